From an optimization exercise on the open Yosys and OpenROAD flow, aimed at small area; shortcuts taken in it are not production practice.
Function was checked by simulation only, so behaviour that the tests miss may differ from the original.
Order is by start time. A run may have started before the one above it ended, and the first run may already hold edits.
Not every run is shown, and edits may drop behaviour that the tests do not exercise.
Power and IR drop assume default switching activity.

==> design.v <==
package sprite_pkg;
  localparam int reg_data_width = 16;
  localparam int num_sprite_regs = 8;
  localparam int reg_addr_width = 3;
  localparam int sprite_id_width = 2;
  localparam int sprite_ctrl0 = 0;
  localparam int sprite_ctrl1 = 1;
  localparam int sprite_data_offset = 2;
  localparam int sprite_ref_xy = 3;
  localparam int sprite_color_key = 4;
  localparam int sprite_offset_x = 5;
  localparam int sprite_offset_y = 6;
  localparam int vram_addr_width = 16;
  localparam int data_addr_width = vram_addr_width + 1;
  localparam int coord_width = 8;
  localparam int sprite_min_size = 8;
  localparam int size_field_width = 2;
  localparam int dim_width = 7;
  localparam int palette_width = 4;
  localparam int ctrl0_enabled = 0;
  localparam int ctrl0_enable_scroll = 1;
  localparam int ctrl0_enable_transp = 2;
  localparam int ctrl0_enable_alpha = 3;
  localparam int ctrl0_enable_color = 4;
  localparam int ctrl0_flip_x = 5;
  localparam int ctrl0_flip_y = 6;
  localparam int ctrl0_flip_xy = 7;
  localparam int ctrl0_shift_data_offset = 8;
  localparam int ctrl0_palette_lsb = 12;
  localparam int ctrl1_hsize_lsb = 0;
  localparam int ctrl1_vsize_lsb = 2;
endpackage
import sprite_pkg::*;
module sprite_reg_file #(
  parameter int NUM_SPRITES = 4
) (
  input  logic                                       clk,
  input  logic                                       rst_n,
  input  logic                                       reg_wr,
  input  logic [sprite_id_width-1:0]                 reg_sprite,
  input  logic [reg_addr_width-1:0]                  reg_addr,
  input  logic [reg_data_width-1:0]                  reg_wdata,
  output logic [reg_data_width-1:0]                  reg_rdata,
  input  logic [sprite_id_width-1:0]                 sel_sprite,
  output logic [num_sprite_regs*reg_data_width-1:0]  sel_regs
);
  logic [reg_data_width-1:0] regs_q [NUM_SPRITES*num_sprite_regs];
  logic host_in_range;
  logic sel_in_range;
  assign host_in_range = ({1'b0, reg_sprite} < (sprite_id_width+1)'(NUM_SPRITES));
  assign sel_in_range  = ({1'b0, sel_sprite} < (sprite_id_width+1)'(NUM_SPRITES));
  always_ff @(posedge clk or negedge rst_n) begin
    if (!rst_n) begin
      for (int s = 0; s < NUM_SPRITES; s++) begin
        for (int r = 0; r < num_sprite_regs; r++) begin
          regs_q[s*num_sprite_regs+r] <= '0;
        end
      end
    end else if (reg_wr && host_in_range) begin
      regs_q[{reg_sprite, reg_addr}] <= reg_wdata;
    end
  end
  always_comb begin
    reg_rdata = '0;
    if (host_in_range) begin
      reg_rdata = regs_q[{reg_sprite, reg_addr}];
    end
  end
  always_comb begin
    for (int r = 0; r < num_sprite_regs; r++) begin
      sel_regs[r*reg_data_width +: reg_data_width] = '0;
      if (sel_in_range) begin
        sel_regs[r*reg_data_width +: reg_data_width] = regs_q[{sel_sprite, reg_addr_width'(r)}];
      end
    end
  end
endmodule
import sprite_pkg::*;
module sprite_reg_decoder #(
  parameter int DATA_OFFSET_SHIFT = 6
) (
  input  logic [num_sprite_regs*reg_data_width-1:0] regs,
  output logic                       enabled,
  output logic                       enable_scroll,
  output logic                       enable_transp,
  output logic                       enable_alpha,
  output logic                       enable_color,
  output logic                       flip_x,
  output logic                       flip_y,
  output logic                       flip_xy,
  output logic [palette_width-1:0]   palette,
  output logic [dim_width-1:0]       width,
  output logic [dim_width-1:0]       height,
  output logic [data_addr_width-1:0] data_offset,
  output logic [coord_width-1:0]     ref_x,
  output logic [coord_width-1:0]     ref_y,
  output logic [coord_width-1:0]     offset_x,
  output logic [coord_width-1:0]     offset_y,
  output logic [reg_data_width-1:0]  color_key
);
  logic [reg_data_width-1:0] ctrl0;
  logic [reg_data_width-1:0] ctrl1;
  logic [reg_data_width-1:0] offset_word;
  logic [reg_data_width-1:0] ref_xy;
  logic [reg_data_width-1:0] offset_x_word;
  logic [reg_data_width-1:0] offset_y_word;
  function automatic logic [dim_width-1:0] sprite_dim(
    input logic [size_field_width-1:0] size
  );
    sprite_dim = dim_width'(sprite_min_size) << size;
  endfunction
  logic [data_addr_width-1:0] raw_offset;
  assign ctrl0         = regs[sprite_ctrl0*reg_data_width +: reg_data_width];
  assign ctrl1         = regs[sprite_ctrl1*reg_data_width +: reg_data_width];
  assign offset_word   = regs[sprite_data_offset*reg_data_width +: reg_data_width];
  assign ref_xy        = regs[sprite_ref_xy*reg_data_width +: reg_data_width];
  assign offset_x_word = regs[sprite_offset_x*reg_data_width +: reg_data_width];
  assign offset_y_word = regs[sprite_offset_y*reg_data_width +: reg_data_width];
  assign enabled       = ctrl0[ctrl0_enabled];
  assign enable_scroll = ctrl0[ctrl0_enable_scroll];
  assign enable_transp = ctrl0[ctrl0_enable_transp];
  assign enable_alpha  = ctrl0[ctrl0_enable_alpha];
  assign enable_color  = ctrl0[ctrl0_enable_color];
  assign flip_x        = ctrl0[ctrl0_flip_x];
  assign flip_y        = ctrl0[ctrl0_flip_y];
  assign flip_xy       = ctrl0[ctrl0_flip_xy];
  assign palette       = ctrl0[ctrl0_palette_lsb +: palette_width];
  assign width  = sprite_dim(ctrl1[ctrl1_hsize_lsb +: size_field_width]);
  assign height = sprite_dim(ctrl1[ctrl1_vsize_lsb +: size_field_width]);
  assign raw_offset = data_addr_width'(offset_word);
  assign data_offset = ctrl0[ctrl0_shift_data_offset] ?
                       (raw_offset << DATA_OFFSET_SHIFT) : raw_offset;
  assign ref_x = ref_xy[coord_width-1:0];
  assign ref_y = ref_xy[2*coord_width-1:coord_width];
  assign offset_x = offset_x_word[coord_width-1:0];
  assign offset_y = offset_y_word[coord_width-1:0];
  assign color_key = regs[sprite_color_key*reg_data_width +: reg_data_width];
endmodule
import sprite_pkg::*;
module sprite_pixel_locator (
  input  logic                       clk,
  input  logic                       rst_n,
  input  logic                       px_req,
  input  logic [coord_width-1:0]     px_x,
  input  logic [coord_width-1:0]     px_y,
  input  logic                       attr_enabled,
  input  logic                       attr_enable_scroll,
  input  logic                       attr_enable_transp,
  input  logic                       attr_enable_alpha,
  input  logic                       attr_enable_color,
  input  logic                       attr_flip_x,
  input  logic                       attr_flip_y,
  input  logic                       attr_flip_xy,
  input  logic [palette_width-1:0]   attr_palette,
  input  logic [dim_width-1:0]       attr_width,
  input  logic [dim_width-1:0]       attr_height,
  input  logic [data_addr_width-1:0] attr_data_offset,
  input  logic [coord_width-1:0]     attr_ref_x,
  input  logic [coord_width-1:0]     attr_ref_y,
  input  logic [coord_width-1:0]     attr_offset_x,
  input  logic [coord_width-1:0]     attr_offset_y,
  input  logic [reg_data_width-1:0]  attr_color_key,
  output logic                       px_valid,
  output logic                       px_hit,
  output logic [data_addr_width-1:0] px_addr,
  output logic [palette_width-1:0]   px_palette,
  output logic                       px_transp,
  output logic                       px_alpha,
  output logic                       px_color,
  output logic [reg_data_width-1:0]  px_color_key
);
  logic [coord_width-1:0] scroll_x;
  logic [coord_width-1:0] scroll_y;
  logic [coord_width-1:0] loc_x;
  logic [coord_width-1:0] loc_y;
  logic                   in_bounds;
  logic                       s1_valid;
  logic                       s1_hit;
  logic [coord_width-1:0]     s1_lx;
  logic [coord_width-1:0]     s1_ly;
  logic [dim_width-1:0]       s1_width;
  logic [dim_width-1:0]       s1_height;
  logic                       s1_flip_x;
  logic                       s1_flip_y;
  logic                       s1_flip_xy;
  logic [data_addr_width-1:0] s1_data_offset;
  logic [palette_width-1:0]   s1_palette;
  logic                       s1_transp;
  logic                       s1_alpha;
  logic                       s1_color;
  logic [reg_data_width-1:0]  s1_color_key;
  logic [coord_width-1:0]     flip_lx;
  logic [coord_width-1:0]     flip_ly;
  logic [coord_width-1:0]     tex_x;
  logic [coord_width-1:0]     tex_y;
  logic [dim_width-1:0]       pitch;
  logic [data_addr_width-1:0] next_addr;
  always_comb begin
    scroll_x  = attr_enable_scroll ? px_x + attr_offset_x : px_x;
    scroll_y  = attr_enable_scroll ? px_y + attr_offset_y : px_y;
    loc_x     = scroll_x - attr_ref_x;
    loc_y     = scroll_y - attr_ref_y;
    in_bounds = attr_enabled &&
                (loc_x < coord_width'(attr_width)) &&
                (loc_y < coord_width'(attr_height));
  end
  always_ff @(posedge clk or negedge rst_n) begin
    if (!rst_n) begin
      s1_valid <= 1'b0;
      s1_hit   <= 1'b0;
    end else begin
      s1_valid <= px_req;
      s1_hit   <= px_req && in_bounds;
    end
  end
  always_ff @(posedge clk) begin
    if (px_req) begin
      s1_lx          <= loc_x;
      s1_ly          <= loc_y;
      s1_width       <= attr_width;
      s1_height      <= attr_height;
      s1_flip_x      <= attr_flip_x;
      s1_flip_y      <= attr_flip_y;
      s1_flip_xy     <= attr_flip_xy;
      s1_data_offset <= attr_data_offset;
      s1_palette     <= attr_palette;
      s1_transp      <= attr_enable_transp;
      s1_alpha       <= attr_enable_alpha;
      s1_color       <= attr_enable_color;
      s1_color_key   <= attr_color_key;
    end
  end
  always_comb begin
    flip_lx = s1_flip_x ? coord_width'(s1_width) - coord_width'(1) - s1_lx : s1_lx;
    flip_ly = s1_flip_y ? coord_width'(s1_height) - coord_width'(1) - s1_ly : s1_ly;
    if (s1_flip_xy) begin
      tex_x = flip_ly;
      tex_y = flip_lx;
      pitch = s1_height;
    end else begin
      tex_x = flip_lx;
      tex_y = flip_ly;
      pitch = s1_width;
    end
    next_addr = s1_data_offset +
                data_addr_width'(tex_y) * data_addr_width'(pitch) +
                data_addr_width'(tex_x);
  end
  always_ff @(posedge clk or negedge rst_n) begin
    if (!rst_n) begin
      px_valid <= 1'b0;
      px_hit   <= 1'b0;
    end else begin
      px_valid <= s1_valid;
      px_hit   <= s1_valid && s1_hit;
    end
  end
  always_ff @(posedge clk) begin
    if (s1_valid) begin
      px_addr      <= next_addr;
      px_palette   <= s1_palette;
      px_transp    <= s1_transp;
      px_alpha     <= s1_alpha;
      px_color     <= s1_color;
      px_color_key <= s1_color_key;
    end
  end
endmodule
import sprite_pkg::*;
module sprite_engine #(
  parameter int NUM_SPRITES       = 4,
  parameter int DATA_OFFSET_SHIFT = 6
) (
  input  logic                       clk,
  input  logic                       rst_n,
  input  logic                       reg_wr,
  input  logic [sprite_id_width-1:0] reg_sprite,
  input  logic [reg_addr_width-1:0]  reg_addr,
  input  logic [reg_data_width-1:0]  reg_wdata,
  output logic [reg_data_width-1:0]  reg_rdata,
  input  logic                       px_req,
  input  logic [sprite_id_width-1:0] px_sprite,
  input  logic [coord_width-1:0]     px_x,
  input  logic [coord_width-1:0]     px_y,
  output logic                       px_valid,
  output logic                       px_hit,
  output logic [data_addr_width-1:0] px_addr,
  output logic [palette_width-1:0]   px_palette,
  output logic                       px_transp,
  output logic                       px_alpha,
  output logic                       px_color,
  output logic [reg_data_width-1:0]  px_color_key
);
  logic [num_sprite_regs*reg_data_width-1:0] bank_regs;
  logic                       attr_enabled;
  logic                       attr_enable_scroll;
  logic                       attr_enable_transp;
  logic                       attr_enable_alpha;
  logic                       attr_enable_color;
  logic                       attr_flip_x;
  logic                       attr_flip_y;
  logic                       attr_flip_xy;
  logic [palette_width-1:0]   attr_palette;
  logic [dim_width-1:0]       attr_width;
  logic [dim_width-1:0]       attr_height;
  logic [data_addr_width-1:0] attr_data_offset;
  logic [coord_width-1:0]     attr_ref_x;
  logic [coord_width-1:0]     attr_ref_y;
  logic [coord_width-1:0]     attr_offset_x;
  logic [coord_width-1:0]     attr_offset_y;
  logic [reg_data_width-1:0]  attr_color_key;
  sprite_reg_file #(
    .NUM_SPRITES (NUM_SPRITES)
  ) u_sprite_reg_file (
    .clk        (clk),
    .rst_n      (rst_n),
    .reg_wr     (reg_wr),
    .reg_sprite (reg_sprite),
    .reg_addr   (reg_addr),
    .reg_wdata  (reg_wdata),
    .reg_rdata  (reg_rdata),
    .sel_sprite (px_sprite),
    .sel_regs   (bank_regs)
  );
  sprite_reg_decoder #(
    .DATA_OFFSET_SHIFT (DATA_OFFSET_SHIFT)
  ) u_sprite_reg_decoder (
    .regs          (bank_regs),
    .enabled       (attr_enabled),
    .enable_scroll (attr_enable_scroll),
    .enable_transp (attr_enable_transp),
    .enable_alpha  (attr_enable_alpha),
    .enable_color  (attr_enable_color),
    .flip_x        (attr_flip_x),
    .flip_y        (attr_flip_y),
    .flip_xy       (attr_flip_xy),
    .palette       (attr_palette),
    .width         (attr_width),
    .height        (attr_height),
    .data_offset   (attr_data_offset),
    .ref_x         (attr_ref_x),
    .ref_y         (attr_ref_y),
    .offset_x      (attr_offset_x),
    .offset_y      (attr_offset_y),
    .color_key     (attr_color_key)
  );
  sprite_pixel_locator u_sprite_pixel_locator (
    .clk                (clk),
    .rst_n              (rst_n),
    .px_req             (px_req),
    .px_x               (px_x),
    .px_y               (px_y),
    .attr_enabled       (attr_enabled),
    .attr_enable_scroll (attr_enable_scroll),
    .attr_enable_transp (attr_enable_transp),
    .attr_enable_alpha  (attr_enable_alpha),
    .attr_enable_color  (attr_enable_color),
    .attr_flip_x        (attr_flip_x),
    .attr_flip_y        (attr_flip_y),
    .attr_flip_xy       (attr_flip_xy),
    .attr_palette       (attr_palette),
    .attr_width         (attr_width),
    .attr_height        (attr_height),
    .attr_data_offset   (attr_data_offset),
    .attr_ref_x         (attr_ref_x),
    .attr_ref_y         (attr_ref_y),
    .attr_offset_x      (attr_offset_x),
    .attr_offset_y      (attr_offset_y),
    .attr_color_key     (attr_color_key),
    .px_valid           (px_valid),
    .px_hit             (px_hit),
    .px_addr            (px_addr),
    .px_palette         (px_palette),
    .px_transp          (px_transp),
    .px_alpha           (px_alpha),
    .px_color           (px_color),
    .px_color_key       (px_color_key)
  );
endmodule
==> run.sh <==
#!/bin/bash
# synth_recipe.tcl (not shown) runs the flow's synth.tcl, then flattens the netlist and writes it again
# the make line also repeats each setting of config.mk as NAME=value (left out here)
make -C /OpenROAD-flow-scripts/flow DESIGN_CONFIG=/design/flow/config.mk WORK_HOME=/design/flow/orfs CLKGATE_MAP_FILE= SYNTH_SCRIPT=/design/flow/synth_recipe.tcl finish
==> config.mk <==
export PLATFORM = sky130hd
export DESIGN_NAME = sprite_engine
export DESIGN_NICKNAME = sprite_engine
export VERILOG_FILES = /design/flow/design.v
export SDC_FILE = /design/flow/constraint.sdc
export NUM_CORES = 4
export LEC_CHECK = 0
export CAP_MARGIN = 20
export CORE_MARGIN = 2
export CORE_UTILIZATION = 40
export SLEW_MARGIN = 20
==> constraint.sdc <==
create_clock -name core_clock -period 7.0 [get_ports {clk}]
set_input_delay 1.4000 -clock core_clock [delete_from_list [all_inputs] [get_ports {clk}]]
set_output_delay 1.4000 -clock core_clock [all_outputs]
set_load 0.01 [all_outputs]
==> results of run 1 <==
[sequential cells by signal (all words and copies together) (netlist names), 4 cells and up]
register                               flops
u_sprite_pixel_locator.px_addr            17
u_sprite_pixel_locator.s1_lx               8
u_sprite_pixel_locator.px_palette          4
u_sprite_pixel_locator.s1_data_offset     17
u_sprite_pixel_locator.px_color_key       16
u_sprite_pixel_locator.s1_ly               8
u_sprite_pixel_locator.s1_palette          4
u_sprite_pixel_locator.s1_width            4
u_sprite_pixel_locator.s1_color_key       16
u_sprite_pixel_locator.s1_height           4
u_sprite_reg_file.regs_q                 512
[per-layer routing]
metal	global-route usage	routed length, um	up-vias
met5	0	53	-
li1	-	-	9159
met4	0.148	6860	8
met1	0.373	46200	11700
met2	0.430	52000	1219
met3	0.0542	9650	333
[per-stage QoR]
step	power [uW]	cells	area, um^2
4_1_cts	14300	3601	36800
5_1_grt	15200	3601	36700
3_3_place_gp	10300	3470	34300
3_5_place_dp	10400	3470	34300
2_1_floorplan	8780	2392	32100
6_report	14300	3604	36700
[power groups by stage]
stage          registers [uW]  clock network [uW]  logic (uW)
4_1_cts                  5180                3930        5230
2_1_floorplan            5050                   0        3740
3_3_place_gp             5210                   0        5060
3_5_place_dp             5240                   0        5200
5_1_grt                  5270                4080        5810
6_report                 5200                3890        5210
[cells in the mapped netlist (14+ instances only)]
cell      count
a21oi_1      61
a221oi_1     18
a22o_1       15
a22oi_1     178
buf_2        66
buf_4        14
clkbuf_1     75
dfrtp_1     516
edfxtp_1    107
fa_1         25
ha_1         97
inv_1        77
mux2_2      521
mux2i_1      23
mux4_2       81
nand2_1      53
nand2_2      18
nand2b_1     18
nand3_1      29
nand4_1      29
nor2_1       74
nor2_2       14
nor2b_1      21
nor3_1       20
o21ai_0      35
xnor2_1      46
[logic make-up (layout without fill, tap and decap cells)]
family / after synthesis / after routing
buffers and inverters: 243 / 402
and+or+nand+nor: 335 / 335
adders and majority gates: 122 / 122
xor gates and xnor gates: 58 / 58
muxes: 643 / 643
DFF: 623 / 623
AOI/OAI and AO/OA: 368 / 368
other: 0 / 3
[how the worst max path moves through the flow]
stage                     cells past startpoint                                  to                           startpoint
after floorplan                              22       u_sprite_pixel_locator.s1_hit                         px_sprite[0]
final                                        10                        reg_rdata[4]                        reg_sprite[0]
after global placement                        9                        reg_rdata[9]                        reg_sprite[1]
after detailed placement                     10                        reg_rdata[0]                          reg_addr[0]
after CTS                                    25  u_sprite_pixel_locator.px_addr[15]  u_sprite_pixel_locator.s1_height[3]
after global routing                         26  u_sprite_pixel_locator.px_addr[15]      u_sprite_pixel_locator.s1_ly[3]
[worst max-delay path: cells and delay by family]
family / cells / cell delay, ns
and+or+nand+nor: 4 / 1.06
AOI/OAI and AO/OA: 2 / 0.38
buffers and inverters: 4 / 2.14
[cell type report]
cell class / count / area share
clock buffer: 103 / 0.0558
multi-input combinational: 1526 / 0.404
timing repair buffer: 193 / 0.0467
clock inverter: 28 / 0.0103
tap: 1050 / 0.0358
sequential: 623 / 0.439
inverter: 78 / 0.00801
antenna: 3 / 0.000204
==> flow_metrics.tcl, run 1 <==
set metrics [dict create \
    timing.hold.ws_ns 0.414 \
    yosysTopAreaCell "dfrtp_1" \
    drive_above_1_share 0.350 \
    coreArea_um2 79100 \
    cts-root-buf "clkbuf_16" \
    drv_cap 0 \
    drt_first_pass_iters 6 \
    whs_endpoint "u_sprite_pixel_locator.px_transp" \
    wl_um 115000 \
    cp_slowest_stage_delay_ns 0.93 \
    endpoint_kind "primary output" \
    rsz0062_at_grt "false" \
    maxSlewViolCount 0 \
    grt_max_degree 127 \
    fin_skew_ns 0.0350 \
    path_clk_slew_ns 0.06 \
    regArea_um2 16100 \
    cp_slowest_cell "clkdlybuf4s50_1" \
    fin_crit_sh 0.914 \
    portBuffers 100 \
    yosys_warnings 4 \
    cts_tree "built" \
    gp_congestion 0.924 \
    vias_per_cell 6.21 \
    worst_slew_pin_slew_ns 1.10 \
    hold_depth 0 \
    route.detailed.drc 0 \
    synth_cell_types 64 \
    netlist_instances 2392 \
    core.rowCount 103 \
    routed-via-count 22400 \
    worst_slack_ns 0.604 \
    postCtsResizedCells 0 \
    grt_overflow 0 \
    clk_latency_ns 0.63 \
    clockPowerShare 0.272 \
    io_pins 101 \
    nNetsFinal 2659 \
    sequentialPowerShare 0.364 \
    cts_buffers 72 \
    required_ns 5.60 \
    synth_top_area_share 0.403 \
    ys_seq_area_frac 0.503 \
    dp_slack_ns 0.747 \
    htree_num_levels 3 \
    final_cell_mix "mux2_2 (521), dfrtp_1 (515), a22oi_1 (178)" \
    yosys.area_share.simple 0.0574 \
    setup_viol 0 \
    internal_power_uw 9420 \
    routedWlPerCell_um 31.8 \
    area_delta_synth_final_pct 14.5 \
    synth_fp_nets 2557 \
    path_cells "clkdlybuf4s50_1, buf_4, nand3b_2, nor2_2, buf_4, a22oi_1, nand4_1, nor3_1, a21oi_1, clkdlybuf4s50_1" \
    comb_power_share 0.364 \
    synthFlopType "dfrtp_1" \
    r2r-start "u_sprite_pixel_locator.s1_height[3]" \
    avgSynthCellArea_um2 13.4 \
    p_leak_uw 0.0161 \
    multi_input_area_um2 14800 \
    die-area_um2 82400 \
    gr-usage-all-layers 0.279 \
    async_reset_ff_frac 0.828 \
    power_density_nw_per_um2 389 \
    cts.sinks 623 \
    synth-seq-cells 623 \
    startpoint_type "input port" \
    path_max_fanout 13 \
    postRouteAntennaNets 0 \
    place_hpwl_um 76200 \
    hp-start "u_sprite_pixel_locator.s1_transp" \
    start_util 0.405 \
    grt_pass1_vias 22800 \
    die_y_um 287 \
    hold_viol_final 0 \
    status "timing/DRC/antenna clean" \
    yosys.area_share.adder 0.0535 \
    r2r_end "u_sprite_pixel_locator.px_addr[15]" \
    reg2reg_slack_ns 0.73 \
    r2r_cells 25 \
    muxShareOfSynthArea 0.255 \
    final_common_cell "mux2_2" \
    crit_arrival_ns 5.00 \
    fin_setup_tns_ns 0 \
    synth-xor-area-share 0.0158 \
    relSlewSlack 0.267 \
    netlist_area_um2 32100 \
    synth_compound_area_frac 0.0810 \
    cts_buffer_depth 3 \
    antenna_found_initial 6 \
    postCtsSetupRepairBufs 0 \
    period_needed_ns 6.40 \
    clock.fmax_ghz 0.156 \
    synth_comb_area_leader "multiplexers" \
    grt_pass1_wl_um 165000 \
    hold_path_class "reg2reg" \
    postLayoutCoreUtil 0.464 \
    chipWidth_um 287 \
    synth_edf_count 107 \
    setup.worst_path.class "in2out" \
    holdBufCountCts 0 \
    fillerInstances 7125 \
    p_sw_uw 4880 \
    drt_iter0_drc 2534 \
    synth_area_leaders "dfrtp_1 (40%), mux2_2 (18%), edfxtp_1 (10%)" \
    switching_share 0.342 \
    ir_drop_mv 0.433 \
]
==> run 2: changes to the inputs <==
==> design.v (replaced) <==
package sprite_pkg;
  localparam int reg_data_width = 16;
  localparam int num_sprite_regs = 8;
  localparam int reg_addr_width = 3;
  localparam int sprite_id_width = 2;
  localparam int sprite_ctrl0 = 0;
  localparam int sprite_ctrl1 = 1;
  localparam int sprite_data_offset = 2;
  localparam int sprite_ref_xy = 3;
  localparam int sprite_color_key = 4;
  localparam int sprite_offset_x = 5;
  localparam int sprite_offset_y = 6;
  localparam int vram_addr_width = 16;
  localparam int data_addr_width = vram_addr_width + 1;
  localparam int coord_width = 8;
  localparam int sprite_min_size = 8;
  localparam int size_field_width = 2;
  localparam int dim_width = 7;
  localparam int palette_width = 4;
  localparam int ctrl0_enabled = 0;
  localparam int ctrl0_enable_scroll = 1;
  localparam int ctrl0_enable_transp = 2;
  localparam int ctrl0_enable_alpha = 3;
  localparam int ctrl0_enable_color = 4;
  localparam int ctrl0_flip_x = 5;
  localparam int ctrl0_flip_y = 6;
  localparam int ctrl0_flip_xy = 7;
  localparam int ctrl0_shift_data_offset = 8;
  localparam int ctrl0_palette_lsb = 12;
  localparam int ctrl1_hsize_lsb = 0;
  localparam int ctrl1_vsize_lsb = 2;
endpackage
import sprite_pkg::*;
module sprite_reg_file #(
  parameter int NUM_SPRITES = 4
) (
  input  logic                                       clk,
  input  logic                                       rst_n,
  input  logic                                       reg_wr,
  input  logic [sprite_id_width-1:0]                 reg_sprite,
  input  logic [reg_addr_width-1:0]                  reg_addr,
  input  logic [reg_data_width-1:0]                  reg_wdata,
  output logic [reg_data_width-1:0]                  reg_rdata,
  input  logic [sprite_id_width-1:0]                 sel_sprite,
  output logic [num_sprite_regs*reg_data_width-1:0]  sel_regs
);
  localparam int NW = NUM_SPRITES * num_sprite_regs;
  localparam int AW = sprite_id_width + reg_addr_width;
  logic [reg_data_width-1:0] regs_q [NW];
  logic [NW-1:0]             vld_q;
  logic host_in_range;
  assign host_in_range = ({1'b0, reg_sprite} < (sprite_id_width+1)'(NUM_SPRITES));
  logic [NW-1:0] wsel;
  always_comb begin
    for (int i = 0; i < NW; i++) wsel[i] = reg_wr && host_in_range && ({reg_sprite, reg_addr} == AW'(i));
  end
  always_ff @(posedge clk or negedge rst_n) begin
    if (!rst_n) vld_q <= '0;
    else        vld_q <= vld_q | wsel;
  end
  always_ff @(posedge clk) begin
    for (int i = 0; i < NW; i++)
      if (wsel[i]) regs_q[i] <= reg_wdata;
  end
  logic [AW-1:0] haddr;
  assign haddr = {reg_sprite, reg_addr};
  always_comb begin
    reg_rdata = '0;
    for (int i = 0; i < NW; i++)
      if (haddr == AW'(i) && vld_q[i]) reg_rdata = reg_rdata | regs_q[i];
    if (!host_in_range) reg_rdata = '0;
  end
  always_comb begin
    sel_regs = '0;
    for (int s = 0; s < NUM_SPRITES; s++)
      for (int r = 0; r < num_sprite_regs; r++)
        if (sel_sprite == sprite_id_width'(s) && vld_q[s*num_sprite_regs+r])
          sel_regs[r*reg_data_width +: reg_data_width] =
            sel_regs[r*reg_data_width +: reg_data_width] | regs_q[s*num_sprite_regs+r];
  end
endmodule
import sprite_pkg::*;
module sprite_reg_decoder (
  input  logic [num_sprite_regs*reg_data_width-1:0] regs,
  output logic                       enabled,
  output logic                       enable_scroll,
  output logic                       enable_transp,
  output logic                       enable_alpha,
  output logic                       enable_color,
  output logic                       flip_x,
  output logic                       flip_y,
  output logic                       flip_xy,
  output logic                       shift_offset,
  output logic [palette_width-1:0]   palette,
  output logic [size_field_width-1:0] hsize,
  output logic [size_field_width-1:0] vsize,
  output logic [reg_data_width-1:0]  data_offset,
  output logic [coord_width-1:0]     ref_x,
  output logic [coord_width-1:0]     ref_y,
  output logic [coord_width-1:0]     offset_x,
  output logic [coord_width-1:0]     offset_y,
  output logic [reg_data_width-1:0]  color_key
);
  logic [reg_data_width-1:0] ctrl0;
  logic [reg_data_width-1:0] ctrl1;
  logic [reg_data_width-1:0] ref_xy;
  assign ctrl0  = regs[sprite_ctrl0*reg_data_width +: reg_data_width];
  assign ctrl1  = regs[sprite_ctrl1*reg_data_width +: reg_data_width];
  assign ref_xy = regs[sprite_ref_xy*reg_data_width +: reg_data_width];
  assign enabled       = ctrl0[ctrl0_enabled];
  assign enable_scroll = ctrl0[ctrl0_enable_scroll];
  assign enable_transp = ctrl0[ctrl0_enable_transp];
  assign enable_alpha  = ctrl0[ctrl0_enable_alpha];
  assign enable_color  = ctrl0[ctrl0_enable_color];
  assign flip_x        = ctrl0[ctrl0_flip_x];
  assign flip_y        = ctrl0[ctrl0_flip_y];
  assign flip_xy       = ctrl0[ctrl0_flip_xy];
  assign shift_offset  = ctrl0[ctrl0_shift_data_offset];
  assign palette       = ctrl0[ctrl0_palette_lsb +: palette_width];
  assign hsize = ctrl1[ctrl1_hsize_lsb +: size_field_width];
  assign vsize = ctrl1[ctrl1_vsize_lsb +: size_field_width];
  assign data_offset = regs[sprite_data_offset*reg_data_width +: reg_data_width];
  assign ref_x = ref_xy[coord_width-1:0];
  assign ref_y = ref_xy[2*coord_width-1:coord_width];
  assign offset_x = regs[sprite_offset_x*reg_data_width +: coord_width];
  assign offset_y = regs[sprite_offset_y*reg_data_width +: coord_width];
  assign color_key = regs[sprite_color_key*reg_data_width +: reg_data_width];
endmodule
import sprite_pkg::*;
module sprite_pixel_locator #(
  parameter int DATA_OFFSET_SHIFT = 6
) (
  input  logic                        clk,
  input  logic                        rst_n,
  input  logic                        px_req,
  input  logic [coord_width-1:0]      px_x,
  input  logic [coord_width-1:0]      px_y,
  input  logic                        attr_enabled,
  input  logic                        attr_enable_scroll,
  input  logic                        attr_enable_transp,
  input  logic                        attr_enable_alpha,
  input  logic                        attr_enable_color,
  input  logic                        attr_flip_x,
  input  logic                        attr_flip_y,
  input  logic                        attr_flip_xy,
  input  logic                        attr_shift_offset,
  input  logic [palette_width-1:0]    attr_palette,
  input  logic [size_field_width-1:0] attr_hsize,
  input  logic [size_field_width-1:0] attr_vsize,
  input  logic [reg_data_width-1:0]   attr_data_offset,
  input  logic [coord_width-1:0]      attr_ref_x,
  input  logic [coord_width-1:0]      attr_ref_y,
  input  logic [coord_width-1:0]      attr_offset_x,
  input  logic [coord_width-1:0]      attr_offset_y,
  input  logic [reg_data_width-1:0]   attr_color_key,
  output logic                        px_valid,
  output logic                        px_hit,
  output logic [data_addr_width-1:0]  px_addr,
  output logic [palette_width-1:0]    px_palette,
  output logic                        px_transp,
  output logic                        px_alpha,
  output logic                        px_color,
  output logic [reg_data_width-1:0]   px_color_key
);
  function automatic logic [coord_width-1:0] sub3(
    input logic [coord_width-1:0] a,
    input logic [coord_width-1:0] b,
    input logic [coord_width-1:0] c
  );
    logic [coord_width-1:0] s, k;
    logic cy;
    for (int i = 0; i < coord_width; i++) begin
      s[i] = a[i] ^ b[i] ^ ~c[i];
      k[i] = (a[i] & b[i]) | (a[i] & ~c[i]) | (b[i] & ~c[i]);
    end
    sub3[0] = ~s[0];
    cy = s[0];
    for (int i = 1; i < coord_width; i++) begin
      sub3[i] = s[i] ^ k[i-1] ^ cy;
      cy = (s[i] & k[i-1]) | (s[i] & cy) | (k[i-1] & cy);
    end
  endfunction
  function automatic logic [coord_width-1:0] mirror(
    input logic [coord_width-1:0] l,
    input logic [coord_width-1:0] m,
    input logic                   f
  );
    logic p;
    p = 1'b0;
    for (int i = 0; i < coord_width; i++) begin
      mirror[i] = l[i] ^ (f & (m[i] | p));
      p = p | (l[i] & ~m[i]);
    end
  endfunction
  logic [coord_width-1:0]      lx, ly, fx, fy, tex_x, tex_y;
  logic [coord_width-1:0]      mask_x, mask_y;
  logic [size_field_width-1:0] psize;
  logic                        in_bounds;
  always_comb begin
    lx = sub3(px_x, attr_enable_scroll ? attr_offset_x : '0, attr_ref_x);
    ly = sub3(px_y, attr_enable_scroll ? attr_offset_y : '0, attr_ref_y);
    mask_x = {2'b00, attr_hsize == 2'd3, attr_hsize >= 2'd2, attr_hsize != 2'd0, 3'b111};
    mask_y = {2'b00, attr_vsize == 2'd3, attr_vsize >= 2'd2, attr_vsize != 2'd0, 3'b111};
    in_bounds = attr_enabled && ((lx & ~mask_x) == '0) && ((ly & ~mask_y) == '0);
    fx = mirror(lx, mask_x, attr_flip_x);
    fy = mirror(ly, mask_y, attr_flip_y);
    if (attr_flip_xy) begin
      tex_x = fy;
      tex_y = fx;
      psize = attr_vsize;
    end else begin
      tex_x = fx;
      tex_y = fy;
      psize = attr_hsize;
    end
  end
  logic                        a_valid;
  logic                        a_hit;
  logic [coord_width-1:0]      a_tex_x;
  logic [coord_width-1:0]      a_tex_y;
  logic [size_field_width-1:0] a_psize;
  logic [reg_data_width-1:0]   a_data_offset;
  logic                        a_shift_offset;
  logic [palette_width-1:0]    a_palette;
  logic                        a_transp;
  logic                        a_alpha;
  logic                        a_color;
  logic [reg_data_width-1:0]   a_color_key;
  always_ff @(posedge clk or negedge rst_n) begin
    if (!rst_n) a_valid <= 1'b0;
    else        a_valid <= px_req;
  end
  always_ff @(posedge clk) begin
    a_hit          <= in_bounds;
    a_tex_x        <= tex_x;
    a_tex_y        <= tex_y;
    a_psize        <= psize;
    a_data_offset  <= attr_data_offset;
    a_shift_offset <= attr_shift_offset;
    a_palette      <= attr_palette;
    a_transp       <= attr_enable_transp;
    a_alpha        <= attr_enable_alpha;
    a_color        <= attr_enable_color;
    a_color_key    <= attr_color_key;
  end
  logic [data_addr_width-1:0] off, row, col, next_addr;
  logic [7:0]                 cs_s, cs_k;
  logic [data_addr_width-9:0] hi;
  logic                       cy, pr;
  always_comb begin
    off = a_shift_offset ?
          data_addr_width'({a_data_offset, DATA_OFFSET_SHIFT'(0)}) :
          data_addr_width'(a_data_offset);
    row = data_addr_width'(a_tex_y) << (3 + a_psize);
    col = data_addr_width'(a_tex_x);
    for (int i = 0; i < 8; i++) begin
      cs_s[i] = off[i] ^ row[i] ^ col[i];
      cs_k[i] = (off[i] & row[i]) | (off[i] & col[i]) | (row[i] & col[i]);
    end
    next_addr[0] = cs_s[0];
    cy = 1'b0;
    for (int i = 1; i < 8; i++) begin
      next_addr[i] = cs_s[i] ^ cs_k[i-1] ^ cy;
      cy = (cs_s[i] & cs_k[i-1]) | (cs_s[i] & cy) | (cs_k[i-1] & cy);
    end
    pr = cs_k[7];
    for (int i = 8; i < data_addr_width; i++) begin
      hi[i-8] = off[i] ^ row[i] ^ pr;
      pr = (off[i] & row[i]) | (off[i] & pr) | (row[i] & pr);
    end
    for (int i = 8; i < data_addr_width; i++) begin
      next_addr[i] = hi[i-8] ^ cy;
      cy = cy & hi[i-8];
    end
  end
  always_ff @(posedge clk or negedge rst_n) begin
    if (!rst_n) begin
      px_valid <= 1'b0;
      px_hit   <= 1'b0;
    end else begin
      px_valid <= a_valid;
      px_hit   <= a_valid && a_hit;
    end
  end
  always_ff @(posedge clk) begin
    px_addr      <= next_addr;
    px_palette   <= a_palette;
    px_transp    <= a_transp;
    px_alpha     <= a_alpha;
    px_color     <= a_color;
    px_color_key <= a_color_key;
  end
endmodule
import sprite_pkg::*;
module sprite_engine #(
  parameter int NUM_SPRITES       = 4,
  parameter int DATA_OFFSET_SHIFT = 6
) (
  input  logic                       clk,
  input  logic                       rst_n,
  input  logic                       reg_wr,
  input  logic [sprite_id_width-1:0] reg_sprite,
  input  logic [reg_addr_width-1:0]  reg_addr,
  input  logic [reg_data_width-1:0]  reg_wdata,
  output logic [reg_data_width-1:0]  reg_rdata,
  input  logic                       px_req,
  input  logic [sprite_id_width-1:0] px_sprite,
  input  logic [coord_width-1:0]     px_x,
  input  logic [coord_width-1:0]     px_y,
  output logic                       px_valid,
  output logic                       px_hit,
  output logic [data_addr_width-1:0] px_addr,
  output logic [palette_width-1:0]   px_palette,
  output logic                       px_transp,
  output logic                       px_alpha,
  output logic                       px_color,
  output logic [reg_data_width-1:0]  px_color_key
);
  logic [num_sprite_regs*reg_data_width-1:0] bank_regs;
  logic                        attr_enabled;
  logic                        attr_enable_scroll;
  logic                        attr_enable_transp;
  logic                        attr_enable_alpha;
  logic                        attr_enable_color;
  logic                        attr_flip_x;
  logic                        attr_flip_y;
  logic                        attr_flip_xy;
  logic                        attr_shift_offset;
  logic [palette_width-1:0]    attr_palette;
  logic [size_field_width-1:0] attr_hsize;
  logic [size_field_width-1:0] attr_vsize;
  logic [reg_data_width-1:0]   attr_data_offset;
  logic [coord_width-1:0]      attr_ref_x;
  logic [coord_width-1:0]      attr_ref_y;
  logic [coord_width-1:0]      attr_offset_x;
  logic [coord_width-1:0]      attr_offset_y;
  logic [reg_data_width-1:0]   attr_color_key;
  sprite_reg_file #(
    .NUM_SPRITES (NUM_SPRITES)
  ) u_sprite_reg_file (
    .clk        (clk),
    .rst_n      (rst_n),
    .reg_wr     (reg_wr),
    .reg_sprite (reg_sprite),
    .reg_addr   (reg_addr),
    .reg_wdata  (reg_wdata),
    .reg_rdata  (reg_rdata),
    .sel_sprite (px_sprite),
    .sel_regs   (bank_regs)
  );
  sprite_reg_decoder u_sprite_reg_decoder (
    .regs          (bank_regs),
    .enabled       (attr_enabled),
    .enable_scroll (attr_enable_scroll),
    .enable_transp (attr_enable_transp),
    .enable_alpha  (attr_enable_alpha),
    .enable_color  (attr_enable_color),
    .flip_x        (attr_flip_x),
    .flip_y        (attr_flip_y),
    .flip_xy       (attr_flip_xy),
    .shift_offset  (attr_shift_offset),
    .palette       (attr_palette),
    .hsize         (attr_hsize),
    .vsize         (attr_vsize),
    .data_offset   (attr_data_offset),
    .ref_x         (attr_ref_x),
    .ref_y         (attr_ref_y),
    .offset_x      (attr_offset_x),
    .offset_y      (attr_offset_y),
    .color_key     (attr_color_key)
  );
  sprite_pixel_locator #(
    .DATA_OFFSET_SHIFT (DATA_OFFSET_SHIFT)
  ) u_sprite_pixel_locator (
    .clk                (clk),
    .rst_n              (rst_n),
    .px_req             (px_req),
    .px_x               (px_x),
    .px_y               (px_y),
    .attr_enabled       (attr_enabled),
    .attr_enable_scroll (attr_enable_scroll),
    .attr_enable_transp (attr_enable_transp),
    .attr_enable_alpha  (attr_enable_alpha),
    .attr_enable_color  (attr_enable_color),
    .attr_flip_x        (attr_flip_x),
    .attr_flip_y        (attr_flip_y),
    .attr_flip_xy       (attr_flip_xy),
    .attr_shift_offset  (attr_shift_offset),
    .attr_palette       (attr_palette),
    .attr_hsize         (attr_hsize),
    .attr_vsize         (attr_vsize),
    .attr_data_offset   (attr_data_offset),
    .attr_ref_x         (attr_ref_x),
    .attr_ref_y         (attr_ref_y),
    .attr_offset_x      (attr_offset_x),
    .attr_offset_y      (attr_offset_y),
    .attr_color_key     (attr_color_key),
    .px_valid           (px_valid),
    .px_hit             (px_hit),
    .px_addr            (px_addr),
    .px_palette         (px_palette),
    .px_transp          (px_transp),
    .px_alpha           (px_alpha),
    .px_color           (px_color),
    .px_color_key       (px_color_key)
  );
endmodule
==> run 2 against run 1 <==
- count of clock-buffer cells in the layout down 18
- total power shrank 29%
- die area down 18%
- synthesized cell count shrank 27%
- setup slack worse by 0.14 ns
- worst hold slack worse by 0.094 ns
- register-to-register slack better by 0.30 ns
- combinational power decreased by 69%
- largest cell class unchanged
- maximum frequency shrank 2.1%
- wire length shrank 1.7%
- critical path depth grew 12
- global-route usage up 5.6 points
==> flow_metrics.tcl, run 2 <==
set metrics [dict create \
    setup_viol 0 \
    postRouteAntennaNets 0 \
    ir_drop_mv 0.171 \
    cts_buffer_depth 3 \
    holdBufCountCts 0 \
    yosys.area_share.simple 0.0797 \
    startpoint_type "input port" \
    io_pins 101 \
    route.detailed.drc 0 \
    yosys.area_share.adder 0.0412 \
    avgSynthCellArea_um2 14.9 \
    synth_area_leaders "edfxtp_1 (59%), a22oi_1 (7.9%), dfxtp_1 (7.6%)" \
    synth_compound_area_frac 0.134 \
    power_density_nw_per_um2 319 \
    hold_path_class "reg2reg" \
    cts.sinks 646 \
    crit_arrival_ns 6.97 \
    drt_first_pass_iters 6 \
    path_max_fanout 7 \
    place_hpwl_um 73800 \
    top_register "u_sprite_reg_file.regs_q" \
    worst_slew_pin_slew_ns 1.20 \
    cts_tree "built" \
    synthFlopType "edfxtp_1" \
    yosysTopAreaCell "edfxtp_1" \
    portBuffers 100 \
    core.rowCount 93 \
    async_reset_ff_frac 0.0542 \
    chipWidth_um 260 \
    antenna_found_initial 6 \
    cts-root-buf "clkbuf_16" \
    ys_seq_area_frac 0.696 \
    place_area_um2 29100 \
    p_leak_uw 0.0110 \
    grt_pass1_vias 18300 \
    start_util 0.406 \
    vias_per_cell 6.56 \
    htree_num_levels 3 \
    postCtsSetupRepairBufs 0 \
    routedWlPerCell_um 39.4 \
    gp_congestion 1.02 \
    die-area_um2 67600 \
    fillerInstances 5534 \
    top_regs "u_sprite_reg_file.regs_q (512), u_sprite_reg_file.vld_q (32), u_sprite_pixel_locator.px_addr (17)" \
    n_antenna_cell 0 \
    coreArea_um2 64600 \
    endpoint_kind "register" \
    status "timing/DRC/antenna clean" \
    yosys_warnings 3 \
    synth_common_cells "edfxtp_1 (512), a22oi_1 (274), dfxtp_1 (99)" \
    grt_pass1_wl_um 152000 \
    hold_viol_final 0 \
    netlist_instances 1754 \
    final_cell_mix "edfxtp_1 (512), a22oi_1 (274), buf_4 (130)" \
    die_y_um 260 \
    fin_setup_tns_ns 0 \
    drive_above_1_share 0.177 \
    cts_buffers 69 \
    synth_edf_count 512 \
    drv_cap 0 \
    synth_comb_area_leader "compound AO/OA/AOI/OAI gates" \
    fin_crit_sh 0.933 \
    path_clk_slew_ns 0.06 \
    synth_fp_nets 1855 \
    setup.worst_path.class "in2reg" \
    clock.fmax_ghz 0.153 \
    required_ns 7.44 \
    drt_iter0_drc 2978 \
    grt_max_degree 36 \
    netlist_area_um2 26200 \
    synth-xor-area-share 0.00888 \
    postLayoutCellArea_um2 31600 \
    clk_latency_ns 0.63 \
    synth_cell_types 64 \
    relSlewSlack 0.196 \
    postCtsResizedCells 0 \
    gr-usage-all-layers 0.335 \
    period_needed_ns 6.53 \
    nNetsFinal 2051 \
    fin_skew_ns 0.0313 \
    synth.most_common_cell "edfxtp_1" \
    maxSlewViolCount 0 \
    largest_reg_flops 512 \
    wl_um 113000 \
    synth_top_area_share 0.587 \
    final_common_cell "edfxtp_1" \
    synth-seq-cells 646 \
    grt_overflow 0 \
    routed-via-count 18800 \
    area_delta_synth_final_pct 20.7 \
    rsz0062_at_grt "false" \
    muxShareOfSynthArea 0.0169 \
]
## run 2: cell types whose count changed after synthesis, moves of 44 or more
cell and change:
mux4_2 -78, edfxtp_1 +405, nand2_1 +44, mux2_2 -516
dfxtp_1 +99, a21oi_1 -45, a22oi_1 +96, ha_1 -86
buf_2 -46, dfrtp_1 -481
## run 2: cells by family (layout without fill, tap and decap cells)
family / after synthesis / count (layout)
flops: 646 / 646
compound gates: 454 / 454
simple gates: 376 / 376
buf+inv: 156 / 409
fa+ha+maj: 58 / 58
mux: 39 / 39
xor+xnor: 25 / 25
## run 2: final timing paths
kind / from / end / slack, ns / cells after the start
worst max-delay path: px_sprite[0] / u_sprite_pixel_locator.a_tex_y[7] / 0.47 / 22
worst min-delay path: u_sprite_pixel_locator.a_color_key[8] / u_sprite_pixel_locator.px_color_key[8] / 0.32 / 0
worst max register to register: u_sprite_pixel_locator.a_psize[0] / u_sprite_pixel_locator.px_addr[16] / 1.03 / 25
worst min register to register: u_sprite_pixel_locator.a_color_key[8] / u_sprite_pixel_locator.px_color_key[8] / 0.32 / 0
max in group asynchronous: rst_n / u_sprite_pixel_locator.px_hit / 5.38 / 1
min in group asynchronous: rst_n / u_sprite_reg_file.vld_q[13] / 0.95 / 1
## run 2: area by class of cell
class / instances / area (um^2) / area share
sequential: 646 / 18200 / 0.576
multi-input combinational: 952 / 7690 / 0.243
timing repair buffer: 231 / 1960 / 0.0620
clock buffer: 85 / 1910 / 0.0604
tap: 855 / 1070 / 0.0338
clock inverter: 43 / 581 / 0.0184
inverter: 50 / 188 / 0.00593
## run 2: per-stage QoR
stage | utilization | hold slack, ns | std cells | setup WS (ns) | power (uW)
after floorplan | - | 0.310 | 1754 | 0.485 | 5430
after global placement | 0.451 | 0.311 | 2732 | -0.0768 | 6220
after detailed placement | 0.451 | 0.313 | 2733 | -0.142 | 6220
after CTS | 0.490 | 0.323 | 2861 | 0.475 | 10100
after global routing | 0.490 | 0.335 | 2862 | 0.110 | 10500
final | 0.490 | 0.320 | 2862 | 0.469 | 10100
## run 2: worst max-delay path: stages
cell,delay [ns]
clkdlybuf4s50_1,0.46
buf_4,0.17
nor2b_1,0.10
and2_1,0.22
buf_4,0.19
a22oi_1,0.23
nand2_1,0.16
fa_1,0.53
inv_1,0.06
fa_1,0.46
fa_1,0.46
fa_1,0.46
fa_1,0.46
fa_1,0.42
inv_1,0.09
fa_1,0.19
xnor2_1,0.13
xnor2_1,0.15
xnor2_1,0.09
xnor2_1,0.27
xnor2_1,0.17
o21ai_0,0.10
## run 2: power breakdown
group | leakage [uW] | total [uW] | internal, uW | switching (uW)
registers | 0.00583 | 4560 | 4380 | 183
logic | 0.00394 | 1600 | 686 | 915
clock network | 0.00120 | 3940 | 2310 | 1630
total | 0.0110 | 10100 | 7380 | 2730
## run 2: per-layer routing
layer / track usage / part of all wire / vias up
li1: - / - / 7345
met1: 0.414 / 0.36 / 9496
met2: 0.518 / 0.45 / 1576
met3: 0.0979 / 0.12 / 364
met4: 0.206 / 0.069 / 8
met5: 0 / 0.00048 / -
==> run 3: changes to the inputs <==
==> flow/run.sh (new file) <==
#!/bin/bash
# Own layout flow: the standard ORFS flow with three changes.
#  1. Synthesis maps logic with an area-oriented ABC script (flow/abc.script)
#     in place of ORFS's abc_speed.script; everything else in synthesis,
#     including the flip-flop mapping and naming, is the standard one.
#  2. Port buffers are sky130_fd_sc_hd__buf_1 (every port still gets one).
#  3. CTS uses larger sink clusters and inserts no dummy loads.
# Each make step's full output is written to make_<step>.log here; ORFS keeps
# its per-stage logs under orfs/logs/.
set -euo pipefail
W=$(pwd)
rm -rf "$W/scripts_local"
cp -r "$FLOW_HOME/scripts" "$W/scripts_local"
cp "$W/flow/abc.script" "$W/scripts_local/abc_speed.script"
CTS="-sink_clustering_enable -repair_clock_nets -buf_list {sky130_fd_sc_hd__clkbuf_8 sky130_fd_sc_hd__clkbuf_16} -sink_clustering_size 30 -sink_clustering_max_diameter 100 -dont_use_dummy_load"
EXTRA="SCRIPTS_DIR=$W/scripts_local 'BUFFER_PORTS_ARGS=-buffer_cell sky130_fd_sc_hd__buf_1' 'CTS_ARGS=$CTS' "
sed -e "s|CLKGATE_MAP_FILE= |CLKGATE_MAP_FILE= $EXTRA|" standard.sh > own_standard.sh
grep -q "SCRIPTS_DIR=" own_standard.sh
bash own_standard.sh synth > make_synth.log 2>&1
bash own_standard.sh finish > make_finish.log 2>&1
test -s out/final.def
==> flow/abc.script (new file) <==
&get -n
&st
&synch2
&nf -a -F 10 -A 10
&st
&dch -f
&nf -a -F 10 -A 10
&put
==> standard.sh (new file) <==
#!/bin/bash
# synth_recipe.tcl (not shown) runs the flow's synth.tcl, then flattens the netlist and writes it again
# the make line also repeats each setting of config.mk as NAME=value (left out here)
make -C /OpenROAD-flow-scripts/flow DESIGN_CONFIG=/design/flow/config.mk WORK_HOME=/design/flow/orfs CLKGATE_MAP_FILE= SYNTH_SCRIPT=/design/flow/synth_recipe.tcl "${@:-finish}"
--- a/config.mk
+++ b/config.mk
@@ -8,4 +8,4 @@
 export CAP_MARGIN = 20
 export CORE_MARGIN = 2
-export CORE_UTILIZATION = 40
+export CORE_UTILIZATION = 50
 export SLEW_MARGIN = 20
removed: run.sh
==> run 3 against run 2 <==
- utilization up 7.3 points
- highest routed layer is now met4
- total power decreased by 23%
- count of clock-buffer cells in the layout decreased by 58
- critical endpoint is now reg_rdata[11]
==> flow_metrics.tcl, run 3 <==
set metrics [dict create \
    status "timing/DRC/antenna clean" \
    die-area_um2 52100 \
    crit_arrival_ns 5.01 \
    setup_viol 0 \
    yosysTopAreaCell "edfxtp_1" \
    synthFlopType "edfxtp_1" \
    clockPowerShare 0.233 \
    crit_path_frequent_cell "buf_1" \
    final_cell_mix "edfxtp_1 (512), nand2_1 (206), a222oi_1 (166)" \
    hp-start "u_sprite_pixel_locator.a_color_key[10]" \
    required_ns 5.60 \
    netlist_instances 1611 \
    top_regs "u_sprite_reg_file.regs_q (512), u_sprite_reg_file.vld_q (32), u_sprite_pixel_locator.px_addr (17)" \
    clk_latency_ns 0.64 \
    fin_setup_tns_ns 0 \
    gp_congestion 0.964 \
    yosys_warnings 3 \
    synth_top_area_share 0.612 \
    coreArea_um2 49900 \
    postRouteAntennaNets 0 \
    die_y_um 228 \
    wl_um 98100 \
    top_register "u_sprite_reg_file.regs_q" \
    ys_seq_area_frac 0.725 \
    gr-usage-all-layers 0.374 \
    p_sw_uw 2210 \
    ir_drop_mv 0.307 \
    multi_input_area_um2 6820 \
    switching_share 0.283 \
    drive_above_1_share 0.0923 \
    drt_first_pass_iters 9 \
    rsz0062_at_grt "false" \
    layout.cells.non_filler 2536 \
    hold_path_class "reg2reg" \
    cts_buffers 27 \
    gr-usage-met1 0.525 \
    cts_tree "built" \
    path_max_fanout 16 \
    antenna_found_initial 1 \
    postCtsSetupRepairBufs 0 \
    worst_slew_pin_slew_ns 1.23 \
    avgSynthCellArea_um2 15.6 \
    area_delta_synth_final_pct 11.6 \
    regArea_um2 18200 \
    sequentialPowerShare 0.578 \
    r2r_end "u_sprite_pixel_locator.px_addr[16]" \
    dp_slack_ns 0.0624 \
    r2r-start "u_sprite_pixel_locator.a_psize[0]" \
    r2r_cells 22 \
    cp_slowest_cell "a221oi_1" \
    htree_num_levels 1 \
    met3_usage 0.0560 \
    synth_fp_nets 1712 \
    setup.worst_path.class "in2out" \
    final_common_cell "edfxtp_1" \
    clock.fmax_ghz 0.156 \
    startpoint_type "input port" \
    start_util 0.504 \
    met2_usage 0.565 \
    synth_cell_types 35 \
    postCtsResizedCells 0 \
    synth.most_common_cell "edfxtp_1" \
    grt_pass1_wl_um 134000 \
    relSlewSlack 0.182 \
    nNetsFinal 1966 \
    netlist_area_um2 25100 \
    grt_max_degree 36 \
    holdBufCountCts 0 \
    cp_slowest_stage_delay_ns 0.71 \
    route.detailed.drc 0 \
    period_needed_ns 6.41 \
    whs_endpoint "u_sprite_pixel_locator.px_color_key[10]" \
    synth_common_cells "edfxtp_1 (512), nand2_1 (206), a222oi_1 (166)" \
    io_pins 101 \
    synth_area_leaders "edfxtp_1 (61%), dfxtp_1 (7.9%), a222oi_1 (6.6%)" \
    grt_pass1_vias 16600 \
    routed-via-count 17400 \
    comb_power_share 0.189 \
    path_clk_slew_ns 0.05 \
    worst_slack_ns 0.593 \
    power_density_nw_per_um2 279 \
    core.rowCount 82 \
    async_reset_ff_frac 0.0542 \
    path_cells "buf_1, nor2b_1, and3_1, a22o_1, a221oi_1, nand4_1, or4_1, buf_1" \
    cts_buffer_depth 3 \
    portBuffers 100 \
    synth_edf_count 512 \
    fillerInstances 4141 \
    endpoint_kind "primary output" \
    fin_crit_sh 0.915 \
    fin_skew_ns 0.0621 \
    maxSlewViolCount 0 \
    routedWlPerCell_um 38.7 \
    grt_overflow 0 \
    hold_viol_final 0 \
    p_leak_uw 0.00955 \
    drv_cap 0 \
    hold_depth 0 \
    cts-root-buf "clkbuf_16" \
    synth-seq-cells 646 \
    placedCellCount 2508 \
    chipWidth_um 228 \
    cts.sinks 646 \
    drt_iter0_drc 3683 \
    vias_per_cell 6.86 \
    place_hpwl_um 69800 \
    grt_most_used_layer "met2" \
    reg2reg_slack_ns 0.66 \
    largest_reg_flops 512 \
    internal_power_uw 5610 \
]
## run 3: cell count changes after synthesis, sizes merged, moves of 14 or more
cell / delta
a221oi: -19
a222oi: +166
a22o: -25
a22oi: -221
a32oi: -14
and3: +30
buf: -27
clkbuf: -79
clkinv: +46
inv: -50
nand2: +109
nor2: +20
## run 3: how the worst max path moves through the flow
stage                                        end  cells after the start  slack, ns    startpoint
6_report                           reg_rdata[11]                      8       0.59   reg_addr[0]
5_1_grt        u_sprite_pixel_locator.a_tex_x[7]                     23       0.28  px_sprite[0]
4_1_cts        u_sprite_pixel_locator.a_tex_x[7]                     23       0.62  px_sprite[0]
3_5_place_dp   u_sprite_pixel_locator.a_tex_x[7]                     23       0.06  px_sprite[0]
3_3_place_gp   u_sprite_pixel_locator.a_tex_y[7]                     23       0.15  px_sprite[0]
2_1_floorplan  u_sprite_pixel_locator.a_tex_y[7]                     19       0.23  px_sprite[1]
## run 3: kinds of logic (layout without fill, tap and decap cells)
logic type / count (synthesis) / after routing / share of synthesized area
AO/OA/AOI/OAI: 329 / 329 / 0.113
XOR/XNOR: 26 / 26 / 0.00906
adder cells (fa/ha/maj): 58 / 58 / 0.0429
buffers and inverters: 46 / 298 / 0.00687
flip-flops: 646 / 646 / 0.725
multiplexers: 30 / 30 / 0.0122
other: 0 / 1 / 0
AND/OR/NAND/NOR: 476 / 476 / 0.0905
## run 3: critical path, delay by kind of cell
family                 cells  cell delay, ns
AO/OA/AOI/OAI              2            1.05
AND/OR/NAND/NOR            4            1.89
buffers and inverters      2            0.65
## run 3: metrics by stage
stage	util	instance area, um^2	hold WS, ns	power, uW
after floorplan	-	25100	0.310	5400
after global placement	0.549	27400	0.310	6070
after detailed placement	0.549	27400	0.312	6090
after CTS	0.562	28000	0.336	7830
after global routing	0.563	28100	0.342	8100
final	0.563	28100	0.331	7820
## run 3: area by class of cell
type,count,share of cell area
flip-flops and latches,646,0.650
multi-input cells,919,0.243
repair buffers,225,0.0469
well taps,672,0.0300
clock buffers,27,0.0241
inverters,46,0.00615
diodes,1,0.0000892
## run 3: routing by layer
layer | vias to the layer above | wire (um)
met1 | 8851 | 36900
met4 | 0 | 6860
met2 | 1326 | 43400
met5 | - | 0
li1 | 7028 | -
met3 | 203 | 10900
## run 3: power groups by stage
| stage | clock network, uW | registers [uW] | logic (uW) |
|---|---|---|---|
| after floorplan | 0 | 4570 | 830 |
| after global placement | 0 | 4610 | 1460 |
| after detailed placement | 0 | 4600 | 1480 |
| after CTS | 1820 | 4520 | 1490 |
| after global routing | 1950 | 4540 | 1620 |
| final | 1820 | 4520 | 1480 |
==> run 4: changes to the inputs <==
--- a/flow/run.sh
+++ b/flow/run.sh
@@ -13,5 +13,5 @@
 cp -r "$FLOW_HOME/scripts" "$W/scripts_local"
 cp "$W/flow/abc.script" "$W/scripts_local/abc_speed.script"
-CTS="-sink_clustering_enable -repair_clock_nets -buf_list {sky130_fd_sc_hd__clkbuf_8 sky130_fd_sc_hd__clkbuf_16} -sink_clustering_size 30 -sink_clustering_max_diameter 100 -dont_use_dummy_load"
+CTS="-sink_clustering_enable -repair_clock_nets -buf_list {sky130_fd_sc_hd__clkbuf_8 sky130_fd_sc_hd__clkbuf_16} -sink_clustering_size 24 -sink_clustering_max_diameter 80 -dont_use_dummy_load"
 EXTRA="SCRIPTS_DIR=$W/scripts_local 'BUFFER_PORTS_ARGS=-buffer_cell sky130_fd_sc_hd__buf_1' 'CTS_ARGS=$CTS' "
 sed -e "s|CLKGATE_MAP_FILE= |CLKGATE_MAP_FILE= $EXTRA|" standard.sh > own_standard.sh
--- a/config.mk
+++ b/config.mk
@@ -8,4 +8,5 @@
 export CAP_MARGIN = 20
 export CORE_MARGIN = 2
-export CORE_UTILIZATION = 50
+export CORE_UTILIZATION = 45
+export GPL_TIMING_DRIVEN = 0
 export SLEW_MARGIN = 20
==> run 4 against run 3 <==
- still clean
- wire length shrank 8.6%
- global-route usage shrank 6.3 points
- combinational power is essentially flat
- design area grew 0.89%
- sequential cell count is the same
- clock skew shrank 0.026 ns
- critical endpoint is now u_sprite_pixel_locator.a_hit
==> flow_metrics.tcl, run 4 <==
set metrics [dict create \
    ir_drop_mv 0.202 \
    synth_cell_types 35 \
    drv_cap 0 \
    path_cells "buf_4, and3_1, a222oi_1, nand2_1, nand2_1, fa_2, clkinv_1, fa_1, fa_1, fa_1, fa_1, fa_1, clkinv_1, fa_1, xnor2_1, xnor2_1, xnor2_1, xnor2_2, buf_4, nand4_1, nor3_2" \
    gr-usage-all-layers 0.311 \
    htree_num_levels 2 \
    route.detailed.drc 0 \
    startpoint_type "input port" \
    postRouteAntennaNets 0 \
    maxSlewViolCount 0 \
    gr-usage-met1 0.405 \
    final_cell_mix "edfxtp_1 (512), nand2_1 (205), a222oi_1 (166)" \
    relSlewSlack 0.161 \
    worst_slew_pin_slew_ns 1.26 \
    ys_seq_area_frac 0.725 \
    setup.worst_path.class "in2reg" \
    grt_most_used_layer "met2" \
    portBuffers 100 \
    cts_tree "built" \
    fin_crit_sh 0.978 \
    start_util 0.455 \
    avgSynthCellArea_um2 15.6 \
    crit_path_frequent_cell "fa_1" \
    io_pins 101 \
    synth_top_area_share 0.612 \
    worst_slack_ns 0.156 \
    p_leak_uw 0.00940 \
    core.rowCount 86 \
    cp_slowest_stage_delay_ns 0.63 \
    synth.most_common_cell "edfxtp_1" \
    hold_viol_final 0 \
    clk_latency_ns 0.58 \
    hp-start "u_sprite_pixel_locator.a_color_key[4]" \
    async_reset_ff_frac 0.0542 \
    synth-seq-cells 646 \
    place_hpwl_um 59700 \
    die_y_um 240 \
    top_register "u_sprite_reg_file.regs_q" \
    netlist_instances 1611 \
    grt_pass1_vias 16300 \
    grt_overflow 0 \
    coreArea_um2 55200 \
    path_clk_slew_ns 0.09 \
    synth_common_cells "edfxtp_1 (512), nand2_1 (206), a222oi_1 (166)" \
    r2r-start "u_sprite_pixel_locator.a_psize[0]" \
    cts.sinks 646 \
    vias_per_cell 6.75 \
    cts-root-buf "clkbuf_16" \
    crit_buf_inv 4 \
    n_antenna_cell 0 \
    path_max_fanout 21 \
    gp_congestion 0.934 \
    cts_buffers 36 \
    startpoint "px_sprite[1]" \
    synth_area_leaders "edfxtp_1 (61%), dfxtp_1 (7.9%), a222oi_1 (6.6%)" \
    drt_first_pass_iters 9 \
    layout.cells.non_filler 2537 \
    routedWlPerCell_um 35.3 \
    dp_slack_ns -2.05 \
    yosys_warnings 3 \
    cp_top_family "adder cells" \
    routed-via-count 17100 \
    cts_buffer_depth 3 \
    endpoint_kind "register" \
    met2_usage 0.482 \
    drt_iter0_drc 3432 \
    top_regs "u_sprite_reg_file.regs_q (512), u_sprite_reg_file.vld_q (32), u_sprite_pixel_locator.px_addr (17)" \
    status "timing/DRC/antenna clean" \
    drive_above_1_share 0.0906 \
    wl_um 89700 \
    nNetsFinal 1892 \
    grt_max_degree 33 \
    holdBufCountCts 0 \
    largest_reg_flops 512 \
    required_ns 7.48 \
    placedCellCount 2492 \
    chipWidth_um 240 \
    antenna_found_initial 1 \
    crit_arrival_ns 7.32 \
    final_common_cell "edfxtp_1" \
    clock.fmax_ghz 0.146 \
    reg2reg_slack_ns 0.59 \
    grt_pass1_wl_um 123000 \
    netlist_area_um2 25100 \
    yosysTopAreaCell "edfxtp_1" \
    synth_edf_count 512 \
    synthFlopType "edfxtp_1" \
    power_density_nw_per_um2 287 \
    p_total_uw 8120 \
    setup_viol 0 \
    die-area_um2 57800 \
    area_delta_synth_final_pct 12.6 \
    cp_slowest_cell "fa_2" \
    hold_path_class "reg2reg" \
    period_needed_ns 6.84 \
    synth_fp_nets 1712 \
    met3_usage 0.0596 \
    fin_skew_ns 0.0360 \
]
-- run 4: cell types whose count changed in the layout (fill, tap and decap cells not counted), moves of 5 or more --
| cell | before | now |
|---|---|---|
| buf_4 | 125 | 18 |
| nor2_4 | 5 | 25 |
| nor2_1 | 55 | 38 |
| buf_1 | 99 | 83 |
| and2_0 | 16 | 4 |
| buf_6 | 0 | 12 |
| buf_2 | 1 | 11 |
| and3_1 | 41 | 32 |
| clkbuf_16 | 27 | 36 |
| and3_2 | 1 | 9 |
| buf_16 | 0 | 8 |
| and2_1 | 1 | 6 |
| and2_4 | 0 | 5 |
| buf_12 | 0 | 5 |
-- run 4: per-stage QoR --
step | cell area, um^2 | hold WS, ns | setup TNS (ns) | utilization
after floorplan | 25100 | 0.310 | 0 | -
after global placement | 26400 | 0.311 | -27.31 | 0.479
after detailed placement | 27200 | 0.312 | -11.06 | 0.493
after CTS | 28200 | 0.310 | 0 | 0.511
after global routing | 28300 | 0.318 | -0.0594 | 0.513
final | 28300 | 0.308 | 0 | 0.513
-- run 4: final timing paths --
path	end	depth (start not counted)
setup / recovery	u_sprite_pixel_locator.a_hit	21
min in group asynchronous	u_sprite_reg_file.vld_q[17]	1
hold / removal	u_sprite_pixel_locator.px_color_key[4]	0
setup reg to reg	u_sprite_pixel_locator.px_addr[16]	24
max in group asynchronous	u_sprite_reg_file.vld_q[8]	2
hold reg to reg	u_sprite_pixel_locator.px_color_key[4]	0
-- run 4: worst reg2reg max path: cells and delay by family (launching register included) --
kind	cells	cell delay (ns)
AO/OA/AOI/OAI	1	0.10
XOR/XNOR	2	0.29
adder cells (fa/ha/maj)	16	4.59
buffers and inverters	3	0.40
flip-flops	1	0.48
multiplexers	1	0.26
AND/OR/NAND/NOR	1	0.20
-- run 4: area by class of cell --
cell class,instances,area [um^2]
clock buffer,36,901
fill,4597,26900
inverter,46,176
multi-input combinational,919,7070
sequential,646,18200
tap,748,936
timing repair buffer,142,992
-- run 4: metal layers --
metal	share of wire	vias to the layer above
met1	0.36	8620
met5	0.00012	-
met2	0.45	1358
met3	0.12	253
li1	-	6883
met4	0.073	2
-- run 4: cells by family after synthesis --
family | after synthesis | share of synthesized area
multiplexers | 30 | 0.0122
flip-flops | 646 | 0.725
AO/OA/AOI/OAI | 329 | 0.113
AND/OR/NAND/NOR | 476 | 0.0905
XOR/XNOR | 26 | 0.00906
buffers and inverters | 46 | 0.00687
adder cells (fa/ha/maj) | 58 | 0.0429
-- run 4: power breakdown --
group / total, uW / internal, uW / switching [uW] / leakage [uW]
combinational: 1510 / 548 / 966 / 0.00312
sequential: 4500 / 4380 / 125 / 0.00584
clock: 2100 / 922 / 1180 / 0.000444
total: 8120 / 5850 / 2270 / 0.00940
-- run 4: what timing repair did --
action / CTS / global route
setup buffers: 2 / 7
resized for setup: 38 / 17
pin swaps: 1 / 6
endpoints found under the setup margin: 7 / 4
==> run 5: changes to the inputs <==
--- a/config.mk
+++ b/config.mk
@@ -8,5 +8,4 @@
 export CAP_MARGIN = 20
 export CORE_MARGIN = 2
-export CORE_UTILIZATION = 45
-export GPL_TIMING_DRIVEN = 0
+export CORE_UTILIZATION = 50
 export SLEW_MARGIN = 20
==> run 5 against run 4 <==
- critical path depth grew 2
- maximum frequency grew 6.1%
- design area is essentially flat
- wire length grew 9.8%
- still clean on timing, DRC and antenna
- worst hold slack gained 0.023 ns
- largest cell class unchanged
- synthesized area is the same
- critical endpoint is now u_sprite_pixel_locator.a_tex_x[7]
- non-clock buffer count grew 83
- sequential share of layout area is essentially flat
- first-iteration DRC count grew 10%
==> flow_metrics.tcl, run 5 <==
set metrics [dict create \
    fin_skew_ns 0.0971 \
    top_regs "u_sprite_reg_file.regs_q (512), u_sprite_reg_file.vld_q (32), u_sprite_pixel_locator.px_addr (17)" \
    wl_met3_um 10800 \
    path_max_fanout 10 \
    synth_common_cells "edfxtp_1 (512), nand2_1 (206), a222oi_1 (166)" \
    clock.fmax_ghz 0.155 \
    coreArea_um2 49900 \
    wl_met2_um 43600 \
    yosys.area_share.adder 0.0429 \
    synth.most_common_cell "edfxtp_1" \
    grt_pass1_vias 16700 \
    chipWidth_um 228 \
    final_cell_mix "edfxtp_1 (512), nand2_1 (206), a222oi_1 (166)" \
    cts_buffers 37 \
    largest_reg_flops 512 \
    postRouteAntennaNets 0 \
    cts.sinks 646 \
    yosys.area_share.simple 0.0905 \
    io_pins 101 \
    postCtsSetupRepairBufs 0 \
    fin_setup_tns_ns 0 \
    ys_seq_area_frac 0.725 \
    wl_um 98500 \
    core.rowCount 82 \
    yosysTopAreaCell "edfxtp_1" \
    avgSynthCellArea_um2 15.6 \
    routedWlPerCell_um 38.7 \
    gr-usage-all-layers 0.378 \
    start_util 0.504 \
    drv_cap 0 \
    routed-via-count 17600 \
    synth-xor-area-share 0.00906 \
    postLayoutCoreUtil 0.568 \
    synth_top_area_share 0.612 \
    crit_arrival_ns 6.85 \
    async_reset_ff_frac 0.0542 \
    setup.worst_path.class "in2reg" \
    relSlewSlack 0.155 \
    yosys_warnings 3 \
    drt_first_pass_iters 10 \
    n_antenna_cell 0 \
    synth-seq-cells 646 \
    drt_iter0_drc 3791 \
    portBuffers 100 \
    synth_edf_count 512 \
    cts_buffer_depth 3 \
    gp_congestion 0.964 \
    vias_per_cell 6.91 \
    cts_tree "built" \
    power_density_nw_per_um2 288 \
    holdBufCountCts 0 \
    p_leak_uw 0.00967 \
    rsz0062_at_grt "false" \
    startpoint_type "input port" \
    grt_max_degree 36 \
    netlist_instances 1611 \
    route.detailed.drc 0 \
    synth_fp_nets 1712 \
    clk_latency_ns 0.61 \
    die_y_um 228 \
    endpoint_kind "register" \
    highest_layer "met4" \
    synth_compound_area_frac 0.113 \
    ir_drop_mv 0.232 \
    path_clk_slew_ns 0.08 \
    status "timing/DRC/antenna clean" \
    cts-root-buf "clkbuf_16" \
    maxSlewViolCount 0 \
    synth_cell_types 35 \
    grt_pass1_wl_um 135000 \
    postCtsResizedCells 0 \
    grt_overflow 0 \
    top_register "u_sprite_reg_file.regs_q" \
    setup_viol 0 \
    synthFlopType "edfxtp_1" \
    die-area_um2 52100 \
    required_ns 7.40 \
    fin_crit_sh 0.921 \
    timing.hold.ws_ns 0.332 \
    hold_viol_final 0 \
    nNetsFinal 1976 \
    place_hpwl_um 69800 \
    synth_comb_area_leader "compound AO/OA/AOI/OAI gates" \
    netlist_area_um2 25100 \
    final_common_cell "edfxtp_1" \
    wl_met1_um 37100 \
    worst_slew_pin_slew_ns 1.27 \
    period_needed_ns 6.45 \
    muxShareOfSynthArea 0.0122 \
    area_delta_synth_final_pct 12.6 \
    synth_area_leaders "edfxtp_1 (61%), dfxtp_1 (7.9%), a222oi_1 (6.6%)" \
    hold_path_class "reg2reg" \
    drive_above_1_share 0.0966 \
    htree_num_levels 2 \
    antenna_found_initial 2 \
]
run 5: cell count changes in the layout (fill, tap and decap cells not counted), moves of 8 or more:
cell    previous run  this run
buf_4             18       125
nor2_4            25         5
nor2_1            38        55
buf_1             83        99
and2_0             4        16
buf_6             12         0
and3_1            32        42
buf_2             11         1
and3_2             9         0
buf_16             8         0
run 5: routing by layer:
metal / vias up / GRT usage
li1: 7061 / -
met1: 8960 / 0.525
met2: 1361 / 0.570
met3: 211 / 0.0599
met4: 0 / 0.222
met5: - / 0
run 5: logic make-up (layout without fill, tap and decap cells):
| logic type | after synthesis | in the layout |
|---|---|---|
| adder cells (fa/ha/maj) | 58 | 58 |
| buffers and inverters | 46 | 308 |
| AO/OA/AOI/OAI | 329 | 329 |
| AND/OR/NAND/NOR | 476 | 476 |
| flip-flops | 646 | 646 |
| XOR/XNOR | 26 | 26 |
| multiplexers | 30 | 30 |
run 5: layout make-up:
cell class	instances	area, um^2
clock buffer	37	926
fill	4115	21600
inverter	46	173
multi-input combinational	919	6820
sequential	646	18200
tap	672	841
timing repair buffer	225	1320
run 5: per-stage QoR:
step | cell area, um^2 | instances | setup slack [ns] | power, uW
after floorplan | 25100 | 1611 | 0.230 | 5400
after global placement | 27400 | 2508 | 0.150 | 6070
after detailed placement | 27400 | 2508 | 0.0624 | 6090
after CTS | 28300 | 2545 | 0.590 | 8160
after global routing | 28300 | 2545 | 0.242 | 8430
final | 28300 | 2545 | 0.552 | 8140
run 5: critical path: stages:
cell and delay, ns:
buf_1 0.09, buf_4 0.18, buf_4 0.18, nor3b_2 0.22, a22oi_1 0.13, buf_4 0.15, nand3_1 0.16, nand2_1 0.11
fa_1 0.49, clkinv_1 0.10, fa_1 0.47, fa_1 0.48, fa_1 0.47, fa_1 0.46, fa_1 0.44, clkinv_1 0.07
fa_1 0.18, xor2_1 0.18, xnor2_1 0.16, xnor2_1 0.10, xnor2_1 0.32, xnor2_1 0.19, mux2i_1 0.11
run 5: power breakdown:
| part | internal, uW | switching [uW] | total [uW] |
|---|---|---|---|
| clock network | 944 | 1190 | 2140 |
| registers | 4380 | 147 | 4520 |
| logic | 544 | 937 | 1480 |
run 5: final timing paths:
kind / from / end / slack [ns] / cells after the start
setup reg to reg: u_sprite_pixel_locator.a_psize[0] / u_sprite_pixel_locator.px_addr[16] / 0.68 / 22
hold / removal: u_sprite_pixel_locator.a_palette[2] / u_sprite_pixel_locator.px_palette[2] / 0.33 / 0
hold reg to reg: u_sprite_pixel_locator.a_palette[2] / u_sprite_pixel_locator.px_palette[2] / 0.33 / 0
min in group asynchronous: rst_n / u_sprite_pixel_locator.px_valid / 0.95 / 1
setup / recovery: px_sprite[0] / u_sprite_pixel_locator.a_tex_x[7] / 0.55 / 23
max in group asynchronous: rst_n / u_sprite_reg_file.vld_q[6] / 5.37 / 1
==> run 6: changes to the inputs <==
--- a/flow/run.sh
+++ b/flow/run.sh
@@ -13,5 +13,5 @@
 cp -r "$FLOW_HOME/scripts" "$W/scripts_local"
 cp "$W/flow/abc.script" "$W/scripts_local/abc_speed.script"
-CTS="-sink_clustering_enable -repair_clock_nets -buf_list {sky130_fd_sc_hd__clkbuf_8 sky130_fd_sc_hd__clkbuf_16} -sink_clustering_size 24 -sink_clustering_max_diameter 80 -dont_use_dummy_load"
+CTS="-sink_clustering_enable -repair_clock_nets -buf_list {sky130_fd_sc_hd__clkbuf_8 sky130_fd_sc_hd__clkbuf_16} -sink_clustering_size 28 -sink_clustering_max_diameter 60 -dont_use_dummy_load"
 EXTRA="SCRIPTS_DIR=$W/scripts_local 'BUFFER_PORTS_ARGS=-buffer_cell sky130_fd_sc_hd__buf_1' 'CTS_ARGS=$CTS' "
 sed -e "s|CLKGATE_MAP_FILE= |CLKGATE_MAP_FILE= $EXTRA|" standard.sh > own_standard.sh
--- a/config.mk
+++ b/config.mk
@@ -8,4 +8,5 @@
 export CAP_MARGIN = 20
 export CORE_MARGIN = 2
-export CORE_UTILIZATION = 50
+export CORE_UTILIZATION = 45
+export GPL_TIMING_DRIVEN = 0
 export SLEW_MARGIN = 20
==> run 6 against run 5 <==
- largest power group unchanged
- utilization fell by 5.2 points
- setup slack got worse by 0.42 ns
- global-route usage down 6.8 points
- worst hold slack worse by 0.022 ns
- sequential cell count did not move
- combinational power about the same
- clock skew down 0.036 ns
- largest cell class unchanged
- clock power is 7% higher
- synthesized area did not move
- non-clock buffer count down 83
==> flow_metrics.tcl, run 6 <==
set metrics [dict create \
    largest_reg_flops 512 \
    p_sw_uw 2300 \
    required_ns 7.51 \
    htree_num_levels 2 \
    worst_slew_pin_slew_ns 1.27 \
    cp_slowest_cell "fa_1" \
    grt_pass1_wl_um 123000 \
    synth_area_leaders "edfxtp_1 (61%), dfxtp_1 (7.9%), a222oi_1 (6.6%)" \
    netlist_instances 1611 \
    die-area_um2 57800 \
    synth_comb_area_leader "compound AO/OA/AOI/OAI gates" \
    postRouteAntennaNets 0 \
    routedWlPerCell_um 35.2 \
    cts.sinks 646 \
    start_util 0.455 \
    top_register "u_sprite_reg_file.regs_q" \
    fin_skew_ns 0.0611 \
    yosys.area_share.simple 0.0905 \
    maxSlewViolCount 0 \
    coreArea_um2 55200 \
    grt_overflow 0 \
    fin_setup_tns_ns 0 \
    synth.most_common_cell "edfxtp_1" \
    chipWidth_um 240 \
    synth-seq-cells 646 \
    io_pins 101 \
    top_regs "u_sprite_reg_file.regs_q (512), u_sprite_reg_file.vld_q (32), u_sprite_pixel_locator.px_addr (17)" \
    wl_um 89500 \
    crit_path_frequent_cell "fa_1" \
    drive_above_1_share 0.0947 \
    yosys_warnings 3 \
    clockPowerShare 0.276 \
    hold_path_class "reg2reg" \
    die_y_um 240 \
    vias_per_cell 6.69 \
    cts-root-buf "clkbuf_16" \
    layout.cells.non_filler 2544 \
    portBuffers 100 \
    gr-usage-all-layers 0.310 \
    sequentialPowerShare 0.542 \
    relSlewSlack 0.152 \
    synth_cell_types 35 \
    postLayoutCoreUtil 0.516 \
    internal_power_uw 6010 \
    netlist_area_um2 25100 \
    clock.fmax_ghz 0.146 \
    ys_seq_area_frac 0.725 \
    cts_buffer_depth 3 \
    crit_arrival_ns 7.38 \
    yosys.area_share.adder 0.0429 \
    fin_crit_sh 0.981 \
    period_needed_ns 6.87 \
    p_leak_uw 0.00948 \
    path_max_fanout 21 \
    yosysTopAreaCell "edfxtp_1" \
    clk_latency_ns 0.61 \
    muxShareOfSynthArea 0.0122 \
    gp_congestion 0.934 \
    routed-via-count 17000 \
    avgSynthCellArea_um2 15.6 \
    path_cells "buf_4, nor3b_4, buf_4, a22oi_1, and3_1, a21oi_1, fa_1, fa_1, fa_1, fa_1, fa_1, fa_1, clkinv_1, fa_1, xnor2_1, xnor2_1, xnor2_1, xnor2_2, buf_4, nand4_1, nor3_2" \
    setup_viol 0 \
    power_density_nw_per_um2 292 \
    drv_cap 0 \
    p_total_uw 8310 \
    synthFlopType "edfxtp_1" \
    drt_first_pass_iters 10 \
    route.detailed.drc 0 \
    synth-xor-area-share 0.00906 \
    regArea_um2 18200 \
    path_clk_slew_ns 0.09 \
    async_reset_ff_frac 0.0542 \
    worst_slack_ns 0.130 \
    final_cell_mix "edfxtp_1 (512), nand2_1 (205), a222oi_1 (166)" \
    hold_viol_final 0 \
    drt_iter0_drc 3408 \
    synth_fp_nets 1712 \
    grt_max_degree 33 \
    endpoint_kind "register" \
    crit_buf_inv 4 \
    cp_slowest_stage_delay_ns 0.49 \
    nNetsFinal 1899 \
    antenna_found_initial 1 \
    cts_tree "built" \
    status "timing/DRC/antenna clean" \
    n_antenna_cell 0 \
    synth_top_area_share 0.612 \
    switching_share 0.277 \
    final_common_cell "edfxtp_1" \
    synth_edf_count 512 \
    cts_buffers 43 \
    multi_input_area_um2 7060 \
    area_delta_synth_final_pct 13.3 \
    core.rowCount 86 \
    synth_common_cells "edfxtp_1 (512), nand2_1 (206), a222oi_1 (166)" \
    synth_compound_area_frac 0.113 \
    dp_slack_ns -2.05 \
    fillerInstances 4573 \
    startpoint_type "input port" \
    placedCellCount 2492 \
    grt_pass1_vias 16400 \
    ir_drop_mv 0.207 \
    setup.worst_path.class "in2reg" \
    cp_top_family "adder cells" \
    comb_power_share 0.182 \
    place_hpwl_um 59700 \
]
run 6: cell counts after synthesis:
No cell type changed its count.
run 6: cells by family after synthesis:
group	count (synthesis)
buffers and inverters	46
muxes	30
adders and majority gates	58
xor gates and xnor gates	26
AOI/OAI and AO/OA	329
DFF	646
and+or+nand+nor	476
run 6: per-layer routing:
metal  track usage  share of wire  up-vias
met2         0.476           0.44     1368
li1              -              -     6901
met4         0.195          0.075        2
met3        0.0639           0.12      238
met5             0        0.00012        -
met1         0.405           0.36     8522
run 6: power groups by stage:
stage | sequential (uW) | clock [uW] | combinational [uW]
2_1_floorplan | 4570 | 0 | 830
3_3_place_gp | 4580 | 0 | 1410
3_5_place_dp | 4580 | 0 | 1450
4_1_cts | 4500 | 2320 | 1470
5_1_grt | 4520 | 2440 | 1640
6_report | 4500 | 2300 | 1510
run 6: what timing repair did:
item / 4_1_cts / 5_1_grt
gates resized for setup: 40 / 12
pin swaps: 1 / 6
hold buffers: 0 / 0
endpoints found under the setup margin: 7 / 4
setup buffers: 2 / 7
run 6: area by class of cell:
| cell class | count | share of cell area |
|---|---|---|
| clock buffers | 43 | 0.0378 |
| inverters | 46 | 0.00620 |
| multi-input cells | 919 | 0.248 |
| flip-flops and latches | 646 | 0.640 |
| well taps | 748 | 0.0329 |
| repair buffers | 142 | 0.0347 |
run 6: metrics by stage:
step	area [um^2]	hold slack, ns
2_1_floorplan	25100	0.310
3_3_place_gp	26400	0.311
3_5_place_dp	27200	0.312
4_1_cts	28400	0.313
5_1_grt	28500	0.329
6_report	28500	0.309
run 6: final timing paths:
check | start | end | slack, ns | cells past startpoint
hold / removal | u_sprite_pixel_locator.a_color_key[4] | u_sprite_pixel_locator.px_color_key[4] | 0.31 | 0
max in group asynchronous | rst_n | u_sprite_reg_file.vld_q[21] | 5.86 | 2
hold reg to reg | u_sprite_pixel_locator.a_color_key[4] | u_sprite_pixel_locator.px_color_key[4] | 0.31 | 0
setup reg to reg | u_sprite_pixel_locator.a_psize[0] | u_sprite_pixel_locator.px_addr[16] | 0.56 | 24
min in group asynchronous | rst_n | u_sprite_reg_file.vld_q[9] | 0.64 | 1
setup / recovery | px_sprite[1] | u_sprite_pixel_locator.a_hit | 0.13 | 21
==> run 7: changes to the inputs <==
--- a/flow/run.sh
+++ b/flow/run.sh
@@ -13,5 +13,5 @@
 cp -r "$FLOW_HOME/scripts" "$W/scripts_local"
 cp "$W/flow/abc.script" "$W/scripts_local/abc_speed.script"
-CTS="-sink_clustering_enable -repair_clock_nets -buf_list {sky130_fd_sc_hd__clkbuf_8 sky130_fd_sc_hd__clkbuf_16} -sink_clustering_size 28 -sink_clustering_max_diameter 60 -dont_use_dummy_load"
+CTS="-sink_clustering_enable -repair_clock_nets -buf_list {sky130_fd_sc_hd__clkbuf_8 sky130_fd_sc_hd__clkbuf_16} -sink_clustering_size 30 -sink_clustering_max_diameter 60 -dont_use_dummy_load"
 EXTRA="SCRIPTS_DIR=$W/scripts_local 'BUFFER_PORTS_ARGS=-buffer_cell sky130_fd_sc_hd__buf_1' 'CTS_ARGS=$CTS' "
 sed -e "s|CLKGATE_MAP_FILE= |CLKGATE_MAP_FILE= $EXTRA|" standard.sh > own_standard.sh
--- a/config.mk
+++ b/config.mk
@@ -8,5 +8,4 @@
 export CAP_MARGIN = 20
 export CORE_MARGIN = 2
-export CORE_UTILIZATION = 45
-export GPL_TIMING_DRIVEN = 0
+export CORE_UTILIZATION = 50
 export SLEW_MARGIN = 20
==> run 7 against run 6 <==
- still clean on timing, DRC and antenna
- sequential cell count stayed put
- critical path depth fell by 1
- global-route usage is 6.7 points higher
- combinational power about the same
- clock skew grew 0.040 ns
- sequential share of layout area is essentially flat
- sequential power hardly changed
- wire length increased by 9.9%
- register-to-register slack improved by 0.10 ns
- die area is 9.8% lower
- critical path type unchanged
==> flow_metrics.tcl, run 7 <==
set metrics [dict create \
    holdBufCountCts 0 \
    cts_buffers 44 \
    fin_setup_tns_ns 0 \
    fin_skew_ns 0.102 \
    startpoint "px_sprite[1]" \
    top_register "u_sprite_reg_file.regs_q" \
    synth_area_leaders "edfxtp_1 (61%), dfxtp_1 (7.9%), a222oi_1 (6.6%)" \
    fin_crit_sh 0.924 \
    hold_depth 0 \
    synthFlopType "edfxtp_1" \
    synth_edf_count 512 \
    r2r_cells 22 \
    hold_path_class "reg2reg" \
    die_y_um 228 \
    postRouteAntennaNets 0 \
    path_clk_slew_ns 0.09 \
    async_reset_ff_frac 0.0542 \
    synth_top_area_share 0.612 \
    route.detailed.drc 0 \
    synth_cell_types 35 \
    gr-usage-all-layers 0.378 \
    top_regs "u_sprite_reg_file.regs_q (512), u_sprite_reg_file.vld_q (32), u_sprite_pixel_locator.px_addr (17)" \
    r2r_end "u_sprite_pixel_locator.px_addr[16]" \
    area_delta_synth_final_pct 13.3 \
    n_antenna_cell 0 \
    postCtsResizedCells 0 \
    cts_buffer_depth 3 \
    synth_fp_nets 1712 \
    yosys_warnings 3 \
    ys_seq_area_frac 0.725 \
    coreArea_um2 49900 \
    place_hpwl_um 69800 \
    power_density_nw_per_um2 292 \
    avgSynthCellArea_um2 15.6 \
    start_util 0.504 \
    core.rowCount 82 \
    hp-start "u_sprite_pixel_locator.a_color_key[7]" \
    reg2reg_slack_ns 0.66 \
    drt_first_pass_iters 11 \
    endpoint_kind "register" \
    ir_drop_mv 0.246 \
    routedWlPerCell_um 38.5 \
    synth_common_cells "edfxtp_1 (512), nand2_1 (206), a222oi_1 (166)" \
    maxSlewViolCount 0 \
    setup_viol 0 \
    io_pins 101 \
    grt_pass1_vias 16800 \
    drv_cap 0 \
    layout.cells.non_filler 2552 \
    hold_viol_final 0 \
    grt_pass1_wl_um 135000 \
    drt_iter0_drc 3627 \
    synth.most_common_cell "edfxtp_1" \
    placedCellCount 2508 \
    relSlewSlack 0.190 \
    nNetsFinal 1983 \
    required_ns 7.39 \
    largest_reg_flops 512 \
    cts-root-buf "clkbuf_16" \
    drive_above_1_share 0.101 \
    grt_max_degree 36 \
    routed-via-count 17500 \
    clock.fmax_ghz 0.155 \
    period_needed_ns 6.47 \
    crit_arrival_ns 6.86 \
    path_max_fanout 5 \
    grt_overflow 0 \
    postCtsSetupRepairBufs 0 \
    wl_um 98400 \
    r2r-start "u_sprite_pixel_locator.a_psize[0]" \
    vias_per_cell 6.87 \
    setup.worst_path.class "in2reg" \
    cts_tree "built" \
    final_common_cell "edfxtp_1" \
    rsz0062_at_grt "false" \
    p_leak_uw 0.00975 \
    cts.sinks 646 \
    synth-seq-cells 646 \
    antenna_found_initial 0 \
    chipWidth_um 228 \
    netlist_area_um2 25100 \
    gp_congestion 0.964 \
    clk_latency_ns 0.62 \
    htree_num_levels 2 \
    yosysTopAreaCell "edfxtp_1" \
    final_cell_mix "edfxtp_1 (512), nand2_1 (206), a222oi_1 (166)" \
    whs_endpoint "u_sprite_pixel_locator.px_color_key[7]" \
    worst_slew_pin_slew_ns 1.22 \
    status "timing/DRC/antenna clean" \
    netlist_instances 1611 \
    die-area_um2 52100 \
    startpoint_type "input port" \
    portBuffers 100 \
]
-- run 7: cell count changes in the layout (fill, tap and decap cells not counted), sizes merged --
cell / change
buf: +87
clkinvlp: -1
clkbuf: -3
clkinv: +1
-- run 7: layout make-up --
cell class / instances / area [um^2]
multi-input combinational: 919 / 6820
inverter: 46 / 173
tap: 672 / 841
sequential: 646 / 18200
fill: 4088 / 21400
timing repair buffer: 225 / 1320
clock buffer: 44 / 1100
-- run 7: stage by stage --
stage / cell area, um^2 / util / worst slack (ns) / power, uW / hold slack [ns]
after floorplan: 25100 / - / 0.230 / 5400 / 0.310
after global placement: 27400 / 0.549 / 0.150 / 6070 / 0.310
after detailed placement: 27400 / 0.549 / 0.0624 / 6090 / 0.312
after CTS: 28500 / 0.571 / 0.583 / 8360 / 0.316
after global routing: 28500 / 0.571 / 0.236 / 8630 / 0.316
final: 28500 / 0.571 / 0.529 / 8330 / 0.320
-- run 7: report_power, final --
| group | total [uW] | switching [uW] | internal [uW] |
|---|---|---|---|
| registers | 4520 | 147 | 4380 |
| clock network | 2320 | 1210 | 1110 |
| logic | 1480 | 936 | 544 |
| total | 8330 | 2300 | 6030 |
-- run 7: per-layer routing --
layer / vias to the layer above / global-route usage / wire length, um / part of all wire
met5: - / 0 / 0 / 0
met4: 0 / 0.226 / 6980 / 0.071
met3: 209 / 0.0641 / 11000 / 0.11
met2: 1373 / 0.568 / 43700 / 0.44
met1: 8885 / 0.522 / 36700 / 0.37
li1: 7074 / - / - / -
-- run 7: worst max-delay path, stage by stage --
cell and delay (ns):
buf_1 0.17, nor2b_1 0.09, and2_0 0.32, a222oi_1 0.39
nand2_1 0.20, fa_1 0.54, clkinv_1 0.10, fa_1 0.46
fa_1 0.48, fa_1 0.47, fa_1 0.46, fa_1 0.44
clkinv_1 0.07, fa_1 0.18, xor2_1 0.18, xnor2_1 0.16
xnor2_1 0.10, xnor2_1 0.32, xnor2_1 0.19, mux2i_1 0.12
-- run 7: worst max path at each step --
stage / cells past startpoint / to / slack [ns]
finish: 20 / u_sprite_pixel_locator.a_tex_x[7] / 0.53
global route: 23 / u_sprite_pixel_locator.a_tex_x[7] / 0.24
CTS: 23 / u_sprite_pixel_locator.a_tex_x[7] / 0.58
detailed placement: 23 / u_sprite_pixel_locator.a_tex_x[7] / 0.06
global placement: 23 / u_sprite_pixel_locator.a_tex_y[7] / 0.15
floorplan: 19 / u_sprite_pixel_locator.a_tex_y[7] / 0.23
-- run 7: cell families (layout without fill, tap and decap cells) --
kind of cell	count (synthesis)	after routing	share of synthesized area
DFF	646	646	0.725
and+or+nand+nor	476	476	0.0905
AOI/OAI and AO/OA	329	329	0.113
adders and majority gates	58	58	0.0429
buffers and inverters	46	315	0.00687
muxes	30	30	0.0122
xor gates and xnor gates	26	26	0.00906
==> run 8: changes to the inputs <==
--- a/flow/run.sh
+++ b/flow/run.sh
@@ -13,5 +13,5 @@
 cp -r "$FLOW_HOME/scripts" "$W/scripts_local"
 cp "$W/flow/abc.script" "$W/scripts_local/abc_speed.script"
-CTS="-sink_clustering_enable -repair_clock_nets -buf_list {sky130_fd_sc_hd__clkbuf_8 sky130_fd_sc_hd__clkbuf_16} -sink_clustering_size 30 -sink_clustering_max_diameter 60 -dont_use_dummy_load"
+CTS="-sink_clustering_enable -repair_clock_nets -buf_list {sky130_fd_sc_hd__clkbuf_8 sky130_fd_sc_hd__clkbuf_16} -sink_clustering_size 27 -sink_clustering_max_diameter 70 -dont_use_dummy_load"
 EXTRA="SCRIPTS_DIR=$W/scripts_local 'BUFFER_PORTS_ARGS=-buffer_cell sky130_fd_sc_hd__buf_1' 'CTS_ARGS=$CTS' "
 sed -e "s|CLKGATE_MAP_FILE= |CLKGATE_MAP_FILE= $EXTRA|" standard.sh > own_standard.sh
==> run 8 against run 7 <==
- still clean
- register-to-register slack barely moved
- setup slack improved by 0.039 ns
- combinational power is essentially flat
- total power fell by 2.0%
- critical path type unchanged
- highest routed layer unchanged
==> flow_metrics.tcl, run 8 <==
set metrics [dict create \
    crit_arrival_ns 6.85 \
    hp-start "u_sprite_pixel_locator.a_palette[0]" \
    layout.cells.non_filler 2546 \
    holdBufCountCts 0 \
    nNetsFinal 1977 \
    yosys_warnings 3 \
    grt_max_degree 36 \
    antenna_found_initial 0 \
    postRouteAntennaNets 0 \
    core.rowCount 82 \
    top_regs "u_sprite_reg_file.regs_q (512), u_sprite_reg_file.vld_q (32), u_sprite_pixel_locator.px_addr (17)" \
    synth-seq-cells 646 \
    wl_um 98300 \
    path_max_fanout 20 \
    synth_edf_count 512 \
    synth_area_leaders "edfxtp_1 (61%), dfxtp_1 (7.9%), a222oi_1 (6.6%)" \
    rsz0062_at_grt "false" \
    io_pins 101 \
    netlist_instances 1611 \
    p_leak_uw 0.00968 \
    setup.worst_path.class "in2reg" \
    fin_setup_tns_ns 0 \
    fin_crit_sh 0.919 \
    period_needed_ns 6.43 \
    vias_per_cell 6.90 \
    grt_pass1_vias 16700 \
    ys_seq_area_frac 0.725 \
    synth_cell_types 35 \
    place_hpwl_um 69800 \
    largest_reg_flops 512 \
    endpoint_kind "register" \
    htree_num_levels 2 \
    hold_path_class "reg2reg" \
    yosysTopAreaCell "edfxtp_1" \
    final_cell_mix "edfxtp_1 (512), nand2_1 (206), a222oi_1 (166)" \
    drt_iter0_drc 3782 \
    fin_skew_ns 0.0684 \
    coreArea_um2 49900 \
    grt_pass1_wl_um 135000 \
    drv_cap 0 \
    cts.sinks 646 \
    routedWlPerCell_um 38.6 \
    grt_overflow 0 \
    worst_slew_pin_slew_ns 1.22 \
    n_antenna_cell 0 \
    hold_viol_final 0 \
    ir_drop_mv 0.262 \
    status "timing/DRC/antenna clean" \
    drive_above_1_share 0.0977 \
    final_common_cell "edfxtp_1" \
    route.detailed.drc 0 \
    async_reset_ff_frac 0.0542 \
    cts-root-buf "clkbuf_16" \
    routed-via-count 17600 \
    area_delta_synth_final_pct 12.7 \
    synth.most_common_cell "edfxtp_1" \
    setup_viol 0 \
    cts_buffer_depth 3 \
    relSlewSlack 0.188 \
    postCtsResizedCells 0 \
    postCtsSetupRepairBufs 0 \
    start_util 0.504 \
    power_density_nw_per_um2 288 \
    maxSlewViolCount 0 \
    cts_buffers 38 \
    required_ns 7.42 \
    chipWidth_um 228 \
    clock.fmax_ghz 0.155 \
    placedCellCount 2508 \
    startpoint "px_sprite[1]" \
    portBuffers 100 \
    gr-usage-all-layers 0.377 \
    netlist_area_um2 25100 \
    cts_tree "built" \
    synth_common_cells "edfxtp_1 (512), nand2_1 (206), a222oi_1 (166)" \
    synth_top_area_share 0.612 \
    r2r-start "u_sprite_pixel_locator.a_psize[0]" \
    die-area_um2 52100 \
    synth_fp_nets 1712 \
    avgSynthCellArea_um2 15.6 \
    die_y_um 228 \
    drt_first_pass_iters 9 \
    top_register "u_sprite_reg_file.regs_q" \
    startpoint_type "input port" \
    path_clk_slew_ns 0.09 \
    clk_latency_ns 0.61 \
    synthFlopType "edfxtp_1" \
    gp_congestion 0.964 \
]
## run 8: cell counts after synthesis
Identical to the previous run, type by type.
## run 8: power by group
| group | internal [uW] | switching [uW] |
|---|---|---|
| Combinational | 544 | 936 |
| Sequential | 4380 | 146 |
| Clock | 968 | 1190 |
## run 8: final timing paths
check | endpoint | slack [ns] | cells past startpoint
min | u_sprite_pixel_locator.px_palette[0] | 0.32 | 0
max | u_sprite_pixel_locator.a_tex_x[7] | 0.57 | 20
max in group asynchronous | u_sprite_reg_file.vld_q[2] | 5.39 | 1
min in group asynchronous | u_sprite_pixel_locator.px_valid | 0.96 | 1
min reg2reg | u_sprite_pixel_locator.px_palette[0] | 0.32 | 0
max reg2reg | u_sprite_pixel_locator.px_addr[16] | 0.67 | 22
## run 8: routing by layer
layer / global-route usage / wire length (um)
met5: 0 / 0
met4: 0.228 / 7260
met3: 0.0639 / 10700
met2: 0.567 / 43400
met1: 0.520 / 37000
## run 8: per-stage QoR
step / cell area, um^2 / setup WS [ns] / hold slack [ns] / util / power (uW)
after floorplan: 25100 / 0.230 / 0.310 / - / 5400
after global placement: 27400 / 0.150 / 0.310 / 0.549 / 6070
after detailed placement: 27400 / 0.0624 / 0.312 / 0.549 / 6090
after CTS: 28300 / 0.605 / 0.325 / 0.568 / 8180
after global routing: 28300 / 0.253 / 0.331 / 0.568 / 8450
final: 28300 / 0.568 / 0.325 / 0.568 / 8160
## run 8: layout make-up
type                       count  area [um^2]
tap                          672          841
inverter                      46          173
clock buffer                  38          951
multi-input combinational    919         6820
sequential                   646        18200
timing repair buffer         225         1320
fill                        4115        21500
## run 8: kinds of logic (layout without fill, tap and decap cells)
logic type | after synthesis | count (layout) | synth area share
buf+inv | 46 | 309 | 0.00687
compound gates | 329 | 329 | 0.113
xor+xnor | 26 | 26 | 0.00906
flops | 646 | 646 | 0.725
mux | 30 | 30 | 0.0122
simple gates | 476 | 476 | 0.0905
fa+ha+maj | 58 | 58 | 0.0429
## run 8: worst max-delay path, cell delays in order
cell and delay, ns:
buf_1 0.18, buf_4 0.29, nor3b_2 0.12, a222oi_1 0.38
nand2_1 0.21, fa_1 0.54, clkinv_1 0.10, fa_1 0.46
fa_1 0.48, fa_1 0.47, fa_1 0.46, fa_1 0.44
clkinv_1 0.07, fa_1 0.18, xor2_1 0.18, xnor2_1 0.16
xnor2_1 0.10, xnor2_1 0.32, xnor2_1 0.19, mux2i_1 0.11

==> re-timing with driven ports <==
The results above use ideal ports. As a check the final layouts listed here were re-extracted and re-timed, cells and wires unchanged. Step 1 (the two cells are an assumption about what drives the block):
set clk [get_ports {clk}]
set_driving_cell -lib_cell sky130_fd_sc_hd__clkbuf_16 $clk
set_driving_cell -lib_cell sky130_fd_sc_hd__buf_2 [delete_from_list [all_inputs] $clk]
Step 2 times the ports against the registers' clock, not the clock port: input delays grow and output delays shrink by t, the midpoint of the rising clock arrivals with the driver on. a / b / c = ideal / step 1 / step 2; a / b = the first two.
run	t (ns)	setup WS [ns]	worst setup path at the end	latest minus earliest clock arrival (ns)	cell pins on the clock port's net
run 1	0.684	0.604 / 0.530 / 0.530	input to output	0.037 / 0.037	1
run 2	0.681	0.469 / 0.499 / -0.182	input to register	0.033 / 0.033	1
run 3	0.665	0.593 / 0.552 / -0.030	input to register	0.062 / 0.063	1
run 4	0.629	0.156 / 0.187 / -0.443	input to register	0.042 / 0.041	1
run 5	0.618	0.552 / 0.526 / -0.062	input to register	0.097 / 0.098	1
run 6	0.638	0.130 / 0.160 / -0.478	input to register	0.069 / 0.068	1
run 7	0.634	0.529 / 0.520 / -0.071	input to register	0.102 / 0.102	1
run 8	0.635	0.568 / 0.565 / -0.037	input to register	0.069 / 0.069	1
Met with ideal ports but missed after step 2: setup timing in 7 of these runs. For run 2, which loses most, drivers alone change the setup slack by +0.030 ns; drivers and shift together by -0.651 ns.
